Context: an optimization exercise on an open-source flow, tuned for small area. The choices shown serve that exercise and are no tape-out recipe. In this exercise RTL edits were held to simulation tests only and were not proved equivalent to the original. Order is by start time. A run may have started before the one above it ended, and the first run may already hold edits. Some runs may be left out. An edit can pass the tests and still lose a function that they never use. Power figures rest on the tool's default switching activity, not on a simulated workload.

## config.mk

```make
export PLATFORM = sky130hd
export DESIGN_NAME = reg_file_sb
export DESIGN_NICKNAME = reg_file_sb
export VERILOG_FILES = /design/flow/design.v
export SDC_FILE = /design/flow/constraint.sdc
export NUM_CORES = 4
export LEC_CHECK = 0
export CAP_MARGIN = 20
export CORE_MARGIN = 2
export CORE_UTILIZATION = 45
export SLEW_MARGIN = 20
```

## constraint.sdc

```tcl
create_clock -name core_clock -period 6.0 [get_ports {clkIn}]
set_input_delay 1.2000 -clock core_clock [delete_from_list [all_inputs] [get_ports {clkIn}]]
set_output_delay 1.2000 -clock core_clock [all_outputs]
set_load 0.01 [all_outputs]
```

## design.v

```verilog
package reg_file_sb_pkg;
  localparam int   XLEN_DEF     = 32;
  localparam int   NREG_DEF     = 32;
  localparam int   ZERO_REG     = 0;
  localparam logic RESET_ACTIVE = 1'b1;
  typedef enum logic [1:0] {
    CNT_HOLD,
    CNT_INC,
    CNT_DEC
  } cntOpT;
  function automatic int addrWidth(input int n);
    addrWidth = (n <= 2) ? 1 : $clog2(n);
  endfunction
endpackage
module reg_scoreboard
#(
  parameter int NREG = reg_file_sb_pkg::NREG_DEF,
  parameter int NRD  = 2,
  parameter int AW   = reg_file_sb_pkg::addrWidth(reg_file_sb_pkg::NREG_DEF)
)(
  input  logic              clkIn,
  input  logic              resetIn,
  input  logic [NRD*AW-1:0] rsIn,
  input  logic [AW-1:0]     rdIn,
  input  logic              WriteIn,
  input  logic              issueIn,
  input  logic [AW-1:0]     issueRdIn,
  output logic [NRD-1:0]    busyOut,
  output logic              stallOut,
  output logic [AW:0]       pendOut
);
  localparam int             CW        = AW + 1;
  localparam logic [AW-1:0]  ZERO_ADDR = AW'(reg_file_sb_pkg::ZERO_REG);
  logic [NREG-1:0] busy;
  logic [NREG-1:0] busyNext;
  logic [AW:0]     pendCount;
  logic            setValid;
  logic            clearValid;
  logic            incPend;
  logic            decPend;
  reg_file_sb_pkg::cntOpT           cntOp;
  assign setValid   = issueIn && (issueRdIn != ZERO_ADDR);
  assign clearValid = WriteIn && (rdIn != ZERO_ADDR);
  always_comb begin
    busyNext = busy;
    if (clearValid) busyNext[rdIn] = 1'b0;
    if (setValid) busyNext[issueRdIn] = 1'b1;
  end
  assign incPend = setValid && !busy[issueRdIn];
  assign decPend = clearValid && busy[rdIn] && !(setValid && (issueRdIn == rdIn));
  always_comb begin
    cntOp = reg_file_sb_pkg::CNT_HOLD;
    case ({incPend, decPend})
      2'b10:   cntOp = reg_file_sb_pkg::CNT_INC;
      2'b01:   cntOp = reg_file_sb_pkg::CNT_DEC;
      default: cntOp = reg_file_sb_pkg::CNT_HOLD;
    endcase
  end
  always_ff @(posedge clkIn) begin
    if (resetIn == reg_file_sb_pkg::RESET_ACTIVE) begin
      busy      <= '0;
      pendCount <= '0;
    end else begin
      busy <= busyNext;
      case (cntOp)
        reg_file_sb_pkg::CNT_INC: pendCount <= pendCount + CW'(1);
        reg_file_sb_pkg::CNT_DEC: pendCount <= pendCount - CW'(1);
        default: pendCount <= pendCount;
      endcase
    end
  end
  for (genvar p = 0; p < NRD; p++) begin : gBusy
    logic [AW-1:0] rs;
    assign rs         = rsIn[p*AW +: AW];
    assign busyOut[p] = (rs != ZERO_ADDR) && busy[rs] && !(WriteIn && (rdIn == rs));
  end
  assign stallOut = |busyOut;
  assign pendOut  = pendCount;
endmodule
module reg_file_sb
#(
  parameter int XLEN     = reg_file_sb_pkg::XLEN_DEF,
  parameter int NREG     = reg_file_sb_pkg::NREG_DEF,
  parameter int NRD      = 2,
  parameter int PORT_REG = 31,
  parameter int PORT_W   = 16,
  localparam int AW      = reg_file_sb_pkg::addrWidth(NREG)
)(
  input  logic                clkIn,
  input  logic                resetIn,
  input  logic [NRD*AW-1:0]   rsIn,
  output logic [NRD*XLEN-1:0] DataOut,
  input  logic [AW-1:0]       rdIn,
  input  logic [XLEN-1:0]     DataIn,
  input  logic                WriteIn,
  input  logic                issueIn,
  input  logic [AW-1:0]       issueRdIn,
  output logic [NRD-1:0]      busyOut,
  output logic                stallOut,
  output logic [AW:0]         pendOut,
  output logic [PORT_W-1:0]   portOut
);
  localparam logic [AW-1:0] ZERO_ADDR = AW'(reg_file_sb_pkg::ZERO_REG);
  logic [XLEN-1:0]     regs [NREG];
  logic [NRD*XLEN-1:0] readData;
  always_ff @(posedge clkIn) begin
    if (resetIn == reg_file_sb_pkg::RESET_ACTIVE) begin
      for (int i = 0; i < NREG; i++) regs[i] <= '0;
    end else if (WriteIn && (rdIn != ZERO_ADDR)) begin
      regs[rdIn] <= DataIn;
    end
  end
  for (genvar p = 0; p < NRD; p++) begin : gRead
    logic [AW-1:0] rs;
    assign rs = rsIn[p*AW +: AW];
    assign readData[p*XLEN +: XLEN] =
      (rs == ZERO_ADDR)                 ? '0 :
      (WriteIn && (rdIn == rs))         ? DataIn :
                                          regs[rs];
  end
  assign DataOut = readData;
  assign portOut = regs[PORT_REG][PORT_W-1:0];
  reg_scoreboard #(
    .NREG (NREG),
    .NRD  (NRD),
    .AW   (AW)
  ) scoreboard (
    .clkIn     (clkIn),
    .resetIn   (resetIn),
    .rsIn      (rsIn),
    .rdIn      (rdIn),
    .WriteIn   (WriteIn),
    .issueIn   (issueIn),
    .issueRdIn (issueRdIn),
    .busyOut   (busyOut),
    .stallOut  (stallOut),
    .pendOut   (pendOut)
  );
endmodule
```

## run.sh

```bash
#!/bin/bash
# synth_recipe.tcl (not shown) runs the flow's synth.tcl, then flattens the netlist and writes it again
# the make line also repeats each setting of config.mk as NAME=value (left out here)
make -C /OpenROAD-flow-scripts/flow DESIGN_CONFIG=/design/flow/config.mk WORK_HOME=/design/flow/orfs CLKGATE_MAP_FILE= SYNTH_SCRIPT=/design/flow/synth_recipe.tcl finish
```

==> notes.md, run 1 <==
antenna violations before repair 21; Final GP Congestion 0.909; vias in the first global route 39100; number of endpoints failing setup at the final stage 0; Max clock buf depth 3; number of remaining DRC errors 0; standby leakage power around 24 nW; internal cell power 13.8 mW; per-cell routed wire length 35.6 um; reg2reg end scoreboard.pendCount[5]; number of port buffers 144; number of register bits inferred by synthesis 1062; r2r setup slk ~2300 ps; required time of the worst setup path 4800 ps; vias after detailed routing 39400; Crit path largest cell delay between 600 and 700 ps; worst-case headroom to the max-slew limit 24.4%; number of clock buffers inserted by TritonCTS 116; worst path setup slack after routing 162 ps; number of enable-type register cells in the synthesized netlist 1024; start point of the worst min-delay path scoreboard.pendCount[2]; total clock sinks about 1100; maxcap violations 0; Post-Route Hold Slack ~500 ps; crit path max fanout 21; Yosys warning total 2; count of buffer and inverter cells on the critical path 4; maximum clock frequency 171 MHz; TritonCTS clock tree built; switching power as a share of total power a little over a quarter; first-iteration detailed-routing DRC count 5860; critical path class in2out; CP dominant cell by count clkdlybuf4s50_1; count of hold buffers inserted by post-cts repair 0; worst slack at placement 59.9 ps; share of power burned in registers 46.8%; RSZ-0062 raised after global routing no; clock latency on the worst-skew pair ~740 ps; highest ir drop seen on vdd 0.246 mV; Hold EP scoreboard.pendCount[2]; cell-by-cell trace of the critical path clkdlybuf4s50_1, xor2_1, nor4_2, buf_4, nand3_2, buf_12, o2111ai_1, nand3_1, clkdlybuf4s50_1; sequential-to-total area share from yosys stat 53.4%; floorplan die area around 130000 um2; final worst path period share 97.3%; floorplan core area 130000 um2; clock input transition at the sequential cells of the worst setup and hold paths 60 ps; net switching power figure between 4 and 5 mW; Root Buffer clkbuf_16; result of the run finished clean; post-route ant nets 0; maximum number of pins on one net before global-route repair between 70 and 80; overall routing resource usage 31.8%; Crit. End Element output pin; number of top-level pins 145; Worst path slowest cell clkdlybuf4s50_1; DRT Wirelength approximately 210 mm; number of library cell types mapped by synthesis 56; depth of the CTS H-tree 3; final sum of negative setup slack 0 ps; Area Growth Syn to Fin 14.2%; clock network fraction of total power between 30% and 40%; fraction of registers with async set or reset after synthesis 0%; cell area after synthesis 59100 um2; vias per cell between 6 and 7; top cell family by delay on the critical path buffers and inverters; share of cells above drive strength 1 between 20% and 30%; category of the worst setup path launch point primary input; Final Skew ~5.6 ps; total cell area at the placement stage about 64000 um2; effective utilization at floorplan 45.5%; fin. max-slew vios 0; GRT overflow 0; Cell Rows 132; critical path arrival 4640 ps; portion of total power attributed to combinational logic 14.4%; Hold Path Cell Cnt 2; Primary FF master, synth edfxtp_1; most common cell after layout, fill and taps aside and2_1; final hold viol count 0; Detailed Routing Iterations Pass 1 6; Min Clock Period, post-route 5840 ps; die boundary width 366 um; count of mapped cells out of synthesis 4086; Final Instance Area 67400 um2; number of nets in the layout 4253; startpoint of the worst register-to-register path scoreboard.busy[7]; top library cells by usage in the layout, fill and taps aside 1036 x and2_1, 1024 x edfxtp_1, 538 x mux4_2; total power density per cell area 277 nW/um2; DIE HEIGHT 366 um; Avg Inst Size Synth between 10 and 15 um2; Detailed Place HPWL 133 mm; Worst Hold Class reg2reg; logic depth of the worst register-to-register path 11; transition time at the pin with the least slew margin 1130 ps; first-pass GRT wire length 302 mm
-- logic make-up after synthesis --
group	synth area share [%]
simple gates	13.8
xor+xnor	0.386
mux	24.7
compound gates	3.71
buf+inv	3.66
fa+ha+maj	0.373
flops	53.4
-- timing repair --
item | CTS | global route
setup endpoints to repair | 1 | 0
gates resized for setup | 1 | 0
setup buffers | 0 | 0
-- synth_stat cells (4+ instances only) --
cell type     n  area, um2
o22ai_1      23        144
buf_6         7       78.8
a22oi_1      13       97.6
nand2_1      94        353
nor2_1       82        308
edfxtp_1   1024      30700
inv_1        38        143
nor2b_1       9       56.3
nand2b_1      5       31.3
mux2i_1     198       1980
nor4_1        7       43.8
o221ai_1     21        184
dfxtp_1      38        761
a211oi_1     14        105
mux2_2       43        484
a21o_1        6       45.0
a32o_1        6       60.1
nor3_1       42        210
xnor2_1      11       96.3
o211ai_1     10       75.1
a221oi_1     14        123
nand3b_1      4       30.0
a221o_1      32        320
buf_1        31        116
ha_1         16        200
nand4_1       4       25.0
xor2_1       15        131
clkbuf_1    292       1100
or3_1         4       25.0
buf_4        39        293
and2_1     1036       6480
or2_2        34        213
a32oi_1      10       87.6
buf_2        64        320
and3_1       11       68.8
o21ai_0      92        460
a21oi_1      74        370
mux4_2      538      12100
nand3_1      56        280
-- sequential cells by signal, summed over array words and instances, names as in the netlist --
name / cells
regs: 1024
scoreboard.busy: 32
scoreboard.pendCount: 6
-- worst reg2reg max path: cells and delay by family, from the launching register on --
| kind | cells | cell delay, ps |
|---|---|---|
| adders and majority gates | 2 | 590 |
| DFF | 1 | 390 |
| AOI/OAI and AO/OA | 5 | 1080 |
| muxes | 3 | 1350 |
| and+or+nand+nor | 1 | 150 |
-- per-stage QoR --
stage,power [mW],cells,utilization (%)
floorplan,10.3,4086,-
global placement,11.5,5803,49.0
detailed placement,11.5,5804,49.0
CTS,18.7,6022,51.9
global route,19.1,6022,51.9
finish,18.6,6027,51.9
-- how the worst max path moves through the flow --
stage / from / endpoint / cells after the start
after floorplan: issueRdIn[0] / scoreboard.pendCount[5] / 12
after global placement: rdIn[1] / DataOut[62] / 9
after detailed placement: rdIn[1] / DataOut[62] / 9
after CTS: rdIn[1] / DataOut[62] / 9
after global routing: rsIn[5] / DataOut[34] / 8
final: rdIn[1] / DataOut[62] / 9
-- power by group through the flow --
stage                     Sequential, mW  Clock [mW]  Combinational [mW]
after detailed placement            8.86           0                2.63
after global placement              8.84           0                2.64
after floorplan                     8.78           0                1.51
final                               8.72        7.25                2.68
after CTS                           8.71        7.30                2.65
after global routing                8.75        7.58                2.77
-- final cells by class --
class / instances / area [um2]
Clock inverter: 71 / 673
Fill cell: 10800 / 62400
Inverter: 40 / 153
Multi-Input combinational cell: 2545 / 25700
Sequential cell: 1062 / 31500
Tap cell: 1742 / 2180
Timing Repair Buffer: 415 / 4130
Clock buffer: 147 / 3100
Antenna cell: 5 / 12.5
-- metal layers --
layer / up-vias / GRT usage [%] / share of wire, %
met5: - / 0 / 0.025
met4: 8 / 14.5 / 5.2
met3: 557 / 8.46 / 12
met2: 2659 / 49.1 / 46
met1: 20400 / 42.3 / 37
li1: 15800 / - / -
==> run 2, diff against run 1 <==
==> design.v (replaced) <==
package reg_file_sb_pkg;
  localparam int   XLEN_DEF     = 32;
  localparam int   NREG_DEF     = 32;
  localparam int   ZERO_REG     = 0;
  localparam logic RESET_ACTIVE = 1'b1;
  typedef enum logic [1:0] {
    CNT_HOLD,
    CNT_INC,
    CNT_DEC
  } cntOpT;
  function automatic int addrWidth(input int n);
    addrWidth = (n <= 2) ? 1 : $clog2(n);
  endfunction
endpackage
module rf_dec
#(
  parameter int AW       = 5,
  parameter int N        = 32,
  parameter bit USE_EN   = 1'b1,
  parameter bit USE_ALL  = 1'b1,
  parameter bit USE_NONE = 1'b1,
  parameter bit USE_MASK = 1'b0
)(
  input  logic          en,
  input  logic          all,
  input  logic          none,
  input  logic [AW-1:0] a,
  input  logic [N-1:0]  mask,
  output logic [N-1:0]  y
);
  localparam int LW = (AW + 1) / 2;
  localparam int HW = AW - LW;
  logic [(1<<LW)-1:0] loN;
  logic [(1<<HW)-1:0] hiN;
  logic               fAll;
  logic               fOn;
  assign fAll = USE_ALL && all;
  assign fOn  = (!USE_EN || en) && !(USE_NONE && none);
  always_comb begin
    for (int i = 0; i < (1<<LW); i++) loN[i] = ~(fAll | (a[LW-1:0] == LW'(i)));
    for (int i = 0; i < (1<<HW); i++) hiN[i] = ~(fAll | (fOn & (a[AW-1:LW] == HW'(i))));
  end
  assign y[0] = 1'b0;
  for (genvar r = 1; r < N; r++) begin : gRow
    if (USE_MASK) begin : gMask
      rf_nor3 u (.a(hiN[r >> LW]), .b(loN[r & ((1<<LW)-1)]), .c(mask[r]), .y(y[r]));
    end else begin : gPlain
      rf_nor2 u (.a(hiN[r >> LW]), .b(loN[r & ((1<<LW)-1)]), .y(y[r]));
    end
  end
endmodule
module rf_nor2 (
  input  logic a,
  input  logic b,
  output logic y
);
  assign y = ~(a | b);
endmodule
module rf_nor3 (
  input  logic a,
  input  logic b,
  input  logic c,
  output logic y
);
  assign y = ~(a | b | c);
endmodule
module rf_nand2 (
  input  logic a,
  input  logic b,
  output logic y
);
  assign y = ~(a & b);
endmodule
module rf_aoi3 (
  input  logic [2:0] d,
  input  logic [2:0] s,
  output logic       y
);
  assign y = ~|(d & s);
endmodule
module rf_nand4 (
  input  logic [3:0] a,
  output logic       y
);
  assign y = ~&a;
endmodule
module rf_or3 (
  input  logic [2:0] a,
  output logic       y
);
  assign y = |a;
endmodule
module rf_rdbit
#(
  parameter int N = 32
)(
  input  logic [N-1:0] d,
  input  logic [N-1:0] s,
  output logic         y
);
  logic [11:0] n;
  logic [2:0]  m;
  for (genvar g = 0; g < 10; g++) begin : gGrp
    rf_aoi3 u (.d(d[3*g +: 3]), .s(s[3*g +: 3]), .y(n[g]));
  end
  rf_nand2 u30 (.a(d[30]), .b(s[30]), .y(n[10]));
  rf_nand2 u31 (.a(d[31]), .b(s[31]), .y(n[11]));
  rf_nand4 c0 (.a(n[3:0]),  .y(m[0]));
  rf_nand4 c1 (.a(n[7:4]),  .y(m[1]));
  rf_nand4 c2 (.a(n[11:8]), .y(m[2]));
  rf_or3   c3 (.a(m),       .y(y));
endmodule
module reg_file_sb
#(
  parameter int XLEN     = reg_file_sb_pkg::XLEN_DEF,
  parameter int NREG     = reg_file_sb_pkg::NREG_DEF,
  parameter int NRD      = 2,
  parameter int PORT_REG = 31,
  parameter int PORT_W   = 16,
  localparam int AW      = reg_file_sb_pkg::addrWidth(NREG)
)(
  input  logic                clkIn,
  input  logic                resetIn,
  input  logic [NRD*AW-1:0]   rsIn,
  output logic [NRD*XLEN-1:0] DataOut,
  input  logic [AW-1:0]       rdIn,
  input  logic [XLEN-1:0]     DataIn,
  input  logic                WriteIn,
  input  logic                issueIn,
  input  logic [AW-1:0]       issueRdIn,
  output logic [NRD-1:0]      busyOut,
  output logic                stallOut,
  output logic [AW:0]         pendOut,
  output logic [PORT_W-1:0]   portOut
);
  logic            rst;
  logic [NREG-1:0] wen;      
  logic [NREG-1:0] wrDec;    
  logic [NREG-1:0] isDec;    
  logic [XLEN-1:0] wData;
  logic [XLEN-1:0] regs [1:NREG-1];
  logic [NREG-1:1] busyR;
  logic [NREG-1:0] busy;     
  logic [AW-1:0]   pendCount;
  logic            busyIs;   
  logic            busyWr;   
  logic            sameRow;
  logic            incPend;
  logic            decPend;
  assign rst = (resetIn == reg_file_sb_pkg::RESET_ACTIVE);
  rf_dec #(.AW(AW), .N(NREG), .USE_NONE(1'b0)) wrDecode (
    .en (WriteIn), .all (rst), .none (1'b0), .a (rdIn), .mask ({NREG{1'b0}}), .y (wen)
  );
  rf_dec #(.AW(AW), .N(NREG), .USE_ALL(1'b0), .USE_NONE(1'b0)) wrDecodeR (
    .en (WriteIn), .all (1'b0), .none (1'b0), .a (rdIn), .mask ({NREG{1'b0}}), .y (wrDec)
  );
  rf_dec #(.AW(AW), .N(NREG), .USE_ALL(1'b0)) isDecode (
    .en (issueIn), .all (1'b0), .none (rst), .a (issueRdIn), .mask ({NREG{1'b0}}), .y (isDec)
  );
  assign wData = rst ? '0 : DataIn;
  for (genvar r = 1; r < NREG; r++) begin : gRow
    always_ff @(posedge clkIn) begin
      if (wen[r]) regs[r] <= wData;
    end
  end
  for (genvar r = 1; r < NREG; r++) begin : gBusy
    always_ff @(posedge clkIn) begin
      busyR[r] <= isDec[r] | (busyR[r] & ~wen[r]);
    end
  end
  assign busy = {busyR, 1'b0};
  rf_rdbit #(.N(NREG)) busyIsRd (.d(busy), .s(isDec), .y(busyIs));
  rf_rdbit #(.N(NREG)) busyWrRd (.d(busy), .s(wen),   .y(busyWr));
  assign sameRow = issueIn && (issueRdIn == rdIn);
  assign incPend = |isDec && !busyIs;
  assign decPend = busyWr && !sameRow;
  always_ff @(posedge clkIn) begin
    if (rst)                      pendCount <= '0;
    else if (incPend && !decPend) pendCount <= pendCount + AW'(1);
    else if (decPend && !incPend) pendCount <= pendCount - AW'(1);
  end
  assign pendOut = {1'b0, pendCount};
  for (genvar p = 0; p < NRD; p++) begin : gRead
    logic [AW-1:0]   rs;
    logic            byp;
    logic [NREG-1:0] sel;
    assign rs  = rsIn[p*AW +: AW];
    assign byp = WriteIn && (rdIn == rs) && (rs != '0);
    rf_dec #(.AW(AW), .N(NREG), .USE_EN(1'b0), .USE_ALL(1'b0), .USE_NONE(1'b0),
             .USE_MASK(1'b1)) rdDecode (
      .en (1'b1), .all (1'b0), .none (1'b0), .a (rs), .mask (wrDec), .y (sel)
    );
    for (genvar b = 0; b < XLEN; b++) begin : gBit
      logic [NREG-1:0] col;
      assign col[0] = DataIn[b];
      for (genvar r = 1; r < NREG; r++) begin : gCol
        assign col[r] = regs[r][b];
      end
      rf_rdbit #(.N(NREG)) rd (
        .d (col), .s ({sel[NREG-1:1], byp}), .y (DataOut[p*XLEN + b])
      );
    end
    rf_rdbit #(.N(NREG)) rdBusy (.d(busy), .s(sel), .y(busyOut[p]));
  end
  assign stallOut = |busyOut;
  assign portOut = regs[PORT_REG][PORT_W-1:0];
endmodule
--- a/config.mk
+++ b/config.mk
@@ -7,5 +7,10 @@
 export LEC_CHECK = 0
 export CAP_MARGIN = 20
 export CORE_MARGIN = 2
-export CORE_UTILIZATION = 45
+export CORE_UTILIZATION = 50
+export CTS_CLUSTER_DIAMETER = 150
+export CTS_CLUSTER_SIZE = 24
+export SETUP_SLACK_MARGIN = 0.1
 export SLEW_MARGIN = 20
+export SYNTH_HIERARCHICAL = 1
+export SYNTH_MINIMUM_KEEP_SIZE = 0
==> run 2 against run 1 <==
First-iteration DRC count increased by 38%; die area fell by 35%; clock-buffer cell count down 80; clock power shrank 48%; design area is 26% lower; via count down 16%; critical endpoint is now DataOut[33].
==> notes.md, run 2 <==
clock input transition at the sequential cells of the worst setup and hold paths 100 ps (+40 ps); crit path max fanout 12 (-43%); vias per cell 8.10 (+24%); highest ir drop seen on vdd 0.237 mV (-3.7%); final hold viol count 0 (unchanged); met3 layer wire length in the routed design 24.0 mm (-5.0%); maxcap violations 0 (unchanged); metal1 wirelength 57.9 mm (-28%); number of nets in the layout 3031 (-29%); portion of total power attributed to combinational logic 12.1% (-2.3 points); internal cell power 10.8 mW (-22%); worst path setup slack after routing 83.5 ps (-78.1 ps); number of placed cells counting well taps 3979 (-31%); top library cells by usage in the layout, fill and taps aside 992 x edfxtp_1, 680 x a222oi_1, 220 x buf_4; Detailed Routing Iterations Pass 1 15 (+9); uppermost layer routed met5; critical path arrival 4720 ps (+80 ps); RSZ-0062 raised after global routing no; most common cell after layout, fill and taps aside edfxtp_1; effective utilization at floorplan 50.5% (+5.0 points); Hold Path Cell Cnt 2 (unchanged); number of clock buffers inserted by TritonCTS 48 (-59%); share of power burned in registers 62.0% (+15 points); number of port buffers 143 (-0.69%); floorplan die area 86700 um2 (-35%); share of cells above drive strength 1 15.5% (-11 points); Max clock buf depth 3 (unchanged); Final GP Congestion 0.967 (+6.4%); critical path class in2out; antenna violations before repair 7 (-67%); required time of the worst setup path 4800 ps (about the same); clock latency on the worst-skew pair 660 ps (-80 ps); total power density per cell area 292 nW/um2 (+5.6%); Area Growth Syn to Fin 17.6%; overall routing resource usage 38.0% (+6.1 points); floorplan core area 83600 um2 (-36%); Yosys warning total 12 (+10); Final Skew 15.0 ps (+9.44 ps); number of flip-flops in the largest register 992 (-3.1%); count of mapped cells out of synthesis 2531 (-38%); worst slack at placement -58.4 ps (-118 ps); vias in the first global route 32300 (-18%); Min Clock Period, post-route 5920 ps (+78.1 ps); Cell Rows 106 (-20%); Worst Hold Class reg2reg; maximum number of pins on one net before global-route repair 34 (-53%); cell area after synthesis 42200 um2 (-29%); clock network fraction of total power 25.9% (-13 points); Fillers 6319 (-42%); standby leakage power 15.8 nW (-33%); Detailed Place HPWL 103 mm (-23%); category of the worst setup path launch point primary input; post-route ant nets 0 (unchanged); met2 wire length 74.1 mm (-24%); antenna diode count 0 (-5); biggest registers after layout regs: 992 flops, busyR: 31 flops, pendCount: 5 flops; fin. max-slew vios 0 (unchanged); die boundary width 294 um (-20%); TritonCTS clock tree built; Worst Setup SP rsIn[7]; start point of the worst min-delay path pendCount[4]; worst-case headroom to the max-slew limit 20.0% (-4.4 points); maximum clock frequency 169 MHz (-1.3%); fin cells 4069 (-32%); power consumption 14.5 mW (-22%); final worst path period share 98.6% (+1.3 points); Root Buffer clkbuf_16; total clock sinks 1028 (-3.2%); DIE HEIGHT 294 um (-20%); GRT overflow 0 (unchanged); switching power as a share of total power 25.5% (-0.54 points); vias after detailed routing 33000 (-16%); logic depth of the worst register-to-register path 11 (unchanged); first-iteration detailed-routing DRC count 8110 (+38%); number of endpoints failing setup at the final stage 0 (unchanged); transition time at the pin with the least slew margin 1200 ps (+64.5 ps); depth of the CTS H-tree 2 (-1); startpoint of the worst register-to-register path busyR[15]; Crit. End Element output pin; DRT Wirelength 167 mm (-22%); Avg Inst Size Synth 16.7 um2 (+15%); register ranked first by flip-flop count regs; result of the run finished clean; first-pass GRT wire length 232 mm (-23%); per-cell routed wire length 41.0 um (+15%); number of remaining DRC errors 0 (unchanged); net switching power figure 3.69 mW (-24%); number of top-level pins 145 (unchanged)
run 2: per-layer routing:
layer | GRT usage [%] | vias up
li1 | - | 12900
met1 | 50.6 | 16200
met2 | 58.1 | 3155
met3 | 8.77 | 630
met4 | 20.6 | 8
met5 | 0 | -
run 2: power by group through the flow:
stage          sequential, mW  combinational [mW]  clock (mW)
2_1_floorplan            9.04               0.725           0
3_3_place_gp             9.08                1.67           0
3_5_place_dp             9.13                1.69           0
4_1_cts                  8.97                1.71        3.76
5_1_grt                  9.05                1.81        4.02
6_report                 8.98                1.76        3.75
run 2: timing repair:
action                     CTS  global route
hold buffers                 0             0
resized for setup           14            14
setup endpoints to repair   62            62
setup buffers                7            11
pin swaps                    8             9
run 2: metrics by stage:
stage               area (um2)  TNS [ps]  utilization, %  hold WS, ps
floorplan                42200         0               -          492
global placement         47800      -172            57.2          521
detailed placement       47900      -239            57.3          536
CTS                      49300         0            59.0          557
global route             49600         0            59.4          574
finish                   49600         0            59.4          564
run 2: final cells by class:
cell class	count	area, um2	share of cell area, %
clock inverters	2	50.0	0.101
flip-flops and latches	1028	30500	61.5
well taps	1080	1350	2.72
clock buffers	67	1290	2.61
inverters	37	139	0.280
repair buffers	412	4070	8.20
multi-input cells	1443	12200	24.6
run 2: final timing paths:
kind	endpoint	slack [ps]
worst max-delay path	DataOut[33]	80
worst min-delay path	pendCount[4]	560
worst max register to register	pendCount[4]	2570
worst min register to register	pendCount[4]	560
run 2: worst max-delay path, stage by stage:
cell,delay (ps)
clkdlybuf4s50_1,560
buf_4,150
buf_4,110
nand3_1,240
nor3_4,920
buf_4,310
a222oi_1,150
nand4_1,300
or3_1,160
clkdlybuf4s50_1,600
==> run 3, diff against run 2 <==
==> flow/run.sh (new file) <==
#!/bin/bash
# Own layout flow: the standard ORFS flow (standard.sh, unchanged
# synthesis), with two resizer settings added to config.mk:
#   - port buffers use the small sky130_fd_sc_hd__buf_1 instead of the
#     delay cell buffer_ports picks by default (every port still gets a
#     buffer, and the resizer may still upsize it);
#   - power recovery after global routing downsizes non-critical gates.
# Each make run's full output goes to a log file in this folder.
set -euo pipefail
cat >> config.mk <<'MK'
export BUFFER_PORTS_ARGS = -buffer_cell sky130_fd_sc_hd__buf_1
export RECOVER_POWER = 100
MK
bash standard.sh finish > flow_standard.log 2>&1
==> standard.sh (new file) <==
#!/bin/bash
# synth_recipe.tcl (not shown) runs the flow's synth.tcl, then flattens the netlist and writes it again
# the make line also repeats each setting of config.mk as NAME=value (left out here)
make -C /OpenROAD-flow-scripts/flow DESIGN_CONFIG=/design/flow/config.mk WORK_HOME=/design/flow/orfs CLKGATE_MAP_FILE= SYNTH_SCRIPT=/design/flow/synth_recipe.tcl "${@:-finish}"
--- a/config.mk
+++ b/config.mk
@@ -14,3 +14,5 @@
 export SLEW_MARGIN = 20
 export SYNTH_HIERARCHICAL = 1
 export SYNTH_MINIMUM_KEEP_SIZE = 0
+export BUFFER_PORTS_ARGS = -buffer_cell sky130_fd_sc_hd__buf_1
+export RECOVER_POWER = 100
removed: run.sh
==> run 3 against run 2 <==
Worst setup slack better by 48 ps; synthesized cell count unchanged; the layout now fails its checks (capacitance limit, slew limit); sequential power up 0.4%; worst hold slack better by 4.6 ps; clock-buffer cell count down 14; combinational power down 14%; total power down 2.1%; critical path depth up 1; critical endpoint is now DataOut[45].
==> notes.md, run 3 <==
antenna violations before repair 9 (+2); vias per cell 8.15 (+0.67%); Yosys warning total 12 (unchanged); DRT Wirelength 164 mm (-1.5%); biggest registers after layout regs: 992 flops, busyR: 31 flops, pendCount: 5 flops; Crit path largest cell delay 710 ps (-210 ps); switching power as a share of total power 25.9% (+0.43 points); Post-Route Hold Slack 568 ps (+4.56 ps); Final GP Congestion 0.945 (-2.3%); clock latency on the worst-skew pair 660 ps (about the same); post-route ant nets 0 (unchanged); number of top-level pins 145 (unchanged); maximum number of pins on one net before global-route repair 34 (unchanged); Detailed Place HPWL 103 mm (+0.31%); final worst path period share 97.8% (-0.80 points); SO Faults capacitance limit, slew limit; top library cells by usage in the layout, fill and taps aside 992 x edfxtp_1, 680 x a222oi_1, 207 x nand4_1; die boundary width 294 um (unchanged); number of remaining DRC errors 0 (unchanged); net switching power figure 3.67 mW (-0.45%); number of flip-flops in the largest register 992 (unchanged); vias in the first global route 31800 (-1.3%); total clock sinks 1028 (unchanged); per-cell routed wire length 41.4 um (+0.89%); maxcap violations 46 (+46); register area 30500 um2 (unchanged); Min Clock Period, post-route 5870 ps (-48.2 ps); Avg Inst Size Synth 16.7 um2 (unchanged); number of clock buffers inserted by TritonCTS 48 (unchanged); standby leakage power 14.6 nW (-7.8%); Detailed Routing Iterations Pass 1 13 (-2); Final Skew 15.9 ps (+0.932 ps); first-pass GRT wire length 228 mm (-1.8%); category of the worst setup path launch point primary input; critical path class in2out; floorplan die area 86700 um2 (unchanged); floorplan core area 83600 um2 (unchanged); fin. max-slew vios 1505 (+1505); number of port buffers 143 (unchanged); Root Buffer clkbuf_16; crit path max fanout 32 (+20); Gates resized, CTS repair 0 (-14); cell-by-cell trace of the critical path clkbuf_1, clkbuf_1, nor4_1, nor3_1, a21oi_1, nor2_4, buf_2, a222oi_1, nand4_1, or3_1, buf_1; Post-CTS Setup Bufs 0 (-7); highest ir drop seen on vdd 0.245 mV (+3.4%); maximum clock frequency 170 MHz (+0.82%); internal cell power 10.5 mW (-2.7%); GRT overflow 0 (unchanged); required time of the worst setup path 4800 ps (about the same); first-iteration detailed-routing DRC count 8413 (+3.7%); RSZ-0062 raised after global routing no; count of hold buffers inserted by post-cts repair 0 (unchanged); Area Growth Syn to Fin 12.1%; overall routing resource usage 37.2% (-0.72 points); portion of total power attributed to combinational logic 10.7% (-1.4 points); register ranked first by flip-flop count regs; number of nets in the layout 2948 (-2.7%); count of mapped cells out of synthesis 2531 (unchanged); TritonCTS clock tree built; DIE HEIGHT 294 um (unchanged); clock network fraction of total power 25.7% (-0.2 points); CP dominant cell by count clkbuf_1; vias after detailed routing 32400 (-1.7%); final sum of negative setup slack 0 ps (unchanged); Fillers 6551 (+3.7%); Crit. End Element output pin; transition time at the pin with the least slew margin 3770 ps (+2580 ps); Worst path slowest cell a222oi_1; Cell Rows 106 (unchanged); total power density per cell area 300 nW/um2 (+2.7%); final hold viol count 0 (unchanged); worst-case headroom to the max-slew limit -151% (-170 points); Max clock buf depth 3 (unchanged); depth of the CTS H-tree 2 (unchanged); effective utilization at floorplan 50.5% (unchanged); share of cells above drive strength 1 10.1% (-5.4 points); critical path arrival 4670 ps (-50 ps); most common cell after layout, fill and taps aside edfxtp_1; result of the run failed layout checks; clock input transition at the sequential cells of the worst setup and hold paths 110 ps (about the same); area of the multi-input gates 12000 um2 (-1.5%); number of endpoints failing setup at the final stage 0 (unchanged); cell area after synthesis 42200 um2 (unchanged); share of power burned in registers 63.6% (+1.6 points); Worst Hold Class reg2reg
run 3: path summary, 6_finish.rpt:
kind                        to         start  slack [ps]  cells past startpoint
setup / recovery   DataOut[45]       rdIn[0]         130                     11
hold / removal    pendCount[4]  pendCount[4]         570                      2
setup reg to reg  pendCount[4]     busyR[14]        2670                     11
hold reg to reg   pendCount[4]  pendCount[4]         570                      2
run 3: per-layer routing:
| metal | global-route usage, % | wire [um] | vias to the layer above |
|---|---|---|---|
| met3 | 10.7 | 23800 | 544 |
| met4 | 17.6 | 8320 | 12 |
| met1 | 48.7 | 58000 | 16200 |
| met5 | 0 | 118 | - |
| li1 | - | - | 12700 |
| met2 | 57.6 | 74200 | 2881 |
run 3: worst max-delay path, delay by kind of cell:
family | cells | cell delay (ps)
compound gates | 2 | 950
buf+inv | 4 | 1210
simple gates | 5 | 1200
run 3: area by class of cell:
type	count	area share, %
clock inverter	3	0.0794
inverter	37	0.294
clock buffer	53	2.58
timing repair buffer	329	4.28
tap	1080	2.86
antenna	1	0.00529
sequential	1028	64.5
multi-input combinational	1443	25.4
run 3: stage by stage:
stage	setup slack, ps	util [%]	power, mW	std cells	instance area (um2)
after floorplan	918	-	9.77	2535	42200
after global placement	399	55.3	10.5	3912	46200
after detailed placement	425	55.4	10.6	3916	46300
after CTS	430	56.9	14.1	3972	47600
after global routing	110	56.6	14.5	3973	47300
final	132	56.6	14.2	3974	47300
run 3: power groups by stage:
stage	logic (mW)	registers (mW)	clock network (mW)
floorplan	0.725	9.04	0
global route	1.57	9.09	3.89
CTS	1.50	8.97	3.66
detailed placement	1.49	9.13	0
global placement	1.47	9.08	0
finish	1.52	9.02	3.64
==> run 4, diff against run 3 <==
==> flow/run.sh (replaced) <==
#!/bin/bash
# Own layout flow: the standard ORFS flow (standard.sh, unchanged
# synthesis) with one setting added to config.mk: port buffers use the
# small sky130_fd_sc_hd__buf_1 instead of the delay cell buffer_ports picks
# by default. Every port still gets a buffer, and the resizer may still
# upsize it. The make run's full output goes to flow_standard.log here.
set -euo pipefail
cat >> config.mk <<'MK'
export BUFFER_PORTS_ARGS = -buffer_cell sky130_fd_sc_hd__buf_1
MK
bash standard.sh finish > flow_standard.log 2>&1
--- a/config.mk
+++ b/config.mk
@@ -15,4 +15,3 @@
 export SYNTH_HIERARCHICAL = 1
 export SYNTH_MINIMUM_KEEP_SIZE = 0
 export BUFFER_PORTS_ARGS = -buffer_cell sky130_fd_sc_hd__buf_1
-export RECOVER_POWER = 100
==> run 4 against run 3 <==
Now clean on timing, DRC and antenna; fmax up 1.8%; routed wire length about the same; worst hold slack better by 2.6 ps; synthesized area unchanged; via count up 0.13%; flip-flop and latch count unchanged; total power down 0.11%; design area up 0.75%; cell count about the same; worst setup slack better by 100 ps; die area unchanged; critical path type unchanged; largest power group unchanged; highest routed layer unchanged.
==> notes.md, run 4 <==
result of the run finished clean; switching power as a share of total power 26.0% (+0.062 points); share of power burned in registers 63.4% (-0.2 points); r2r setup slk 2630 ps (-40 ps); most common cell after layout, fill and taps aside edfxtp_1; worst-case headroom to the max-slew limit 17.5% (+170 points); clock network fraction of total power 25.7% (about the same); count of hold buffers inserted by post-cts repair 0 (unchanged); maxcap violations 0 (-100%); net switching power figure 3.68 mW (+0.13%); fin cells 3975 (+0.025%); Gates resized, CTS repair 0 (unchanged); floorplan die area 86700 um2 (unchanged); total power density per cell area 297 nW/um2 (-0.85%); Min Clock Period, post-route 5770 ps (-102 ps); crit path max fanout 29 (-9.4%); TritonCTS clock tree built; number of top-level pins 145 (unchanged); DRT Wirelength 164 mm (about the same); maximum number of pins on one net before global-route repair 34 (unchanged); Final GP Congestion 0.945 (unchanged); number of port buffers 143 (unchanged); Worst Hold Class reg2reg; number of placed cells counting well taps 3916 (unchanged); Post-CTS Setup Bufs 0 (unchanged); internal cell power 10.5 mW (-0.19%); portion of total power attributed to combinational logic 10.9% (+0.2 points); count of mapped cells out of synthesis 2531 (unchanged); vias after detailed routing 32400 (+0.13%); transition time at the pin with the least slew margin 1230 ps (-2540 ps); highest ir drop seen on vdd 0.244 mV (-0.38%); Crit. End Element output pin; clock latency on the worst-skew pair 660 ps (about the same); depth of the CTS H-tree 2 (unchanged); maximum clock frequency 173 MHz (+1.8%); Root Buffer clkbuf_16; share of cells above drive strength 1 12.4% (+2.3 points); critical path class in2out; category of the worst setup path launch point primary input; first-iteration detailed-routing DRC count 8348 (-0.77%); register area 30500 um2 (unchanged); GRT overflow 0 (unchanged); effective utilization at floorplan 50.5% (unchanged); area of the multi-input gates 12200 um2 (+1.1%); DIE HEIGHT 294 um (unchanged); Final Skew 17.9 ps (+1.92 ps); biggest registers after layout regs: 992 flops, busyR: 31 flops, pendCount: 5 flops; Fillers 6492 (-0.90%); register ranked first by flip-flop count regs; number of nets in the layout 2948 (unchanged); top library cells by usage in the layout, fill and taps aside 992 x edfxtp_1, 680 x a222oi_1, 207 x nand4_1; Avg Inst Size Synth 16.7 um2 (unchanged); post-route ant nets 0 (unchanged); die boundary width 294 um (unchanged); vias in the first global route 31800 (unchanged); vias per cell 8.16 (+0.10%); Area Growth Syn to Fin 13.0%; required time of the worst setup path 4800 ps (about the same); critical path arrival 4570 ps (-100 ps); fin. max-slew vios 0 (-100%); RSZ-0062 raised after global routing no; Detailed Place HPWL 103 mm (unchanged); Max clock buf depth 3 (unchanged); standby leakage power 14.9 nW (+2.0%); Yosys warning total 12 (unchanged); per-cell routed wire length 41.4 um (about the same); total clock sinks 1028 (unchanged); final hold viol count 0 (unchanged); Cell Rows 106 (unchanged); number of endpoints failing setup at the final stage 0 (unchanged); number of flip-flops in the largest register 992 (unchanged); fraction of the core area covered by cells at the end of the flow 57.0% (+0.42 points); Detailed Routing Iterations Pass 1 15 (+2); floorplan core area 83600 um2 (unchanged); antenna violations before repair 8 (-1); number of clock buffers inserted by TritonCTS 48 (unchanged); overall routing resource usage 37.2% (unchanged); final worst path period share 96.1% (-1.7 points); power consumption 14.2 mW (-0.11%); final sum of negative setup slack 0 ps (unchanged); cell area after synthesis 42200 um2 (unchanged); clock input transition at the sequential cells of the worst setup and hold paths 110 ps (about the same); first-pass GRT wire length 228 mm (unchanged); number of remaining DRC errors 0 (unchanged)
-- run 4: final timing paths --
path                                endpoint  cells past startpoint          from
worst min-delay path            pendCount[4]                      2  pendCount[4]
worst max register to register  pendCount[4]                     11     busyR[14]
worst max-delay path             DataOut[27]                      9       rdIn[2]
worst min register to register  pendCount[4]                      2  pendCount[4]
-- run 4: layer usage --
layer	wire, um	part of all wire, %	vias to the layer above	global-route usage [%]
met5	64	0.039	-	0
met3	23700	14	526	10.7
met2	74000	45	2917	57.6
li1	-	-	12700	-
met1	58200	35	16200	48.7
met4	8400	5.1	10	17.6
-- run 4: power by group through the flow --
stage,Sequential (mW),Combinational [mW],Clock [mW]
2_1_floorplan,9.04,0.725,0
3_3_place_gp,9.08,1.47,0
3_5_place_dp,9.13,1.49,0
4_1_cts,8.97,1.50,3.66
5_1_grt,9.05,1.60,3.89
6_report,8.98,1.55,3.63
-- run 4: critical path: stages --
cell,delay (ps)
buf_1,510
nand3b_1,410
nor2_1,420
nor3_4,120
buf_4,350
a222oi_1,450
nand4_1,410
or3_1,520
buf_1,150
-- run 4: layout make-up --
class | instances | share of cell area, %
clock buffers | 53 | 2.56
flip-flops and latches | 1028 | 64.0
well taps | 1080 | 2.84
repair buffers | 329 | 4.71
diodes | 2 | 0.0105
multi-input cells | 1443 | 25.5
inverters | 37 | 0.291
clock inverters | 3 | 0.0788
-- run 4: through the flow --
stage / hold slack (ps) / worst slack, ps / area, um2
2_1_floorplan: 492 / 918 / 42200
3_3_place_gp: 512 / 399 / 46200
3_5_place_dp: 547 / 425 / 46300
4_1_cts: 569 / 430 / 47600
5_1_grt: 589 / 201 / 47700
6_report: 571 / 234 / 47700
==> run 5, diff against run 4 <==
--- a/design.v
+++ b/design.v
@@ -18,14 +18,12 @@
   parameter int N        = 32,
   parameter bit USE_EN   = 1'b1,
   parameter bit USE_ALL  = 1'b1,
-  parameter bit USE_NONE = 1'b1,
-  parameter bit USE_MASK = 1'b0
+  parameter bit USE_NONE = 1'b1
 )(
   input  logic          en,
   input  logic          all,
   input  logic          none,
   input  logic [AW-1:0] a,
-  input  logic [N-1:0]  mask,
   output logic [N-1:0]  y
 );
   localparam int LW = (AW + 1) / 2;
@@ -42,11 +40,7 @@
   end
   assign y[0] = 1'b0;
   for (genvar r = 1; r < N; r++) begin : gRow
-    if (USE_MASK) begin : gMask
-      rf_nor3 u (.a(hiN[r >> LW]), .b(loN[r & ((1<<LW)-1)]), .c(mask[r]), .y(y[r]));
-    end else begin : gPlain
-      rf_nor2 u (.a(hiN[r >> LW]), .b(loN[r & ((1<<LW)-1)]), .y(y[r]));
-    end
+    rf_nor2 u (.a(hiN[r >> LW]), .b(loN[r & ((1<<LW)-1)]), .y(y[r]));
   end
 endmodule
 module rf_nor2 (
@@ -55,14 +49,6 @@
   output logic y
 );
   assign y = ~(a | b);
-endmodule
-module rf_nor3 (
-  input  logic a,
-  input  logic b,
-  input  logic c,
-  output logic y
-);
-  assign y = ~(a | b | c);
 endmodule
 module rf_nand2 (
   input  logic a,
@@ -135,7 +121,6 @@
 );
   logic            rst;
   logic [NREG-1:0] wen;      
-  logic [NREG-1:0] wrDec;    
   logic [NREG-1:0] isDec;    
   logic [XLEN-1:0] wData;
   logic [XLEN-1:0] regs [1:NREG-1];
@@ -149,13 +134,10 @@
   logic            decPend;
   assign rst = (resetIn == reg_file_sb_pkg::RESET_ACTIVE);
   rf_dec #(.AW(AW), .N(NREG), .USE_NONE(1'b0)) wrDecode (
-    .en (WriteIn), .all (rst), .none (1'b0), .a (rdIn), .mask ({NREG{1'b0}}), .y (wen)
-  );
-  rf_dec #(.AW(AW), .N(NREG), .USE_ALL(1'b0), .USE_NONE(1'b0)) wrDecodeR (
-    .en (WriteIn), .all (1'b0), .none (1'b0), .a (rdIn), .mask ({NREG{1'b0}}), .y (wrDec)
+    .en (WriteIn), .all (rst), .none (1'b0), .a (rdIn), .y (wen)
   );
   rf_dec #(.AW(AW), .N(NREG), .USE_ALL(1'b0)) isDecode (
-    .en (issueIn), .all (1'b0), .none (rst), .a (issueRdIn), .mask ({NREG{1'b0}}), .y (isDec)
+    .en (issueIn), .all (1'b0), .none (rst), .a (issueRdIn), .y (isDec)
   );
   assign wData = rst ? '0 : DataIn;
   for (genvar r = 1; r < NREG; r++) begin : gRow
@@ -186,9 +168,8 @@
     logic [NREG-1:0] sel;
     assign rs  = rsIn[p*AW +: AW];
     assign byp = WriteIn && (rdIn == rs) && (rs != '0);
-    rf_dec #(.AW(AW), .N(NREG), .USE_EN(1'b0), .USE_ALL(1'b0), .USE_NONE(1'b0),
-             .USE_MASK(1'b1)) rdDecode (
-      .en (1'b1), .all (1'b0), .none (1'b0), .a (rs), .mask (wrDec), .y (sel)
+    rf_dec #(.AW(AW), .N(NREG), .USE_EN(1'b0), .USE_ALL(1'b0)) rdDecode (
+      .en (1'b1), .all (1'b0), .none (byp), .a (rs), .y (sel)
     );
     for (genvar b = 0; b < XLEN; b++) begin : gBit
       logic [NREG-1:0] col;
==> run 5 against run 4 <==
The layout now fails its checks (setup timing); clock skew shrank 11 ps; sequential power is essentially flat; fmax shrank 5.2%; synthesized cell count shrank 1.6%; routed wire length grew 15%; clock power grew 3%; critical path type unchanged; critical endpoint is now DataOut[25]; largest cell class unchanged; largest power group unchanged; highest routed layer unchanged.
==> notes.md, run 5 <==
result of the run failed layout checks; SO Faults setup timing; final worst path period share 101% (+5.3 points); Crit. End Element output pin; Avg Inst Size Synth 16.7 um2 (+0.28%); critical path arrival 4890 ps (+320 ps); Final Skew 6.44 ps (-11.4 ps); number of port buffers 143 (unchanged); depth of the CTS H-tree 2 (unchanged); Yosys warning total 11 (-1); DIE HEIGHT 293 um (-0.65%); global routing met2 resource utilization 60.7% (+3.1 points); total cell area at the placement stage 45300 um2 (-2.1%); post-route ant nets 0 (unchanged); Final GP Congestion 0.978 (+3.5%); fraction of the core area covered by cells at the end of the flow 57.7% (+0.61 points); Final Instance Area 47400 um2 (-0.51%); register ranked first by flip-flop count regs; cell area after synthesis 41600 um2 (-1.3%); maximum clock frequency 164 MHz (-5.2%); vias in the first global route 32100 (+0.90%); worst-case headroom to the max-slew limit 10.7% (-6.8 points); count of mapped cells out of synthesis 2491 (-1.6%); final sum of negative setup slack -85.5 ps (-85.5 ps); number of placed cells counting well taps 3819 (-2.5%); Max clock buf depth 3 (unchanged); standby leakage power 14.8 nW (-0.69%); number of remaining DRC errors 0 (unchanged); TritonCTS clock tree built; vias after detailed routing 34100 (+5.0%); number of flip-flops in the largest register 992 (unchanged); fin cells 3947 (-0.70%); RSZ-0062 raised after global routing no; register area 30500 um2 (unchanged); Min Clock Period, post-route 6090 ps (+319 ps); power consumption 14.4 mW (+1.7%); Worst Hold Class reg2reg; area of the multi-input gates 11900 um2 (-2.0%); number of nets in the layout 2924 (-0.81%); Root Buffer clkbuf_16; transition time at the pin with the least slew margin 1340 ps (+105 ps); category of the worst setup path launch point primary input; top library cells by usage in the layout, fill and taps aside 992 x edfxtp_1, 680 x a222oi_1, 207 x nand4_1; number of endpoints failing setup at the final stage 1 (+1); antenna violations before repair 7 (-1); critical path class in2out; vias per cell 8.63 (+5.7%); effective utilization at floorplan 50.6% (+0.14 points); maxcap violations 0 (unchanged); required time of the worst setup path 4800 ps (about the same); GR Layer Usage met3 15.6% (+4.9 points); maximum number of pins on one net before global-route repair 34 (unchanged); floorplan die area 85600 um2 (-1.3%); final hold viol count 0 (unchanged); fin. max-slew vios 0 (unchanged); worst slack at placement 38.9 ps (-386 ps); met1 usage in global routing 50.7% (+2.1 points); crit path max fanout 12 (-59%); most common cell after layout, fill and taps aside edfxtp_1; per-cell routed wire length 48.0 um (+16%); Most Used Layer, Global Route met2; Detailed Routing Iterations Pass 1 22 (+7); Fillers 6336 (-2.4%); total power density per cell area 304 nW/um2 (+2.3%); clock input transition at the sequential cells of the worst setup and hold paths 100 ps (about the same); GRT overflow 0 (unchanged); first-pass GRT wire length 245 mm (+7.5%); highest ir drop seen on vdd 0.270 mV (+10%); DRT Wirelength 189 mm (+15%); Post-Route Hold Slack 553 ps (-17.9 ps); first-iteration detailed-routing DRC count 9965 (+19%); Area Growth Syn to Fin 13.9%; die boundary width 293 um (-0.65%); overall routing resource usage 41.3% (+4.1 points); share of cells above drive strength 1 13.3% (+0.83 points); count of hold buffers inserted by post-cts repair 0 (unchanged); biggest registers after layout regs: 992 flops, busyR: 31 flops, pendCount: 5 flops; clock latency on the worst-skew pair 660 ps (about the same); floorplan core area 82200 um2 (-1.6%); total clock sinks 1028 (unchanged); number of top-level pins 145 (unchanged); worst path setup slack after routing -85.5 ps (-319 ps); number of clock buffers inserted by TritonCTS 48 (unchanged); Detailed Place HPWL 105 mm (+2.0%); Cell Rows 105 (-0.94%)
==> run 5: critical path, cell delays in order <==
cell and delay [ps]:
buf_1 340, nand3b_1 890, nor2_4 1090, buf_4 430
a222oi_1 150, nand4_1 180, or3_1 310, buf_1 220
==> run 5: final cells by class <==
class / count / share of cell area (%)
clock buffer: 56 / 2.64
multi-input combinational: 1427 / 25.1
antenna: 7 / 0.0369
sequential: 1028 / 64.3
clock inverter: 2 / 0.106
timing repair buffer: 318 / 4.63
inverter: 39 / 0.309
tap: 1070 / 2.82
==> run 5: final timing paths <==
path / slack, ps / cells past startpoint / to / from
setup / recovery: -90 / 8 / DataOut[25] / rsIn[0]
hold / removal: 550 / 1 / busyR[6] / busyR[6]
setup reg to reg: 2780 / 11 / pendCount[4] / busyR[3]
hold reg to reg: 550 / 1 / busyR[6] / busyR[6]
==> run 5: metal layers <==
layer  up-vias  wire [um]
met5         -        196
met1     16600      58100
li1      12600          -
met2      3857      79500
met4         6      17800
met3       982      33900
==> run 5: timing repair <==
| item | in CTS | in global routing |
|---|---|---|
| setup endpoints to repair | 15 | 64 |
| setup buffers | 4 | 30 |
| pin swaps | 8 | 28 |
| gates cloned | 7 | 19 |
| gates resized for setup | 1 | 24 |
| endpoints found under the hold margin | 0 | 0 |
==> run 5: power by group <==
group	leakage (nW)	switching [mW]	internal [mW]	total [mW]
logic	4.94	1.26	0.404	1.66
registers	9.18	0.371	8.63	9.00
clock network	0.636	2.22	1.53	3.75
==> run 6, diff against run 5 <==
--- a/design.v
+++ b/design.v
@@ -18,37 +18,54 @@
   parameter int N        = 32,
   parameter bit USE_EN   = 1'b1,
   parameter bit USE_ALL  = 1'b1,
-  parameter bit USE_NONE = 1'b1
+  parameter bit USE_NONE = 1'b1,
+  parameter bit USE_MASK = 1'b0,
+  parameter bit INV      = 1'b0
 )(
   input  logic          en,
   input  logic          all,
   input  logic          none,
   input  logic [AW-1:0] a,
+  input  logic [N-1:0]  maskN,
   output logic [N-1:0]  y
 );
   localparam int LW = (AW + 1) / 2;
   localparam int HW = AW - LW;
-  logic [(1<<LW)-1:0] loN;
-  logic [(1<<HW)-1:0] hiN;
+  logic [(1<<LW)-1:0] lo;
+  logic [(1<<HW)-1:0] hi;
   logic               fAll;
   logic               fOn;
   assign fAll = USE_ALL && all;
   assign fOn  = (!USE_EN || en) && !(USE_NONE && none);
   always_comb begin
-    for (int i = 0; i < (1<<LW); i++) loN[i] = ~(fAll | (a[LW-1:0] == LW'(i)));
-    for (int i = 0; i < (1<<HW); i++) hiN[i] = ~(fAll | (fOn & (a[AW-1:LW] == HW'(i))));
-  end
-  assign y[0] = 1'b0;
+    for (int i = 0; i < (1<<LW); i++) lo[i] = fAll | (a[LW-1:0] == LW'(i));
+    for (int i = 0; i < (1<<HW); i++) hi[i] = fAll | (fOn & (a[AW-1:LW] == HW'(i)));
+  end
+  assign y[0] = INV;
   for (genvar r = 1; r < N; r++) begin : gRow
-    rf_nor2 u (.a(hiN[r >> LW]), .b(loN[r & ((1<<LW)-1)]), .y(y[r]));
-  end
-endmodule
-module rf_nor2 (
+    if (INV) begin : gInv
+      rf_nand2 u (.a(hi[r >> LW]), .b(lo[r & ((1<<LW)-1)]), .y(y[r]));
+    end else if (USE_MASK) begin : gMask
+      rf_and3 u (.a(hi[r >> LW]), .b(lo[r & ((1<<LW)-1)]), .c(maskN[r]), .y(y[r]));
+    end else begin : gPlain
+      rf_and2 u (.a(hi[r >> LW]), .b(lo[r & ((1<<LW)-1)]), .y(y[r]));
+    end
+  end
+endmodule
+module rf_and2 (
   input  logic a,
   input  logic b,
   output logic y
 );
-  assign y = ~(a | b);
+  assign y = a & b;
+endmodule
+module rf_and3 (
+  input  logic a,
+  input  logic b,
+  input  logic c,
+  output logic y
+);
+  assign y = a & b & c;
 endmodule
 module rf_nand2 (
   input  logic a,
@@ -120,7 +137,9 @@
   output logic [PORT_W-1:0]   portOut
 );
   logic            rst;
+  logic            rstN;
   logic [NREG-1:0] wen;      
+  logic [NREG-1:0] wrDecN;   
   logic [NREG-1:0] isDec;    
   logic [XLEN-1:0] wData;
   logic [XLEN-1:0] regs [1:NREG-1];
@@ -134,12 +153,19 @@
   logic            decPend;
   assign rst = (resetIn == reg_file_sb_pkg::RESET_ACTIVE);
   rf_dec #(.AW(AW), .N(NREG), .USE_NONE(1'b0)) wrDecode (
-    .en (WriteIn), .all (rst), .none (1'b0), .a (rdIn), .y (wen)
+    .en (WriteIn), .all (rst), .none (1'b0), .a (rdIn), .maskN ({NREG{1'b1}}), .y (wen)
+  );
+  rf_dec #(.AW(AW), .N(NREG), .USE_ALL(1'b0), .USE_NONE(1'b0),
+           .INV(1'b1)) wrDecodeR (
+    .en (WriteIn), .all (1'b0), .none (1'b0), .a (rdIn), .maskN ({NREG{1'b1}}), .y (wrDecN)
   );
   rf_dec #(.AW(AW), .N(NREG), .USE_ALL(1'b0)) isDecode (
-    .en (issueIn), .all (1'b0), .none (rst), .a (issueRdIn), .y (isDec)
+    .en (issueIn), .all (1'b0), .none (rst), .a (issueRdIn), .maskN ({NREG{1'b1}}), .y (isDec)
   );
-  assign wData = rst ? '0 : DataIn;
+  assign rstN = ~rst;
+  for (genvar b = 0; b < XLEN; b++) begin : gWData
+    rf_and2 u (.a(DataIn[b]), .b(rstN), .y(wData[b]));
+  end
   for (genvar r = 1; r < NREG; r++) begin : gRow
     always_ff @(posedge clkIn) begin
       if (wen[r]) regs[r] <= wData;
@@ -168,8 +194,9 @@
     logic [NREG-1:0] sel;
     assign rs  = rsIn[p*AW +: AW];
     assign byp = WriteIn && (rdIn == rs) && (rs != '0);
-    rf_dec #(.AW(AW), .N(NREG), .USE_EN(1'b0), .USE_ALL(1'b0)) rdDecode (
-      .en (1'b1), .all (1'b0), .none (byp), .a (rs), .y (sel)
+    rf_dec #(.AW(AW), .N(NREG), .USE_EN(1'b0), .USE_ALL(1'b0), .USE_NONE(1'b0),
+             .USE_MASK(1'b1)) rdDecode (
+      .en (1'b1), .all (1'b0), .none (1'b0), .a (rs), .maskN (wrDecN), .y (sel)
     );
     for (genvar b = 0; b < XLEN; b++) begin : gBit
       logic [NREG-1:0] col;
==> run 6 against run 5 <==
Now clean on timing, DRC and antenna; via count fell by 5.7%; critical endpoint is now DataOut[32]; combinational power fell by 11%; largest cell class unchanged; clock skew rose by 13 ps; design area fell by 2.3%; largest power group unchanged; critical path depth rose by 1; sequential power barely moved; die area rose by 1.2%; total power fell by 1.4%; fmax rose by 4.1%; global-route usage fell by 4.9 points.
==> notes.md, run 6 <==
result of the run finished clean; maximum number of pins on one net before global-route repair 34 (unchanged); most common cell after layout, fill and taps aside edfxtp_1; Crit. path cell count 9 (+1); count of buffer and inverter cells on the critical path 3 (unchanged); maxcap violations 0 (unchanged); top cell family by delay on the critical path simple AND/OR/NAND/NOR gates; total power density per cell area 307 nW/um2 (+0.98%); Root Buffer clkbuf_16; Crit path largest cell delay 600 ps (-490 ps); floorplan core area 83600 um2 (+1.6%); post-route ant nets 0 (unchanged); final worst path period share 97.5% (-4.0 points); number of port buffers 143 (unchanged); Gates resized, CTS repair 0 (-1); clock input transition at the sequential cells of the worst setup and hold paths 100 ps (about the same); number of nets in the layout 2874 (-1.7%); Cell Rows 106 (+0.95%); category of the worst setup path launch point primary input; Final Skew 19.6 ps (+13.2 ps); share of cells above drive strength 1 9.39% (-3.9 points); Yosys warning total 12 (+1); Worst path slowest cell nor3b_1; crit path max fanout 26 (+14); Post-CTS Setup Bufs 0 (-4); total cell area at the placement stage 44900 um2 (-0.95%); Setup crit end DataOut[32]; DIE HEIGHT 294 um (+0.61%); top library cells by usage in the layout, fill and taps aside 992 x edfxtp_1, 680 x a222oi_1, 207 x nand4_1; startpoint of the worst register-to-register path busyR[12]; GRT overflow 0 (unchanged); r2r setup slk 2710 ps (-70 ps); Detailed Place HPWL 94.3 mm (-10%); Worst Setup SP rdIn[2]; total clock sinks 1028 (unchanged); maximum clock frequency 171 MHz (+4.1%); transition time at the pin with the least slew margin 1220 ps (-116 ps); TritonCTS clock tree built; register ranked first by flip-flop count regs; biggest registers after layout regs: 992 flops, busyR: 31 flops, pendCount: 5 flops; Detailed Routing Iterations Pass 1 14 (-36%); fin. max-slew vios 0 (unchanged); number of remaining DRC errors 0 (unchanged); count of mapped cells out of synthesis 2529 (+1.5%); Worst Hold Class reg2reg; vias per cell 8.20 (-5.0%); final hold viol count 0 (unchanged); first-pass GRT wire length 223 mm (-9.1%); reg2reg end pendCount[4]; DRT Wirelength 162 mm (-15%); die boundary width 294 um (+0.61%); clock latency on the worst-skew pair 650 ps (about the same); CP dominant cell by count buf_1; Min Clock Period, post-route 5850 ps (-237 ps); critical path arrival 4650 ps (-240 ps); worst-case headroom to the max-slew limit 18.5% (+7.8 points); standby leakage power 14.7 nW (-0.44%); cell area after synthesis 42100 um2 (+1.2%); worst slack at placement 331 ps (+292 ps); count of hold buffers inserted by post-cts repair 0 (unchanged); vias in the first global route 31300 (-2.5%); number of top-level pins 145 (unchanged); Final Instance Area 46300 um2 (-2.3%); Final GP Congestion 0.989 (+1.2%); first-iteration detailed-routing DRC count 8365 (-16%); power consumption 14.2 mW (-1.4%); cell-by-cell trace of the critical path buf_1, nor3b_1, nand2_1, and3_1, buf_4, a222oi_1, nand4_1, or3_1, buf_1; fraction of the core area covered by cells at the end of the flow 55.4% (-2.2 points); floorplan die area 86600 um2 (+1.2%); final sum of negative setup slack 0 ps (+85.5 ps); required time of the worst setup path 4800 ps (about the same); number of endpoints failing setup at the final stage 0 (-1); number of flip-flops in the largest register 992 (unchanged); number of clock buffers inserted by TritonCTS 48 (unchanged); highest ir drop seen on vdd 0.210 mV (-22%); overall routing resource usage 36.4% (-4.9 points); vias after detailed routing 32100 (-5.7%); depth of the CTS H-tree 2 (unchanged); Area Growth Syn to Fin 9.86%; effective utilization at floorplan 50.4% (-0.18 points); logic depth of the worst register-to-register path 11 (unchanged); Crit. End Element output pin; per-cell routed wire length 41.3 um (-14%); antenna violations before repair 3 (-4); Avg Inst Size Synth 16.7 um2 (-0.29%); RSZ-0062 raised after global routing no; Max clock buf depth 3 (unchanged); critical path class in2out; worst path setup slack after routing 152 ps (+237 ps)
## run 6: report_power, final
group	total (mW)	internal [mW]	switching (mW)
clock	3.76	1.56	2.19
sequential	8.98	8.63	0.352
combinational	1.48	0.372	1.10
## run 6: worst min path at each step
| stage | startpoint | to | slack [ps] | depth (start not counted) |
|---|---|---|---|---|
| 5_1_grt | busyR[14] | busyR[14] | 570 | 1 |
| 3_5_place_dp | busyR[27] | busyR[27] | 530 | 1 |
| 6_report | busyR[27] | busyR[27] | 560 | 1 |
| 4_1_cts | busyR[27] | busyR[27] | 550 | 1 |
| 3_3_place_gp | busyR[27] | busyR[27] | 520 | 1 |
| 2_1_floorplan | busyR[27] | busyR[27] | 490 | 1 |
## run 6: worst register-to-register path, delay by kind of cell, from the launching register on
| family | cells | cell delay [ps] |
|---|---|---|
| compound gates | 4 | 980 |
| simple gates | 3 | 790 |
| fa+ha+maj | 2 | 600 |
| flops | 1 | 370 |
| mux | 1 | 330 |
| buf+inv | 1 | 120 |
## run 6: area by class of cell
type	count	area (um2)
fillers	6625	37300
flip-flops and latches	1028	30500
multi-input cells	1446	11500
repair buffers	253	1470
well taps	1080	1350
clock buffers	69	1340
inverters	36	135
clock inverters	1	16.3
diodes	6	15.0
## run 6: stage by stage
step | instances | hold slack (ps)
floorplan | 2533 | 492
global placement | 3840 | 519
finish | 3919 | 560
detailed placement | 3842 | 532
global route | 3913 | 573
CTS | 3912 | 553
## run 6: routing by layer
| layer | track usage (%) | part of all wire [%] |
|---|---|---|
| met3 | 8.71 | 14 |
| met2 | 55.2 | 44 |
| met5 | 0 | 0 |
| met4 | 22.9 | 7.1 |
| met1 | 47.3 | 34 |
==> run 7, diff against run 6 <==
--- a/design.v
+++ b/design.v
@@ -173,7 +173,7 @@
   end
   for (genvar r = 1; r < NREG; r++) begin : gBusy
     always_ff @(posedge clkIn) begin
-      busyR[r] <= isDec[r] | (busyR[r] & ~wen[r]);
+      busyR[r] <= isDec[r] | (busyR[r] & wrDecN[r] & rstN);
     end
   end
   assign busy = {busyR, 1'b0};
--- a/config.mk
+++ b/config.mk
@@ -8,8 +8,9 @@
 export CAP_MARGIN = 20
 export CORE_MARGIN = 2
 export CORE_UTILIZATION = 50
-export CTS_CLUSTER_DIAMETER = 150
-export CTS_CLUSTER_SIZE = 24
+export CTS_BUF_LIST = sky130_fd_sc_hd__clkbuf_8
+export CTS_CLUSTER_DIAMETER = 80
+export CTS_CLUSTER_SIZE = 16
 export SETUP_SLACK_MARGIN = 0.1
 export SLEW_MARGIN = 20
 export SYNTH_HIERARCHICAL = 1
==> run 7 against run 6 <==
Design area rose by 0.83%; clock-buffer cell count rose by 8; critical path depth did not move; fmax rose by 4.5%; via count rose by 0.89%; largest cell class unchanged; largest power group unchanged.
==> notes.md, run 7 <==
result of the run finished clean; fin cells 3964 (+1.1%); RSZ-0062 raised after global routing no; required time of the worst setup path 4800 ps (about the same); count of mapped cells out of synthesis 2501 (-1.1%); share of cells above drive strength 1 13.1% (+3.7 points); Final Instance Area 46700 um2 (+0.83%); r2r setup slk 2560 ps (-150 ps); number of flip-flops in the largest register 992 (unchanged); worst-case headroom to the max-slew limit 24.5% (+5.9 points); startpoint of the worst register-to-register path busyR[6]; per-cell routed wire length 43.2 um (+4.7%); Final Skew 32.6 ps (+13.0 ps); number of port buffers 143 (unchanged); standby leakage power 14.7 nW (-0.18%); cell area after synthesis 42100 um2 (-0.15%); vias after detailed routing 32400 (+0.89%); number of nets in the layout 2917 (+1.5%); Max clock buf depth 3 (unchanged); Cell Rows 106 (unchanged); depth of the CTS H-tree 3 (+1); antenna violations before repair 9 (+6); reg2reg end pendCount[4]; effective utilization at floorplan 50.4% (-0.075 points); number of placed cells counting well taps 3856 (+0.36%); DIE HEIGHT 294 um (about the same); vias in the first global route 31100 (-0.87%); most common cell after layout, fill and taps aside edfxtp_1; area of the multi-input gates 11500 um2 (+0.31%); register area 30500 um2 (unchanged); post-route ant nets 0 (unchanged); Setup crit end DataOut[50]; final sum of negative setup slack 0 ps (unchanged); maxcap violations 0 (unchanged); maximum number of pins on one net before global-route repair 36 (+5.9%); floorplan die area 86500 um2 (-0.15%); power consumption 14.1 mW (-1.1%); number of clock buffers inserted by TritonCTS 76 (+58%); Root Buffer clkbuf_8; clock latency on the worst-skew pair 720 ps (+70 ps); Avg Inst Size Synth 16.8 um2 (+0.97%); critical path arrival 4400 ps (-250 ps); Worst Setup SP rdIn[3]; first-pass GRT wire length 235 mm (+5.5%); fraction of the core area covered by cells at the end of the flow 55.9% (+0.46 points); TritonCTS clock tree built; Worst Hold Class reg2reg; critical path class in2out; total power density per cell area 301 nW/um2 (-1.9%); floorplan core area 83600 um2 (unchanged); highest ir drop seen on vdd 0.176 mV (-16%); transition time at the pin with the least slew margin 1130 ps (-88.9 ps); fin. max-slew vios 0 (unchanged); Min Clock Period, post-route 5600 ps (-252 ps); logic depth of the worst register-to-register path 11 (unchanged); overall routing resource usage 38.8% (+2.4 points); die boundary width 294 um (about the same); worst slack at placement 263 ps (-68.2 ps); DRT Wirelength 171 mm (+5.9%); vias per cell 8.18 (-0.26%); Post-CTS Setup Bufs 0 (unchanged); final hold viol count 0 (unchanged); Fillers 6573 (-0.78%); biggest registers after layout regs: 992 flops, busyR: 31 flops, pendCount: 5 flops; worst path setup slack after routing 404 ps (+252 ps); category of the worst setup path launch point primary input; start point of the worst min-delay path pendCount[2]; Final GP Congestion 1.04 (+5.0%); Detailed Place HPWL 101 mm (+7.1%); number of remaining DRC errors 0 (unchanged); top library cells by usage in the layout, fill and taps aside 992 x edfxtp_1, 680 x a222oi_1, 207 x nand4_1; Detailed Routing Iterations Pass 1 14 (unchanged); register ranked first by flip-flop count regs; final worst path period share 93.3% (-4.2 points); clock input transition at the sequential cells of the worst setup and hold paths 100 ps (about the same); total cell area at the placement stage 45400 um2 (+1.1%); first-iteration detailed-routing DRC count 7820 (-6.5%); Post-Route Hold Slack 544 ps (-16.1 ps); total clock sinks 1028 (unchanged); count of hold buffers inserted by post-cts repair 0 (unchanged); Crit. End Element output pin; Area Growth Syn to Fin 10.9%; number of endpoints failing setup at the final stage 0 (unchanged); GRT overflow 0 (unchanged); crit path max fanout 32 (+23%); maximum clock frequency 179 MHz (+4.5%); number of top-level pins 145 (unchanged); Yosys warning total 12 (unchanged)
[run 7: routing by layer]
metal	wire length, um	part of all wire (%)	GRT usage (%)
met1	59500	35	52.2
met2	74000	43	57.3
met3	26500	15	9.95
met4	11400	6.6	22.4
met5	80	0.047	1.02
[run 7: worst min path at each step]
stage                               to  slack (ps)  depth (start not counted)
after global placement    pendCount[2]         520                          2
after detailed placement  pendCount[2]         520                          2
after global routing      pendCount[2]         590                          2
final                     pendCount[2]         540                          2
after floorplan              busyR[18]         530                          1
after CTS                 pendCount[2]         550                          2
[run 7: layout make-up]
cell class,count,share of cell area (%)
sequential,1028,65.3
antenna,5,0.0268
timing repair buffer,299,4.45
multi-input combinational,1446,24.6
clock inverter,24,0.340
tap,1080,2.89
inverter,5,0.0402
clock buffer,77,2.27
[run 7: power breakdown]
part           leakage (nW)  switching [mW]  total [mW]  internal [mW]
clock                 0.665            2.29        3.50           1.20
combinational          4.82            1.19        1.59          0.400
sequential             9.18           0.348        8.97           8.63
[run 7: timing repair]
action	in CTS	in global routing
endpoints found under the hold margin	0	0
resized for setup	0	1
setup endpoints to repair	0	11
[run 7: critical path, cell delays in order]
cell and delay [ps]:
buf_1 410, and3b_1 470, nand2_1 160, and3_2 270
buf_4 310, a222oi_1 530, nand4_1 370, or3_1 480
buf_1 150
==> run 8, diff against run 7 <==
--- a/design.v
+++ b/design.v
@@ -173,7 +173,7 @@
   end
   for (genvar r = 1; r < NREG; r++) begin : gBusy
     always_ff @(posedge clkIn) begin
-      busyR[r] <= isDec[r] | (busyR[r] & wrDecN[r] & rstN);
+      busyR[r] <= isDec[r] | (busyR[r] & ~wen[r]);
     end
   end
   assign busy = {busyR, 1'b0};
==> run 8 against run 7 <==
Still clean; global-route usage is 2.1 points lower; non-clock buffer count decreased by 46; first-iteration DRC count rose by 5.4%; flip-flop and latch count is the same; cell count fell by 0.48%; synthesized cell count rose by 1.1%; fmax shrank 3.1%; utilization is 0.67 points lower; worst setup slack lost 180 ps; routed wire length fell by 4.9%; die area up 0.15%; clock skew up 2.8 ps; critical endpoint is now DataOut[1]; largest power group unchanged.
==> notes.md, run 8 <==
result of the run finished clean; standby leakage power 14.7 nW (+0.30%); number of top-level pins 145 (unchanged); post-route ant nets 0 (unchanged); category of the worst setup path launch point primary input; count of mapped cells out of synthesis 2529 (+1.1%); Fillers 6662 (+1.4%); vias in the first global route 31700 (+2.1%); TritonCTS clock tree built; Worst path slowest cell or3_1; count of hold buffers inserted by post-cts repair 0 (unchanged); Yosys warning total 12 (unchanged); number of endpoints failing setup at the final stage 0 (unchanged); clock latency on the worst-skew pair 710 ps (about the same); register ranked first by flip-flop count regs; transition time at the pin with the least slew margin 1290 ps (+154 ps); final sum of negative setup slack 0 ps (unchanged); Crit path largest cell delay 520 ps (about the same); total power density per cell area 301 nW/um2 (about the same); RSZ-0062 raised after global routing no; number of port buffers 143 (unchanged); vias after detailed routing 32200 (-0.69%); fin cells 3945 (-0.48%); number of flip-flops in the largest register 992 (unchanged); overall routing resource usage 36.7% (-2.1 points); worst-case headroom to the max-slew limit 14.2% (-10 points); DRT Wirelength 163 mm (-4.9%); GRT overflow 0 (unchanged); Avg Inst Size Synth 16.7 um2 (-0.96%); floorplan core area 83600 um2 (unchanged); cell-by-cell trace of the critical path buf_1, buf_4, and3b_2, nand2_1, and3_1, buf_4, a222oi_1, nand4_1, or3_1, buf_1; Root Buffer clkbuf_8; biggest registers after layout regs: 992 flops, busyR: 31 flops, pendCount: 5 flops; Crit. End Element output pin; number of nets in the layout 2901 (-0.55%); Area Growth Syn to Fin 9.44%; Detailed Routing Iterations Pass 1 13 (-1); maxcap violations 0 (unchanged); Final Skew 35.4 ps (+2.78 ps); Final GP Congestion 0.989 (-4.7%); Detailed Place HPWL 94.3 mm (-6.6%); per-cell routed wire length 41.3 um (-4.4%); maximum number of pins on one net before global-route repair 34 (-5.6%); first-pass GRT wire length 224 mm (-4.5%); crit path max fanout 26 (-19%); vias per cell 8.16 (-0.22%); fin. max-slew vios 0 (unchanged); effective utilization at floorplan 50.4% (+0.075 points); Min Clock Period, post-route 5770 ps (+178 ps); fraction of the core area covered by cells at the end of the flow 55.2% (-0.67 points); Max clock buf depth 3 (unchanged); depth of the CTS H-tree 3 (unchanged); required time of the worst setup path 4800 ps (about the same); cell area after synthesis 42100 um2 (+0.15%); die boundary width 294 um (about the same); critical path arrival 4570 ps (+170 ps); Worst Hold Class reg2reg; number of remaining DRC errors 0 (unchanged); first-iteration detailed-routing DRC count 8242 (+5.4%); floorplan die area 86600 um2 (+0.15%); highest ir drop seen on vdd 0.198 mV (+13%); DIE HEIGHT 294 um (about the same); maximum clock frequency 173 MHz (-3.1%); final hold viol count 0 (unchanged); antenna violations before repair 3 (-6); number of clock buffers inserted by TritonCTS 75 (-1.3%); share of cells above drive strength 1 10.4% (-2.6 points); clock input transition at the sequential cells of the worst setup and hold paths 90 ps (about the same); critical path class in2out; top library cells by usage in the layout, fill and taps aside 992 x edfxtp_1, 680 x a222oi_1, 207 x nand4_1; number of placed cells counting well taps 3842 (-0.36%); Cell Rows 106 (unchanged); final worst path period share 96.2% (+3.0 points); most common cell after layout, fill and taps aside edfxtp_1; total clock sinks 1028 (unchanged)
run 8: through the flow:
step	setup WS [ps]	instance area [um2]	power, mW	hold WS [ps]
after floorplan	1320	42200	9.74	492
after global placement	362	44800	10.5	519
after detailed placement	331	44900	10.6	532
after CTS	328	46100	13.9	553
after global routing	180	46100	14.3	569
final	226	46100	13.9	556
run 8: critical path: cells and delay by family:
family	cells	cell delay, ps
simple gates	5	1720
buf+inv	4	1130
compound gates	1	510
run 8: power by group:
part	internal (mW)	leakage (nW)	switching (mW)
Combinational	0.373	4.86	1.11
Sequential	8.63	9.18	0.351
Clock	1.20	0.668	2.23
Total	10.2	14.7	3.69
run 8: layer usage:
metal / global-route usage [%] / up-vias / routed length [um]
li1: - / 12600 / -
met1: 47.4 / 16000 / 55000
met2: 55.3 / 3089 / 71900
met3: 9.09 / 499 / 24300
met4: 24.4 / 0 / 11800
met5: 0 / - / 0
run 8: layout make-up:
cell class                 count  area, um2  area share (%)
clock inverter                21        106           0.231
sequential                  1028      30500            66.1
timing repair buffer         253       1470            3.19
multi-input combinational   1446      11500            24.9
inverter                      36        135           0.293
tap                         1080       1350            2.93
clock buffer                  78       1070            2.33
antenna                        3       7.51          0.0163
run 8: path summary, 6_finish.rpt:
kind	startpoint	endpoint	slack, ps	depth (start not counted)
worst min-delay path	busyR[13]	busyR[13]	560	1
worst max-delay path	rdIn[1]	DataOut[1]	230	10
worst min register to register	busyR[13]	busyR[13]	560	1
worst max register to register	busyR[27]	pendCount[4]	2710	11
run 8: repair_timing:
action                     in CTS  in global routing
gates resized for setup         0                  4
setup endpoints to repair       0                  1
setup buffers                   0                  0
==> run 9, diff against run 8 <==
--- a/design.v
+++ b/design.v
@@ -20,14 +20,15 @@
   parameter bit USE_ALL  = 1'b1,
   parameter bit USE_NONE = 1'b1,
   parameter bit USE_MASK = 1'b0,
-  parameter bit INV      = 1'b0
+  parameter bit INV      = 1'b0,
+  parameter int NC       = 1
 )(
   input  logic          en,
   input  logic          all,
   input  logic          none,
   input  logic [AW-1:0] a,
   input  logic [N-1:0]  maskN,
-  output logic [N-1:0]  y
+  output logic [NC*N-1:0] y
 );
   localparam int LW = (AW + 1) / 2;
   localparam int HW = AW - LW;
@@ -41,14 +42,16 @@
     for (int i = 0; i < (1<<LW); i++) lo[i] = fAll | (a[LW-1:0] == LW'(i));
     for (int i = 0; i < (1<<HW); i++) hi[i] = fAll | (fOn & (a[AW-1:LW] == HW'(i)));
   end
-  assign y[0] = INV;
-  for (genvar r = 1; r < N; r++) begin : gRow
-    if (INV) begin : gInv
-      rf_nand2 u (.a(hi[r >> LW]), .b(lo[r & ((1<<LW)-1)]), .y(y[r]));
-    end else if (USE_MASK) begin : gMask
-      rf_and3 u (.a(hi[r >> LW]), .b(lo[r & ((1<<LW)-1)]), .c(maskN[r]), .y(y[r]));
-    end else begin : gPlain
-      rf_and2 u (.a(hi[r >> LW]), .b(lo[r & ((1<<LW)-1)]), .y(y[r]));
+  for (genvar c = 0; c < NC; c++) begin : gCopy
+    assign y[c*N] = INV;
+    for (genvar r = 1; r < N; r++) begin : gRow
+      if (INV) begin : gInv
+        rf_nand2 u (.a(hi[r >> LW]), .b(lo[r & ((1<<LW)-1)]), .y(y[c*N + r]));
+      end else if (USE_MASK) begin : gMask
+        rf_and3 u (.a(hi[r >> LW]), .b(lo[r & ((1<<LW)-1)]), .c(maskN[r]), .y(y[c*N + r]));
+      end else begin : gPlain
+        rf_and2 u (.a(hi[r >> LW]), .b(lo[r & ((1<<LW)-1)]), .y(y[c*N + r]));
+      end
     end
   end
 endmodule
@@ -138,7 +141,7 @@
 );
   logic            rst;
   logic            rstN;
-  logic [NREG-1:0] wen;      
+  logic [2*NREG-1:0] wen;    
   logic [NREG-1:0] wrDecN;   
   logic [NREG-1:0] isDec;    
   logic [XLEN-1:0] wData;
@@ -152,7 +155,7 @@
   logic            incPend;
   logic            decPend;
   assign rst = (resetIn == reg_file_sb_pkg::RESET_ACTIVE);
-  rf_dec #(.AW(AW), .N(NREG), .USE_NONE(1'b0)) wrDecode (
+  rf_dec #(.AW(AW), .N(NREG), .USE_NONE(1'b0), .NC(2)) wrDecode (
     .en (WriteIn), .all (rst), .none (1'b0), .a (rdIn), .maskN ({NREG{1'b1}}), .y (wen)
   );
   rf_dec #(.AW(AW), .N(NREG), .USE_ALL(1'b0), .USE_NONE(1'b0),
@@ -168,7 +171,10 @@
   end
   for (genvar r = 1; r < NREG; r++) begin : gRow
     always_ff @(posedge clkIn) begin
-      if (wen[r]) regs[r] <= wData;
+      if (wen[r]) regs[r][XLEN/2-1:0] <= wData[XLEN/2-1:0];
+    end
+    always_ff @(posedge clkIn) begin
+      if (wen[NREG + r]) regs[r][XLEN-1:XLEN/2] <= wData[XLEN-1:XLEN/2];
     end
   end
   for (genvar r = 1; r < NREG; r++) begin : gBusy
@@ -178,7 +184,7 @@
   end
   assign busy = {busyR, 1'b0};
   rf_rdbit #(.N(NREG)) busyIsRd (.d(busy), .s(isDec), .y(busyIs));
-  rf_rdbit #(.N(NREG)) busyWrRd (.d(busy), .s(wen),   .y(busyWr));
+  rf_rdbit #(.N(NREG)) busyWrRd (.d(busy), .s(wen[NREG-1:0]), .y(busyWr));
   assign sameRow = issueIn && (issueRdIn == rdIn);
   assign incPend = |isDec && !busyIs;
   assign decPend = busyWr && !sameRow;
@@ -191,11 +197,11 @@
   for (genvar p = 0; p < NRD; p++) begin : gRead
     logic [AW-1:0]   rs;
     logic            byp;
-    logic [NREG-1:0] sel;
+    logic [2*NREG-1:0] sel;   
     assign rs  = rsIn[p*AW +: AW];
     assign byp = WriteIn && (rdIn == rs) && (rs != '0);
     rf_dec #(.AW(AW), .N(NREG), .USE_EN(1'b0), .USE_ALL(1'b0), .USE_NONE(1'b0),
-             .USE_MASK(1'b1)) rdDecode (
+             .USE_MASK(1'b1), .NC(2)) rdDecode (
       .en (1'b1), .all (1'b0), .none (1'b0), .a (rs), .maskN (wrDecN), .y (sel)
     );
     for (genvar b = 0; b < XLEN; b++) begin : gBit
@@ -205,10 +211,11 @@
         assign col[r] = regs[r][b];
       end
       rf_rdbit #(.N(NREG)) rd (
-        .d (col), .s ({sel[NREG-1:1], byp}), .y (DataOut[p*XLEN + b])
+        .d (col), .s ({sel[(b / (XLEN/2))*NREG + 1 +: NREG-1], byp}),
+        .y (DataOut[p*XLEN + b])
       );
     end
-    rf_rdbit #(.N(NREG)) rdBusy (.d(busy), .s(sel), .y(busyOut[p]));
+    rf_rdbit #(.N(NREG)) rdBusy (.d(busy), .s(sel[NREG-1:0]), .y(busyOut[p]));
   end
   assign stallOut = |busyOut;
   assign portOut = regs[PORT_REG][PORT_W-1:0];
==> flow/run.sh (replaced) <==
#!/bin/bash
# Own layout flow: the standard ORFS flow (standard.sh, unchanged
# synthesis) with two settings added to config.mk:
#   - port buffers use the small sky130_fd_sc_hd__buf_1 instead of the
#     delay cell buffer_ports picks by default (every port still gets a
#     buffer, and the resizer may still upsize it);
#   - timing-driven global placement does not keep its trial resizer
#     changes (gain buffering of the wide decoder nets); the regular
#     repair_design step after placement still fixes every slew and
#     capacitance violation.
# The make run's full output goes to flow_standard.log here.
set -euo pipefail
cat >> config.mk <<'MK'
export BUFFER_PORTS_ARGS = -buffer_cell sky130_fd_sc_hd__buf_1
export GLOBAL_PLACEMENT_ARGS = -keep_resize_below_overflow 0
MK
bash standard.sh finish > flow_standard.log 2>&1
--- a/config.mk
+++ b/config.mk
@@ -16,3 +16,4 @@
 export SYNTH_HIERARCHICAL = 1
 export SYNTH_MINIMUM_KEEP_SIZE = 0
 export BUFFER_PORTS_ARGS = -buffer_cell sky130_fd_sc_hd__buf_1
+export GLOBAL_PLACEMENT_ARGS = -keep_resize_below_overflow 0
==> run 9 against run 8 <==
Still clean on timing, DRC and antenna; utilization decreased by 0.84 points; sequential share of layout area about the same; synthesized cell count increased by 3.7%; synthesized area increased by 1.4%; first-iteration DRC count increased by 4.2%; worst hold slack got worse by 3.7 ps; die area increased by 1.4%; total power increased by 0.14%; clock skew decreased by 18 ps; routed wire length increased by 3.1%; sequential power about the same; critical endpoint is now DataOut[10]; largest cell class unchanged; largest power group unchanged.
==> notes.md, run 9 <==
standby leakage power 14.7 nW (about the same); Detailed Routing Iterations Pass 1 12 (-1); RSZ-0062 raised after global routing no; category of the worst setup path launch point primary input; clock network fraction of total power 24.5% (-0.2 points); Max clock buf depth 3 (unchanged); net switching power figure 3.73 mW (+1.0%); Final GP Congestion 0.953 (-3.7%); fin cells 4011 (+1.7%); per-cell routed wire length 41.9 um (+1.4%); Final Skew 17.4 ps (-18.0 ps); number of top-level pins 145 (unchanged); internal cell power 10.2 mW (-0.19%); number of flip-flops in the largest register 992 (unchanged); switching power as a share of total power 26.8% (+0.24 points); final hold viol count 0 (unchanged); maximum clock frequency 167 MHz (-3.7%); share of power burned in registers 64.6% (about the same); final sum of negative setup slack 0 ps (unchanged); count of mapped cells out of synthesis 2622 (+3.7%); number of port buffers 143 (unchanged); Min Clock Period, post-route 6000 ps (+222 ps); DIE HEIGHT 296 um (+0.68%); Final Instance Area 46100 um2 (about the same); Avg Inst Size Synth 16.3 um2 (-2.2%); worst path setup slack after routing 4.18 ps (-222 ps); critical path arrival 4800 ps (+230 ps); startpoint of the worst register-to-register path busyR[3]; maximum number of pins on one net before global-route repair 32 (-5.9%); Worst Setup SP rdIn[0]; crit path max fanout 18 (-31%); Root Buffer clkbuf_8; vias in the first global route 31100 (-1.9%); top library cells by usage in the layout, fill and taps aside 992 x edfxtp_1, 680 x a222oi_1, 207 x nand4_1; DRT Wirelength 168 mm (+3.1%); most common cell after layout, fill and taps aside edfxtp_1; Cell Rows 107 (+0.94%); fin. max-slew vios 0 (unchanged); TritonCTS clock tree built; effective utilization at floorplan 50.3% (-0.10 points); first-iteration detailed-routing DRC count 8591 (+4.2%); share of cells above drive strength 1 7.28% (-3.2 points); portion of total power attributed to combinational logic 10.9% (+0.2 points); post-route ant nets 0 (unchanged); overall routing resource usage 37.6% (+0.90 points); Detailed Place HPWL 104 mm (+11%); vias per cell 8.12 (-0.52%); die boundary width 296 um (+0.68%); maxcap violations 0 (unchanged); clock latency on the worst-skew pair 720 ps (about the same); Yosys warning total 12 (unchanged); fraction of the core area covered by cells at the end of the flow 54.4% (-0.84 points); antenna violations before repair 31 (+28); total clock sinks 1028 (unchanged); power consumption 13.9 mW (+0.14%); GRT overflow 0 (unchanged); first-pass GRT wire length 232 mm (+3.2%); vias after detailed routing 32600 (+1.1%); Post-Route Hold Slack 552 ps (-3.69 ps); floorplan die area 87800 um2 (+1.4%); number of clock buffers inserted by TritonCTS 74 (-1.3%); highest ir drop seen on vdd 0.224 mV (+13%); start point of the worst min-delay path busyR[9]; worst-case headroom to the max-slew limit 17.5% (+3.3 points); required time of the worst setup path 4800 ps (about the same); Post-CTS Setup Bufs 0 (unchanged); total power density per cell area 301 nW/um2 (about the same); number of endpoints failing setup at the final stage 0 (unchanged); number of remaining DRC errors 0 (unchanged); Worst Hold Class reg2reg; number of nets in the layout 2896 (-0.17%); biggest registers after layout regs: 992 flops, busyR: 31 flops, pendCount: 5 flops; clock input transition at the sequential cells of the worst setup and hold paths 90 ps (about the same); worst slack at placement -419 ps (-750 ps); Area Growth Syn to Fin 8.00%; critical path class in2out; floorplan core area 84900 um2 (+1.6%); cell area after synthesis 42700 um2 (+1.4%); number of placed cells counting well taps 3901 (+1.5%); Crit. End Element output pin; transition time at the pin with the least slew margin 1240 ps (-48.8 ps); register ranked first by flip-flop count regs; result of the run finished clean; final worst path period share 99.9% (+3.7 points); depth of the CTS H-tree 3 (unchanged); total cell area at the placement stage 44900 um2 (about the same)
[run 9: final cells by class]
type,count,area (um2)
Multi-Input combinational cell,1539,12100
Timing Repair Buffer,156,785
Clock buffer,77,1060
Fill cell,6952,38700
Sequential cell,1028,30500
Clock inverter,22,109
Inverter,36,135
Tap cell,1144,1430
Antenna cell,9,22.5
[run 9: path summary, 6_finish.rpt]
kind | endpoint | slack (ps) | depth (start not counted)
setup / recovery | DataOut[10] | 4 | 8
hold / removal | busyR[9] | 550 | 1
setup reg to reg | pendCount[4] | 2470 | 11
hold reg to reg | busyR[9] | 550 | 1
[run 9: power by group through the flow]
stage                     sequential (mW)  combinational, mW  clock (mW)
after floorplan                      9.03              0.724           0
after global placement               9.10               1.41           0
after detailed placement             9.14               1.45           0
after CTS                            8.98               1.46        3.44
after global routing                 9.06               1.55        3.68
final                                8.99               1.51        3.41
[run 9: repair_timing]
item / in CTS / in global routing
gates resized for setup: 2 / 7
pin swaps: 0 / 3
hold buffers: 0 / 0
setup endpoints to repair: 18 / 59
[run 9: metal layers]
metal / up-vias / track usage [%] / part of all wire, %
met5: - / 0.499 / 0.16
met4: 32 / 23.9 / 7.3
met3: 530 / 9.29 / 14
met2: 3013 / 57.3 / 45
met1: 16200 / 48.4 / 34
li1: 12700 / - / -
[run 9: worst max-delay path, cell delays in order]
cell	delay, ps
buf_2	330
nor3b_2	440
nand2_1	200
and3_1	590
a222oi_1	780
nand4_1	580
or3_1	510
buf_1	130

-- static timing again, ports no longer ideal --
Ports are ideal in the flow. The routed layouts listed here were re-timed in OpenROAD.
Step 1 (the two cells are an assumption about what drives the block):
set clk [get_ports {clkIn}]
set_driving_cell -lib_cell sky130_fd_sc_hd__clkbuf_16 $clk
set_driving_cell -lib_cell sky130_fd_sc_hd__buf_2 [delete_from_list [all_inputs] $clk]
Step 2, shift: input delay + t, output delay - t, t = (earliest + latest rising clock arrival at the registers) / 2. This alone moves slack from input paths to output paths.
Three values: no drivers, after step 1, after step 2; two values: the first two.
run	shift t [ns]	slack for setup (ns)	slew at the worst register clock pin (ns)
run 1	0.814	0.162 / 0.142 / 0.142	0.07 / 0.07
run 2	0.710	0.083 / 0.058 / 0.058	0.11 / 0.11
run 3	0.718	0.132 / 0.109 / -0.299	0.11 / 0.11
run 4	0.718	0.234 / 0.201 / 0.201	0.11 / 0.11
run 5	0.726	-0.086 / -0.118 / -0.118	0.11 / 0.11
run 6	0.712	0.152 / 0.133 / 0.133	0.11 / 0.11
run 7	0.780	0.404 / 0.372 / 0.372	0.11 / 0.11
run 8	0.753	0.226 / 0.197 / 0.197	0.11 / 0.11
run 9	0.783	0.004 / -0.110 / -0.459	0.11 / 0.11
The setup slack of run 9, which loses most, moves by -0.114 ns with the drivers and by -0.463 ns with both steps.
